What follows belongs to an exercise in optimizing a design on an open flow for small area, a short achievable clock period and few clock cycles per item; a production flow would make more cautious choices.
In this exercise RTL edits were held to simulation tests only and were not proved equivalent to the original.
The runs stand in the order in which they began. Some may have run side by side, so a run need not build on the results above it, and the first need not be the original design.
Some runs may be left out. An edit can pass the tests and still lose a function that they never use.
Power and IR drop assume default switching activity.

### flow/design.v
`timescale 1ns / 1ps
package msae_pkg;
   localparam int unsigned DATA_W = 32;
   localparam int unsigned IDX_FIELD_W = 5;
   localparam logic OPER_EXEC = 1'b0;
   localparam logic OPER_LOAD = 1'b1;
   localparam logic [4:0] OPC_SPECIAL = 5'd0;
   localparam logic [4:0] OPC_ADDI    = 5'd8;
   localparam logic [4:0] OPC_MUL     = 5'd28;
   localparam logic [5:0] FN_SLL  = 6'd0;
   localparam logic [5:0] FN_SRL  = 6'd2;
   localparam logic [5:0] FN_MOVZ = 6'd10;
   localparam logic [5:0] FN_ADD  = 6'd32;
   localparam logic [5:0] FN_SUB  = 6'd34;
   localparam logic [5:0] FN_OR   = 6'd36;
   localparam logic [5:0] FN_AND  = 6'd37;
   typedef struct packed {
      logic [IDX_FIELD_W-1:0] dest;
      logic [DATA_W-1:0]      value;
      logic                   write_req;
      logic                   unknown;
   } alu_result_type;
endpackage
`timescale 1ns / 1ps
module msae_ram #(
   parameter int WIDTH = 32,
   parameter int DEPTH = 32
) (
   input  logic                     clock,
   input  logic                     wr_en,
   input  logic [$clog2(DEPTH)-1:0] wr_addr,
   input  logic [WIDTH-1:0]         wr_data,
   input  logic                     rd_en,
   input  logic [$clog2(DEPTH)-1:0] rd_addr,
   output logic [WIDTH-1:0]         rd_data
);
   logic [WIDTH-1:0] mem_ff [DEPTH];
   logic [WIDTH-1:0] rd_data_ff;
   always_ff @(posedge clock) begin
      if (wr_en) begin
         mem_ff[wr_addr] <= wr_data;
      end
      if (rd_en) begin
         rd_data_ff <= mem_ff[rd_addr];
      end
   end
   assign rd_data = rd_data_ff;
endmodule
`timescale 1ns / 1ps
module msae_alu (
   input  logic                                     operation,
   input  logic [31:0]                              instruction,
   input  logic [msae_pkg::IDX_FIELD_W-1:0]         load_index,
   input  logic [msae_pkg::DATA_W-1:0]              load_data,
   input  logic [msae_pkg::DATA_W-1:0]              opnd_s,
   input  logic [msae_pkg::DATA_W-1:0]              opnd_t,
   input  logic [msae_pkg::DATA_W-1:0]              opnd_d,
   output msae_pkg::alu_result_type                 result
);
   logic [4:0]        opc;
   logic [4:0]        rt;
   logic [4:0]        rd;
   logic [4:0]        sa;
   logic [5:0]        fn;
   logic [msae_pkg::DATA_W-1:0] imm_ext;
   logic [msae_pkg::DATA_W-1:0] product;
   logic              known;
   assign opc     = instruction[30:26];
   assign rt      = instruction[20:16];
   assign rd      = instruction[15:11];
   assign sa      = instruction[10:6];
   assign fn      = instruction[5:0];
   assign imm_ext = {{16{instruction[15]}}, instruction[15:0]};
   assign product = opnd_s * opnd_t;
   always_comb begin
      result = '0;
      known  = 1'b1;
      if (operation == msae_pkg::OPER_LOAD) begin
         result.dest      = load_index;
         result.value     = load_data;
         result.write_req = 1'b1;
      end else begin
         unique case (opc)
            msae_pkg::OPC_SPECIAL: begin
               result.dest = rd;
               unique case (fn)
                  msae_pkg::FN_ADD:  result.value = opnd_s + opnd_t;
                  msae_pkg::FN_SUB:  result.value = opnd_s - opnd_t;
                  msae_pkg::FN_SLL:  result.value = opnd_t << sa;
                  msae_pkg::FN_SRL:  result.value = opnd_t >> sa;
                  msae_pkg::FN_AND:  result.value = opnd_s & opnd_t;
                  msae_pkg::FN_OR:   result.value = opnd_s | opnd_t;
                  msae_pkg::FN_MOVZ: result.value = (opnd_t == '0) ? opnd_s : opnd_d;
                  default: known = 1'b0;
               endcase
            end
            msae_pkg::OPC_ADDI: begin
               result.dest  = rt;
               result.value = opnd_s + imm_ext;
            end
            msae_pkg::OPC_MUL: begin
               result.dest  = rd;
               result.value = product;
            end
            default: known = 1'b0;
         endcase
         if (known) begin
            result.write_req = 1'b1;
         end else begin
            result.dest    = '0;
            result.value   = '0;
            result.unknown = 1'b1;
         end
      end
   end
endmodule
`timescale 1ns / 1ps
module mips_subset_alu_execute #(
   parameter int REG_COUNT = 32
) (
   input  logic                                    clock,
   input  logic                                    reset,
   input  logic                                    req_valid,
   output logic                                    req_ready,
   input  logic                                    req_operation,
   input  logic [31:0]                             req_instruction,
   input  logic [msae_pkg::IDX_FIELD_W-1:0]        req_load_index,
   input  logic signed [msae_pkg::DATA_W-1:0]      req_load_data,
   output logic                                    rsp_valid,
   input  logic                                    rsp_ready,
   output logic [msae_pkg::IDX_FIELD_W-1:0]        rsp_dest_index,
   output logic signed [msae_pkg::DATA_W-1:0]      rsp_result_value,
   output logic                                    rsp_wrote,
   output logic                                    rsp_unknown_op
);
   localparam int ADDR_W = $clog2(REG_COUNT);
   localparam logic [msae_pkg::IDX_FIELD_W:0] REG_LIMIT = REG_COUNT;
   function automatic logic in_range(input logic [msae_pkg::IDX_FIELD_W-1:0] idx);
      in_range = ({1'b0, idx} < REG_LIMIT);
   endfunction
   logic                   req_xfer;
   logic                   s1_adv;
   logic                   out_free;
   logic                   s1_valid_ff;
   logic                   s1_operation_ff;
   logic [31:0]            s1_instruction_ff;
   logic [msae_pkg::IDX_FIELD_W-1:0] s1_load_index_ff;
   logic [msae_pkg::DATA_W-1:0]      s1_load_data_ff;
   logic                   rs_ok_ff;
   logic                   rt_ok_ff;
   logic                   rd_ok_ff;
   logic [REG_COUNT-1:0]   valid_ff;
   logic [REG_COUNT-1:0]   valid_in;
   logic                   byp_valid_ff;
   logic [msae_pkg::IDX_FIELD_W-1:0] byp_addr_ff;
   logic [msae_pkg::DATA_W-1:0]      byp_data_ff;
   logic                   rsp_valid_ff;
   logic [msae_pkg::IDX_FIELD_W-1:0] rsp_dest_ff;
   logic [msae_pkg::DATA_W-1:0]      rsp_value_ff;
   logic                   rsp_wrote_ff;
   logic                   rsp_unknown_ff;
   logic [msae_pkg::IDX_FIELD_W-1:0] req_rs;
   logic [msae_pkg::IDX_FIELD_W-1:0] req_rt;
   logic [msae_pkg::IDX_FIELD_W-1:0] req_rd;
   logic [msae_pkg::IDX_FIELD_W-1:0] s1_rs;
   logic [msae_pkg::IDX_FIELD_W-1:0] s1_rt;
   logic [msae_pkg::IDX_FIELD_W-1:0] s1_rd;
   logic [msae_pkg::DATA_W-1:0]      q_s;
   logic [msae_pkg::DATA_W-1:0]      q_t;
   logic [msae_pkg::DATA_W-1:0]      q_d;
   logic [msae_pkg::DATA_W-1:0]      opnd_s;
   logic [msae_pkg::DATA_W-1:0]      opnd_t;
   logic [msae_pkg::DATA_W-1:0]      opnd_d;
   msae_pkg::alu_result_type         alu_res;
   logic                   wr_en;
   logic [ADDR_W-1:0]      wr_addr;
   assign out_free  = !rsp_valid_ff || rsp_ready;
   assign s1_adv    = s1_valid_ff && out_free;
   assign req_ready = !s1_valid_ff || out_free;
   assign req_xfer  = req_valid && req_ready;
   assign req_rs = req_instruction[25:21];
   assign req_rt = req_instruction[20:16];
   assign req_rd = req_instruction[15:11];
   assign s1_rs  = s1_instruction_ff[25:21];
   assign s1_rt  = s1_instruction_ff[20:16];
   assign s1_rd  = s1_instruction_ff[15:11];
   assign wr_en   = s1_adv && alu_res.write_req && in_range(alu_res.dest);
   assign wr_addr = alu_res.dest[ADDR_W-1:0];
   msae_ram #(.WIDTH(msae_pkg::DATA_W), .DEPTH(REG_COUNT)) u_ram_s (
      .clock   (clock),
      .wr_en   (wr_en),
      .wr_addr (wr_addr),
      .wr_data (alu_res.value),
      .rd_en   (req_xfer),
      .rd_addr (req_rs[ADDR_W-1:0]),
      .rd_data (q_s)
   );
   msae_ram #(.WIDTH(msae_pkg::DATA_W), .DEPTH(REG_COUNT)) u_ram_t (
      .clock   (clock),
      .wr_en   (wr_en),
      .wr_addr (wr_addr),
      .wr_data (alu_res.value),
      .rd_en   (req_xfer),
      .rd_addr (req_rt[ADDR_W-1:0]),
      .rd_data (q_t)
   );
   msae_ram #(.WIDTH(msae_pkg::DATA_W), .DEPTH(REG_COUNT)) u_ram_d (
      .clock   (clock),
      .wr_en   (wr_en),
      .wr_addr (wr_addr),
      .wr_data (alu_res.value),
      .rd_en   (req_xfer),
      .rd_addr (req_rd[ADDR_W-1:0]),
      .rd_data (q_d)
   );
   always_comb begin
      opnd_s = rs_ok_ff ? q_s : '0;
      opnd_t = rt_ok_ff ? q_t : '0;
      opnd_d = rd_ok_ff ? q_d : '0;
      if (byp_valid_ff && byp_addr_ff == s1_rs) begin
         opnd_s = byp_data_ff;
      end
      if (byp_valid_ff && byp_addr_ff == s1_rt) begin
         opnd_t = byp_data_ff;
      end
      if (byp_valid_ff && byp_addr_ff == s1_rd) begin
         opnd_d = byp_data_ff;
      end
   end
   msae_alu u_alu (
      .operation   (s1_operation_ff),
      .instruction (s1_instruction_ff),
      .load_index  (s1_load_index_ff),
      .load_data   (s1_load_data_ff),
      .opnd_s      (opnd_s),
      .opnd_t      (opnd_t),
      .opnd_d      (opnd_d),
      .result      (alu_res)
   );
   always_comb begin
      valid_in = valid_ff;
      if (wr_en) begin
         valid_in[wr_addr] = 1'b1;
      end
   end
   always_ff @(posedge clock) begin
      if (reset) begin
         s1_valid_ff  <= 1'b0;
         rsp_valid_ff <= 1'b0;
         valid_ff     <= '0;
         byp_valid_ff <= 1'b0;
      end else begin
         valid_ff <= valid_in;
         if (req_xfer) begin
            s1_valid_ff <= 1'b1;
         end else if (s1_adv) begin
            s1_valid_ff <= 1'b0;
         end
         if (s1_adv) begin
            rsp_valid_ff <= 1'b1;
         end else if (rsp_ready) begin
            rsp_valid_ff <= 1'b0;
         end
         if (wr_en) begin
            byp_valid_ff <= 1'b1;
         end
      end
   end
   always_ff @(posedge clock) begin
      if (req_xfer) begin
         s1_operation_ff   <= req_operation;
         s1_instruction_ff <= req_instruction;
         s1_load_index_ff  <= req_load_index;
         s1_load_data_ff   <= $unsigned(req_load_data);
         rs_ok_ff <= in_range(req_rs) && valid_in[req_rs[ADDR_W-1:0]];
         rt_ok_ff <= in_range(req_rt) && valid_in[req_rt[ADDR_W-1:0]];
         rd_ok_ff <= in_range(req_rd) && valid_in[req_rd[ADDR_W-1:0]];
      end
      if (wr_en) begin
         byp_addr_ff <= alu_res.dest;
         byp_data_ff <= alu_res.value;
      end
      if (s1_adv) begin
         rsp_dest_ff    <= alu_res.dest;
         rsp_value_ff   <= alu_res.value;
         rsp_wrote_ff   <= wr_en;
         rsp_unknown_ff <= alu_res.unknown;
      end
   end
   assign rsp_valid        = rsp_valid_ff;
   assign rsp_dest_index   = rsp_dest_ff;
   assign rsp_result_value = $signed(rsp_value_ff);
   assign rsp_wrote        = rsp_wrote_ff;
   assign rsp_unknown_op   = rsp_unknown_ff;
endmodule
### flow/run.sh
#!/bin/bash
# synth_recipe.tcl (not shown) runs the flow's synth.tcl, then flattens the netlist and writes it again
# the make line also repeats each setting of config.mk as NAME=value (left out here)
make -C /OpenROAD-flow-scripts/flow DESIGN_CONFIG=/design/flow/config.mk WORK_HOME=/design/flow/orfs CLKGATE_MAP_FILE= SYNTH_SCRIPT=/design/flow/synth_recipe.tcl finish
### flow/config.mk
export PLATFORM = sky130hd
export DESIGN_NAME = mips_subset_alu_execute
export DESIGN_NICKNAME = mips_subset_alu_execute
export VERILOG_FILES = /design/flow/design.v
export SDC_FILE = /design/flow/constraint.sdc
export NUM_CORES = 4
export LEC_CHECK = 0
export CAP_MARGIN = 20
export CORE_MARGIN = 2
export CORE_UTILIZATION = 40
export PLACE_DENSITY = 0.6
export SLEW_MARGIN = 20
### flow/constraint.sdc
create_clock -name core_clock -period 12.0 [get_ports {clock}]
set_input_delay 2.4000 -clock core_clock [delete_from_list [all_inputs] [get_ports {clock}]]
set_output_delay 2.4000 -clock core_clock [all_outputs]
set_load 0.01 [all_outputs]
==> summary.txt, run 1 <==
flops & latches, synth 1303; status complete, no violations; die height 481 um; dominant synthesized flop cell edfxtp_1; worst-margin pin slew 1300 ps; initial core utilization 0.401; Post-layout nets 7031; hold buffers post-CTS 0; Synth Instances 6294; slowest library cell on the worst path nor2_2; RSZ-0062 raised after global routing false; Max Slew Vio Count 0; share of power burned in registers 0.387; area of the die 231000 um2; Routed WL 363000 um; first-pass GRT wire length 503000 um; final-report hold violation count 0; worst clock skew 52.5 ps; clock latency (worst-skew pair) 840 ps; vias in the first global route 63300; WL/cell 38.3 um; number of setup violations in the final report 0; Worst setup SP type register; EDFF count, synth 1268; Psw 4.32 mW; commonest non-fill, non-tap cell in the layout edfxtp_1; count of different cell masters after synthesis 99; Total Power 13.4 mW; Leak 35.0 nW; VDD IR max 0.149 mV; Post-Layout Inst Area 102000 um2; Max Cap Viol 0; clock power share 0.339; largest net degree at the start of global routing 126; P_int 9.11 mW; critical path arrival 11710 ps; initial DRC count 8633; post-route setup slack 848 ps; CTS max path bufs 3; Req. time, crit path 12560 ps; switching part of the total power 0.322; io pins 115; vias 63300; share of cells above drive strength 1 0.277; Post-route DRC 0; CP Class register to register; Pwr Density 132 nW/um2; post-CTS sizing 0; yosys warns 3; clk root buf clkbuf_16; CP Capture Type register; GPL Wtd Cong 1.02; # port buffers 113; dpl ws 1030 ps; commonest cells after routing, fill and taps aside edfxtp_1, mux4_2, nor2_1; cell mode on critical path fa_1; DRT Pass-1 Iters 6; H-Tree Depth 4; total negative slack 0 ps; FP Rows 175; DR vias/cell 6.67; Layout area overhead 11.9%; Mean Syn Cell Area 14.5 um2; Worst path max stage delay 900 ps; Hold WC Path Type register to register; post-synth top area cell edfxtp_1; fin crit period 11150 ps; sequential fraction of the synthesis area 0.426; hpwl dp 239000 um; synth top area cells edfxtp_1, mux4_2, fa_1, ha_1, nor2_1; CTS Buf Count 144; worst-path fanout max 19; CORE AREA 227000 um2; Antenna Nets Post-Route 0; Horiz. Die Dim 481 um; cell area after synthesis 91000 um2; grt total ovfl 0; Slew headroom 0.134; Fmax 89.7 MHz; Mapped Nets 6970; Worst-path clk slew 60 ps; setup bufs post-CTS 0; dpl cell area 96900 um2; Async S/R FF share, synth 0; combinational power share 0.274; Synth top area share 0.418; All-Layer GR Usage 0.313; CTS tree done; final worst path period share 0.929; antenna violations before repair 21; TritonCTS Sinks 1303
==> worst max-delay path: cells and delay by family, from the launching register on <==
family	cells	cell delay [ps]
adders and majority gates	9	4150
buffers and inverters	8	820
DFF	1	480
xor gates and xnor gates	1	260
muxes	1	190
and+or+nand+nor	4	1720
AOI/OAI and AO/OA	10	3220
==> path summary, 6_finish.rpt <==
| kind | startpoint | to | slack, ps | depth (start not counted) |
|---|---|---|---|---|
| setup / recovery | s1_instruction_ff[17] | u_ram_s.mem_ff[12][30] | 850 | 33 |
| hold / removal | valid_ff[9] | valid_ff[9] | 490 | 2 |
| setup reg to reg | s1_instruction_ff[17] | u_ram_s.mem_ff[12][30] | 850 | 33 |
| hold reg to reg | valid_ff[9] | valid_ff[9] | 490 | 2 |
==> synth_stat cells (10+ instances only) <==
cell type and instances:
mux2_2 120, nor2b_1 19, nand2_1 374, buf_2 24, a21oi_1 237, o21ai_0 96
nand3_1 122, clkbuf_1 350, a221oi_1 12, o22ai_1 34, o31ai_1 19, xnor3_1 15
a22oi_1 22, a211oi_1 27, clkinv_1 16, o22a_1 12, a31oi_1 43, or2_2 16
and3_1 15, xor2_1 39, mux4_2 1046, nand2b_1 29, a2bb2oi_1 14, o211ai_1 72
nor2_1 532, fa_1 410, xnor2_1 99, nand4_1 16, inv_1 429, a21boi_0 12
o21a_1 31, a41oi_1 10, edfxtp_1 1268, o221ai_1 14, dfxtp_1 35, a21o_1 57
and2_1 54, buf_1 99, nor3_1 42, o32ai_1 10, mux2i_1 38, ha_1 192
a221o_1 10
==> routing by layer <==
layer | vias up | GRT usage | part of all wire
met2 | 4068 | 0.494 | 0.47
met1 | 33500 | 0.404 | 0.37
met5 | - | 0 | 0.00041
li1 | 24700 | - | -
met3 | 919 | 0.0673 | 0.10
met4 | 22 | 0.173 | 0.067
==> state kept, by name (all words and copies together), names as in the netlist, 5 cells and up <==
signal              count
u_ram_s.rd_data_ff     32
u_ram_t.rd_data_ff     32
s1_instruction_ff      31
u_ram_s.mem_ff       1024
byp_data_ff            32
u_ram_d.rd_data_ff     32
valid_ff               32
s1_load_data_ff        32
rsp_value_ff           32
byp_addr_ff             5
s1_load_index_ff        5
rsp_dest_ff             5
==> cell type report <==
class	instances	area, um2
diodes	6	15.0
clock buffers	170	3760
clock inverters	90	1090
fillers	20000	125000
inverters	451	1700
multi-input cells	4064	49200
flip-flops and latches	1303	38800
well taps	3009	3760
repair buffers	391	3490
==> metrics by stage <==
stage           util  hold WS, ps  std cells
3_3_place_gp   0.427          463       9215
2_1_floorplan      -          441       6294
3_5_place_dp   0.427          469       9215
5_1_grt        0.449          515       9480
6_report       0.449          487       9484
4_1_cts        0.448          483       9475
==> power by group through the flow <==
| stage | sequential [mW] | combinational (mW) | clock (mW) |
|---|---|---|---|
| floorplan | 5.24 | 2.14 | 0 |
| global placement | 5.28 | 3.59 | 0 |
| detailed placement | 5.28 | 3.61 | 0 |
| CTS | 5.19 | 3.63 | 4.63 |
| global route | 5.19 | 3.85 | 4.80 |
| finish | 5.19 | 3.68 | 4.56 |
==> kinds of logic after synthesis <==
logic type      after synthesis  synth area share
mux                        1204             0.278
buf+inv                     927            0.0387
xor+xnor                    153            0.0170
compound gates              820            0.0609
simple gates               1276            0.0618
fa+ha+maj                   611             0.118
flops                      1303             0.426
Testbench counts, summed over its fixed seeds: cycles 32,016, items 32,000.
==> run 2, diff against run 1 <==
==> flow/design.v (replaced) <==
`timescale 1ns / 1ps
package msae_pkg;
   localparam int unsigned DATA_W = 32;
   localparam int unsigned IDX_FIELD_W = 5;
   localparam logic [4:0] OPC_SPECIAL = 5'd0;
   localparam logic [4:0] OPC_ADDI    = 5'd8;
   localparam logic [4:0] OPC_MUL     = 5'd28;
   localparam logic [5:0] FN_SLL  = 6'd0;
   localparam logic [5:0] FN_SRL  = 6'd2;
   localparam logic [5:0] FN_MOVZ = 6'd10;
   localparam logic [5:0] FN_ADD  = 6'd32;
   localparam logic [5:0] FN_SUB  = 6'd34;
   localparam logic [5:0] FN_OR   = 6'd36;
   localparam logic [5:0] FN_AND  = 6'd37;
endpackage
`timescale 1ns / 1ps
module msae_ram (
   input  logic        clock,
   input  logic        reset,
   output logic        busy,
   output logic        busy_nx,
   input  logic        wr_en,
   input  logic [4:0]  wr_addr,
   input  logic [31:0] wr_data,
   input  logic [4:0]  a_addr,
   output logic [31:0] a_data,
   input  logic [4:0]  b_addr,
   output logic [31:0] b_data,
   input  logic [4:0]  z_addr,
   output logic        z_zero
);
   logic [31:0] mem_ff [32];
   logic [31:0] nz_ff;
   logic        busy_ff;
   logic [4:0]  clr_ff;
   logic        we;
   logic [4:0]  wa;
   logic [31:0] wd;
   assign busy    = busy_ff;
   assign busy_nx = reset || (busy_ff && clr_ff != 5'd31);
   always_ff @(posedge clock) begin
      if (reset) begin
         busy_ff <= 1'b1;
         clr_ff  <= '0;
      end else if (busy_ff) begin
         busy_ff <= clr_ff != 5'd31;
         clr_ff  <= clr_ff + 5'd1;
      end
   end
   assign we = busy_ff || wr_en;
   assign wa = busy_ff ? clr_ff : wr_addr;
   assign wd = busy_ff ? '0 : wr_data;
   always_ff @(posedge clock) begin
      if (we) begin
         mem_ff[wa] <= wd;
         nz_ff[wa]  <= |wd;
      end
   end
   always_comb begin
      a_data = '0;
      b_data = '0;
      z_zero = 1'b1;
      for (int r = 0; r < 32; r++) begin
         a_data = a_data | (mem_ff[r] & {32{a_addr == 5'(r)}});
         b_data = b_data | (mem_ff[r] & {32{b_addr == 5'(r)}});
         z_zero = z_zero & !(nz_ff[r] && z_addr == 5'(r));
      end
   end
endmodule
`timescale 1ns / 1ps
module msae_alu (
   input  logic [31:0] a,
   input  logic [31:0] b,
   input  logic        t_zero,
   input  logic [4:0]  sa,
   input  logic        op_add,
   input  logic        op_sub,
   input  logic        op_and,
   input  logic        op_or,
   input  logic        op_sll,
   input  logic        op_srl,
   input  logic        op_movz,
   output logic [31:0] value
);
   logic [31:0] sum;
   logic [31:0] shl;
   logic [31:0] shr;
   logic [31:0] mz;
   assign sum  = a + (op_sub ? ~b : b) + {31'd0, op_sub};
   assign shl  = b << sa;
   assign shr  = b >> sa;
   assign mz   = t_zero ? a : b;
   assign value = ({32{op_add | op_sub}} & sum)
              | ({32{op_and}} & (a & b))
              | ({32{op_or}} & (a | b))
              | ({32{op_sll}} & shl)
              | ({32{op_srl}} & shr)
              | ({32{op_movz}} & mz);
endmodule
module msae_mul_cs (
   input  logic [31:0] a,
   input  logic [31:0] b,
   output logic [31:0] s0,
   output logic [31:0] c0,
   output logic [31:0] s1,
   output logic [31:0] c1,
   output logic [31:0] s2,
   output logic [31:0] c2
);
   logic [31:0] pp [32];
   always_comb for (int i = 0; i < 32; i++) pp[i] = a & {32{b[i]}};
   logic w1;
   logic w2;
   logic w3;
   logic w4;
   logic w5;
   logic w6;
   logic w7;
   logic w8;
   logic w9;
   logic w10;
   logic w11;
   logic w12;
   logic w13;
   logic w14;
   logic w15;
   logic w16;
   logic w17;
   logic w18;
   logic w19;
   logic w20;
   logic w21;
   logic w22;
   logic w23;
   logic w24;
   logic w25;
   logic w26;
   logic w27;
   logic w28;
   logic w29;
   logic w30;
   logic w31;
   logic w32;
   logic w33;
   logic w34;
   logic w35;
   logic w36;
   logic w37;
   logic w38;
   logic w39;
   logic w40;
   logic w41;
   logic w42;
   logic w43;
   logic w44;
   logic w45;
   logic w46;
   logic w47;
   logic w48;
   logic w49;
   logic w50;
   logic w51;
   logic w52;
   logic w53;
   logic w54;
   logic w55;
   logic w56;
   logic w57;
   logic w58;
   logic w59;
   logic w60;
   logic w61;
   logic w62;
   logic w63;
   logic w64;
   logic w65;
   logic w66;
   logic w67;
   logic w68;
   logic w69;
   logic w70;
   logic w71;
   logic w72;
   logic w73;
   logic w74;
   logic w75;
   logic w76;
   logic w77;
   logic w78;
   logic w79;
   logic w80;
   logic w81;
   logic w82;
   logic w83;
   logic w84;
   logic w85;
   logic w86;
   logic w87;
   logic w88;
   logic w89;
   logic w90;
   logic w91;
   logic w92;
   logic w93;
   logic w94;
   logic w95;
   logic w96;
   logic w97;
   logic w98;
   logic w99;
   logic w100;
   logic w101;
   logic w102;
   logic w103;
   logic w104;
   logic w105;
   logic w106;
   logic w107;
   logic w108;
   logic w109;
   logic w110;
   logic w111;
   logic w112;
   logic w113;
   logic w114;
   logic w115;
   logic w116;
   logic w117;
   logic w118;
   logic w119;
   logic w120;
   logic w121;
   logic w122;
   logic w123;
   logic w124;
   logic w125;
   logic w126;
   logic w127;
   logic w128;
   logic w129;
   logic w130;
   logic w131;
   logic w132;
   logic w133;
   logic w134;
   logic w135;
   logic w136;
   logic w137;
   logic w138;
   logic w139;
   logic w140;
   logic w141;
   logic w142;
   logic w143;
   logic w144;
   logic w145;
   logic w146;
   logic w147;
   logic w148;
   logic w149;
   logic w150;
   logic w151;
   logic w152;
   logic w153;
   logic w154;
   logic w155;
   logic w156;
   logic w157;
   logic w158;
   logic w159;
   logic w160;
   logic w161;
   logic w162;
   logic w163;
   logic w164;
   logic w165;
   logic w166;
   logic w167;
   logic w168;
   logic w169;
   logic w170;
   logic w171;
   logic w172;
   logic w173;
   logic w174;
   logic w175;
   logic w176;
   logic w177;
   logic w178;
   logic w179;
   logic w180;
   logic w181;
   logic w182;
   logic w183;
   logic w184;
   logic w185;
   logic w186;
   logic w187;
   logic w188;
   logic w189;
   logic w190;
   logic w191;
   logic w192;
   logic w193;
   logic w194;
   logic w195;
   logic w196;
   logic w197;
   logic w198;
   logic w199;
   logic w200;
   logic w201;
   logic w202;
   logic w203;
   logic w204;
   logic w205;
   logic w206;
   logic w207;
   logic w208;
   logic w209;
   logic w210;
   logic w211;
   logic w212;
   logic w213;
   logic w214;
   logic w215;
   logic w216;
   logic w217;
   logic w218;
   logic w219;
   logic w220;
   logic w221;
   logic w222;
   logic w223;
   logic w224;
   logic w225;
   logic w226;
   logic w227;
   logic w228;
   logic w229;
   logic w230;
   logic w231;
   logic w232;
   logic w233;
   logic w234;
   logic w235;
   logic w236;
   logic w237;
   logic w238;
   logic w239;
   logic w240;
   logic w241;
   logic w242;
   logic w243;
   logic w244;
   logic w245;
   logic w246;
   logic w247;
   logic w248;
   logic w249;
   logic w250;
   logic w251;
   logic w252;
   logic w253;
   logic w254;
   logic w255;
   logic w256;
   logic w257;
   logic w258;
   logic w259;
   logic w260;
   logic w261;
   logic w262;
   logic w263;
   logic w264;
   logic w265;
   logic w266;
   logic w267;
   logic w268;
   logic w269;
   logic w270;
   logic w271;
   logic w272;
   logic w273;
   logic w274;
   logic w275;
   logic w276;
   logic w277;
   logic w278;
   logic w279;
   logic w280;
   logic w281;
   logic w282;
   logic w283;
   logic w284;
   logic w285;
   logic w286;
   logic w287;
   logic w288;
   logic w289;
   logic w290;
   logic w291;
   logic w292;
   logic w293;
   logic w294;
   logic w295;
   logic w296;
   logic w297;
   logic w298;
   logic w299;
   logic w300;
   logic w301;
   logic w302;
   logic w303;
   logic w304;
   logic w305;
   logic w306;
   logic w307;
   logic w308;
   logic w309;
   logic w310;
   logic w311;
   logic w312;
   logic w313;
   logic w314;
   logic w315;
   logic w316;
   logic w317;
   logic w318;
   logic w319;
   logic w320;
   logic w321;
   logic w322;
   logic w323;
   logic w324;
   logic w325;
   logic w326;
   logic w327;
   logic w328;
   logic w329;
   logic w330;
   logic w331;
   logic w332;
   logic w333;
   logic w334;
   logic w335;
   logic w336;
   logic w337;
   logic w338;
   logic w339;
   logic w340;
   logic w341;
   logic w342;
   logic w343;
   logic w344;
   logic w345;
   logic w346;
   logic w347;
   logic w348;
   logic w349;
   logic w350;
   logic w351;
   logic w352;
   logic w353;
   logic w354;
   logic w355;
   logic w356;
   logic w357;
   logic w358;
   logic w359;
   logic w360;
   logic w361;
   logic w362;
   logic w363;
   logic w364;
   logic w365;
   logic w366;
   logic w367;
   logic w368;
   logic w369;
   logic w370;
   logic w371;
   logic w372;
   logic w373;
   logic w374;
   logic w375;
   logic w376;
   logic w377;
   logic w378;
   logic w379;
   logic w380;
   logic w381;
   logic w382;
   logic w383;
   logic w384;
   logic w385;
   logic w386;
   logic w387;
   logic w388;
   logic w389;
   logic w390;
   logic w391;
   logic w392;
   logic w393;
   logic w394;
   logic w395;
   logic w396;
   logic w397;
   logic w398;
   logic w399;
   logic w400;
   logic w401;
   logic w402;
   logic w403;
   logic w404;
   logic w405;
   logic w406;
   logic w407;
   logic w408;
   logic w409;
   logic w410;
   logic w411;
   logic w412;
   logic w413;
   logic w414;
   logic w415;
   logic w416;
   logic w417;
   logic w418;
   logic w419;
   logic w420;
   logic w421;
   logic w422;
   logic w423;
   logic w424;
   logic w425;
   logic w426;
   logic w427;
   logic w428;
   logic w429;
   logic w430;
   logic w431;
   logic w432;
   logic w433;
   logic w434;
   logic w435;
   logic w436;
   logic w437;
   logic w438;
   logic w439;
   logic w440;
   logic w441;
   logic w442;
   logic w443;
   logic w444;
   logic w445;
   logic w446;
   logic w447;
   logic w448;
   logic w449;
   logic w450;
   logic w451;
   logic w452;
   logic w453;
   logic w454;
   logic w455;
   logic w456;
   logic w457;
   logic w458;
   logic w459;
   logic w460;
   logic w461;
   logic w462;
   logic w463;
   logic w464;
   logic w465;
   logic w466;
   logic w467;
   logic w468;
   logic w469;
   logic w470;
   logic w471;
   logic w472;
   logic w473;
   logic w474;
   logic w475;
   logic w476;
   logic w477;
   logic w478;
   logic w479;
   logic w480;
   logic w481;
   logic w482;
   logic w483;
   logic w484;
   logic w485;
   logic w486;
   logic w487;
   logic w488;
   logic w489;
   logic w490;
   logic w491;
   logic w492;
   logic w493;
   logic w494;
   logic w495;
   logic w496;
   logic w497;
   logic w498;
   logic w499;
   logic w500;
   logic w501;
   logic w502;
   logic w503;
   logic w504;
   logic w505;
   logic w506;
   logic w507;
   logic w508;
   logic w509;
   logic w510;
   logic w511;
   logic w512;
   logic w513;
   logic w514;
   logic w515;
   logic w516;
   logic w517;
   logic w518;
   logic w519;
   logic w520;
   logic w521;
   logic w522;
   logic w523;
   logic w524;
   logic w525;
   logic w526;
   logic w527;
   logic w528;
   logic w529;
   logic w530;
   logic w531;
   logic w532;
   logic w533;
   logic w534;
   logic w535;
   logic w536;
   logic w537;
   logic w538;
   logic w539;
   logic w540;
   logic w541;
   logic w542;
   logic w543;
   logic w544;
   logic w545;
   logic w546;
   logic w547;
   logic w548;
   logic w549;
   logic w550;
   logic w551;
   logic w552;
   logic w553;
   logic w554;
   logic w555;
   logic w556;
   logic w557;
   logic w558;
   logic w559;
   logic w560;
   logic w561;
   logic w562;
   logic w563;
   logic w564;
   logic w565;
   logic w566;
   logic w567;
   logic w568;
   logic w569;
   logic w570;
   logic w571;
   logic w572;
   logic w573;
   logic w574;
   logic w575;
   logic w576;
   logic w577;
   logic w578;
   logic w579;
   logic w580;
   logic w581;
   logic w582;
   logic w583;
   logic w584;
   logic w585;
   logic w586;
   logic w587;
   logic w588;
   logic w589;
   logic w590;
   logic w591;
   logic w592;
   logic w593;
   logic w594;
   logic w595;
   logic w596;
   logic w597;
   logic w598;
   logic w599;
   logic w600;
   logic w601;
   logic w602;
   logic w603;
   logic w604;
   logic w605;
   logic w606;
   logic w607;
   logic w608;
   logic w609;
   logic w610;
   logic w611;
   logic w612;
   logic w613;
   logic w614;
   logic w615;
   logic w616;
   logic w617;
   logic w618;
   logic w619;
   logic w620;
   logic w621;
   logic w622;
   logic w623;
   logic w624;
   logic w625;
   logic w626;
   logic w627;
   logic w628;
   logic w629;
   logic w630;
   logic w631;
   logic w632;
   logic w633;
   logic w634;
   logic w635;
   logic w636;
   logic w637;
   logic w638;
   logic w639;
   logic w640;
   logic w641;
   logic w642;
   logic w643;
   logic w644;
   logic w645;
   logic w646;
   logic w647;
   logic w648;
   logic w649;
   logic w650;
   logic w651;
   logic w652;
   logic w653;
   logic w654;
   logic w655;
   logic w656;
   logic w657;
   logic w658;
   logic w659;
   logic w660;
   logic w661;
   logic w662;
   logic w663;
   logic w664;
   logic w665;
   logic w666;
   logic w667;
   logic w668;
   logic w669;
   logic w670;
   logic w671;
   logic w672;
   logic w673;
   logic w674;
   logic w675;
   logic w676;
   logic w677;
   logic w678;
   logic w679;
   logic w680;
   logic w681;
   logic w682;
   logic w683;
   logic w684;
   logic w685;
   logic w686;
   logic w687;
   logic w688;
   logic w689;
   logic w690;
   logic w691;
   logic w692;
   logic w693;
   logic w694;
   logic w695;
   logic w696;
   logic w697;
   logic w698;
   logic w699;
   logic w700;
   logic w701;
   logic w702;
   logic w703;
   logic w704;
   logic w705;
   logic w706;
   logic w707;
   logic w708;
   logic w709;
   logic w710;
   logic w711;
   logic w712;
   logic w713;
   logic w714;
   logic w715;
   logic w716;
   logic w717;
   logic w718;
   logic w719;
   logic w720;
   logic w721;
   logic w722;
   logic w723;
   logic w724;
   logic w725;
   logic w726;
   logic w727;
   logic w728;
   logic w729;
   logic w730;
   logic w731;
   logic w732;
   logic w733;
   logic w734;
   logic w735;
   logic w736;
   logic w737;
   logic w738;
   logic w739;
   logic w740;
   logic w741;
   logic w742;
   logic w743;
   logic w744;
   logic w745;
   logic w746;
   logic w747;
   logic w748;
   logic w749;
   logic w750;
   logic w751;
   logic w752;
   logic w753;
   logic w754;
   logic w755;
   logic w756;
   logic w757;
   logic w758;
   logic w759;
   logic w760;
   logic w761;
   logic w762;
   logic w763;
   logic w764;
   logic w765;
   logic w766;
   logic w767;
   logic w768;
   logic w769;
   logic w770;
   logic w771;
   logic w772;
   logic w773;
   logic w774;
   logic w775;
   logic w776;
   logic w777;
   logic w778;
   logic w779;
   logic w780;
   logic w781;
   logic w782;
   logic w783;
   logic w784;
   assign w1 = pp[0][9] ^ pp[1][8];
   assign w2 = pp[0][9] & pp[1][8];
   assign w3 = pp[0][10] ^ pp[1][9] ^ pp[2][8];
   assign w4 = (pp[0][10] & pp[1][9]) | (pp[0][10] & pp[2][8]) | (pp[1][9] & pp[2][8]);
   assign w5 = pp[3][7] ^ pp[4][6];
   assign w6 = pp[3][7] & pp[4][6];
   assign w7 = pp[0][11] ^ pp[1][10] ^ pp[2][9];
   assign w8 = (pp[0][11] & pp[1][10]) | (pp[0][11] & pp[2][9]) | (pp[1][10] & pp[2][9]);
   assign w9 = pp[3][8] ^ pp[4][7] ^ pp[5][6];
   assign w10 = (pp[3][8] & pp[4][7]) | (pp[3][8] & pp[5][6]) | (pp[4][7] & pp[5][6]);
   assign w11 = pp[0][12] ^ pp[1][11] ^ pp[2][10];
   assign w12 = (pp[0][12] & pp[1][11]) | (pp[0][12] & pp[2][10]) | (pp[1][11] & pp[2][10]);
   assign w13 = pp[3][9] ^ pp[4][8] ^ pp[5][7];
   assign w14 = (pp[3][9] & pp[4][8]) | (pp[3][9] & pp[5][7]) | (pp[4][8] & pp[5][7]);
   assign w15 = pp[0][13] ^ pp[1][12] ^ pp[2][11];
   assign w16 = (pp[0][13] & pp[1][12]) | (pp[0][13] & pp[2][11]) | (pp[1][12] & pp[2][11]);
   assign w17 = pp[3][10] ^ pp[4][9] ^ pp[5][8];
   assign w18 = (pp[3][10] & pp[4][9]) | (pp[3][10] & pp[5][8]) | (pp[4][9] & pp[5][8]);
   assign w19 = pp[0][14] ^ pp[1][13] ^ pp[2][12];
   assign w20 = (pp[0][14] & pp[1][13]) | (pp[0][14] & pp[2][12]) | (pp[1][13] & pp[2][12]);
   assign w21 = pp[3][11] ^ pp[4][10] ^ pp[5][9];
   assign w22 = (pp[3][11] & pp[4][10]) | (pp[3][11] & pp[5][9]) | (pp[4][10] & pp[5][9]);
   assign w23 = pp[0][15] ^ pp[1][14] ^ pp[2][13];
   assign w24 = (pp[0][15] & pp[1][14]) | (pp[0][15] & pp[2][13]) | (pp[1][14] & pp[2][13]);
   assign w25 = pp[3][12] ^ pp[4][11] ^ pp[5][10];
   assign w26 = (pp[3][12] & pp[4][11]) | (pp[3][12] & pp[5][10]) | (pp[4][11] & pp[5][10]);
   assign w27 = pp[0][16] ^ pp[1][15] ^ pp[2][14];
   assign w28 = (pp[0][16] & pp[1][15]) | (pp[0][16] & pp[2][14]) | (pp[1][15] & pp[2][14]);
   assign w29 = pp[3][13] ^ pp[4][12] ^ pp[5][11];
   assign w30 = (pp[3][13] & pp[4][12]) | (pp[3][13] & pp[5][11]) | (pp[4][12] & pp[5][11]);
   assign w31 = pp[0][17] ^ pp[1][16] ^ pp[2][15];
   assign w32 = (pp[0][17] & pp[1][16]) | (pp[0][17] & pp[2][15]) | (pp[1][16] & pp[2][15]);
   assign w33 = pp[3][14] ^ pp[4][13] ^ pp[5][12];
   assign w34 = (pp[3][14] & pp[4][13]) | (pp[3][14] & pp[5][12]) | (pp[4][13] & pp[5][12]);
   assign w35 = pp[0][18] ^ pp[1][17] ^ pp[2][16];
   assign w36 = (pp[0][18] & pp[1][17]) | (pp[0][18] & pp[2][16]) | (pp[1][17] & pp[2][16]);
   assign w37 = pp[3][15] ^ pp[4][14] ^ pp[5][13];
   assign w38 = (pp[3][15] & pp[4][14]) | (pp[3][15] & pp[5][13]) | (pp[4][14] & pp[5][13]);
   assign w39 = pp[0][19] ^ pp[1][18] ^ pp[2][17];
   assign w40 = (pp[0][19] & pp[1][18]) | (pp[0][19] & pp[2][17]) | (pp[1][18] & pp[2][17]);
   assign w41 = pp[3][16] ^ pp[4][15] ^ pp[5][14];
   assign w42 = (pp[3][16] & pp[4][15]) | (pp[3][16] & pp[5][14]) | (pp[4][15] & pp[5][14]);
   assign w43 = pp[0][20] ^ pp[1][19] ^ pp[2][18];
   assign w44 = (pp[0][20] & pp[1][19]) | (pp[0][20] & pp[2][18]) | (pp[1][19] & pp[2][18]);
   assign w45 = pp[3][17] ^ pp[4][16] ^ pp[5][15];
   assign w46 = (pp[3][17] & pp[4][16]) | (pp[3][17] & pp[5][15]) | (pp[4][16] & pp[5][15]);
   assign w47 = pp[0][21] ^ pp[1][20] ^ pp[2][19];
   assign w48 = (pp[0][21] & pp[1][20]) | (pp[0][21] & pp[2][19]) | (pp[1][20] & pp[2][19]);
   assign w49 = pp[3][18] ^ pp[4][17] ^ pp[5][16];
   assign w50 = (pp[3][18] & pp[4][17]) | (pp[3][18] & pp[5][16]) | (pp[4][17] & pp[5][16]);
   assign w51 = pp[0][22] ^ pp[1][21] ^ pp[2][20];
   assign w52 = (pp[0][22] & pp[1][21]) | (pp[0][22] & pp[2][20]) | (pp[1][21] & pp[2][20]);
   assign w53 = pp[3][19] ^ pp[4][18] ^ pp[5][17];
   assign w54 = (pp[3][19] & pp[4][18]) | (pp[3][19] & pp[5][17]) | (pp[4][18] & pp[5][17]);
   assign w55 = pp[0][23] ^ pp[1][22] ^ pp[2][21];
   assign w56 = (pp[0][23] & pp[1][22]) | (pp[0][23] & pp[2][21]) | (pp[1][22] & pp[2][21]);
   assign w57 = pp[3][20] ^ pp[4][19] ^ pp[5][18];
   assign w58 = (pp[3][20] & pp[4][19]) | (pp[3][20] & pp[5][18]) | (pp[4][19] & pp[5][18]);
   assign w59 = pp[0][24] ^ pp[1][23] ^ pp[2][22];
   assign w60 = (pp[0][24] & pp[1][23]) | (pp[0][24] & pp[2][22]) | (pp[1][23] & pp[2][22]);
   assign w61 = pp[3][21] ^ pp[4][20] ^ pp[5][19];
   assign w62 = (pp[3][21] & pp[4][20]) | (pp[3][21] & pp[5][19]) | (pp[4][20] & pp[5][19]);
   assign w63 = pp[0][25] ^ pp[1][24] ^ pp[2][23];
   assign w64 = (pp[0][25] & pp[1][24]) | (pp[0][25] & pp[2][23]) | (pp[1][24] & pp[2][23]);
   assign w65 = pp[3][22] ^ pp[4][21] ^ pp[5][20];
   assign w66 = (pp[3][22] & pp[4][21]) | (pp[3][22] & pp[5][20]) | (pp[4][21] & pp[5][20]);
   assign w67 = pp[0][26] ^ pp[1][25] ^ pp[2][24];
   assign w68 = (pp[0][26] & pp[1][25]) | (pp[0][26] & pp[2][24]) | (pp[1][25] & pp[2][24]);
   assign w69 = pp[3][23] ^ pp[4][22] ^ pp[5][21];
   assign w70 = (pp[3][23] & pp[4][22]) | (pp[3][23] & pp[5][21]) | (pp[4][22] & pp[5][21]);
   assign w71 = pp[0][27] ^ pp[1][26] ^ pp[2][25];
   assign w72 = (pp[0][27] & pp[1][26]) | (pp[0][27] & pp[2][25]) | (pp[1][26] & pp[2][25]);
   assign w73 = pp[3][24] ^ pp[4][23] ^ pp[5][22];
   assign w74 = (pp[3][24] & pp[4][23]) | (pp[3][24] & pp[5][22]) | (pp[4][23] & pp[5][22]);
   assign w75 = pp[0][28] ^ pp[1][27] ^ pp[2][26];
   assign w76 = (pp[0][28] & pp[1][27]) | (pp[0][28] & pp[2][26]) | (pp[1][27] & pp[2][26]);
   assign w77 = pp[3][25] ^ pp[4][24] ^ pp[5][23];
   assign w78 = (pp[3][25] & pp[4][24]) | (pp[3][25] & pp[5][23]) | (pp[4][24] & pp[5][23]);
   assign w79 = pp[0][29] ^ pp[1][28] ^ pp[2][27];
   assign w80 = (pp[0][29] & pp[1][28]) | (pp[0][29] & pp[2][27]) | (pp[1][28] & pp[2][27]);
   assign w81 = pp[3][26] ^ pp[4][25] ^ pp[5][24];
   assign w82 = (pp[3][26] & pp[4][25]) | (pp[3][26] & pp[5][24]) | (pp[4][25] & pp[5][24]);
   assign w83 = pp[0][30] ^ pp[1][29] ^ pp[2][28];
   assign w84 = (pp[0][30] & pp[1][29]) | (pp[0][30] & pp[2][28]) | (pp[1][29] & pp[2][28]);
   assign w85 = pp[3][27] ^ pp[4][26] ^ pp[5][25];
   assign w86 = (pp[3][27] & pp[4][26]) | (pp[3][27] & pp[5][25]) | (pp[4][26] & pp[5][25]);
   assign w87 = pp[0][31] ^ pp[1][30] ^ pp[2][29];
   assign w88 = pp[3][28] ^ pp[4][27] ^ pp[5][26];
   assign w89 = pp[0][6] ^ pp[1][5];
   assign w90 = pp[0][6] & pp[1][5];
   assign w91 = pp[0][7] ^ pp[1][6] ^ pp[2][5];
   assign w92 = (pp[0][7] & pp[1][6]) | (pp[0][7] & pp[2][5]) | (pp[1][6] & pp[2][5]);
   assign w93 = pp[3][4] ^ pp[4][3];
   assign w94 = pp[3][4] & pp[4][3];
   assign w95 = pp[0][8] ^ pp[1][7] ^ pp[2][6];
   assign w96 = (pp[0][8] & pp[1][7]) | (pp[0][8] & pp[2][6]) | (pp[1][7] & pp[2][6]);
   assign w97 = pp[3][5] ^ pp[4][4] ^ pp[5][3];
   assign w98 = (pp[3][5] & pp[4][4]) | (pp[3][5] & pp[5][3]) | (pp[4][4] & pp[5][3]);
   assign w99 = pp[6][2] ^ pp[7][1];
   assign w100 = pp[6][2] & pp[7][1];
   assign w101 = w1 ^ pp[2][7] ^ pp[3][6];
   assign w102 = (w1 & pp[2][7]) | (w1 & pp[3][6]) | (pp[2][7] & pp[3][6]);
   assign w103 = pp[4][5] ^ pp[5][4] ^ pp[6][3];
   assign w104 = (pp[4][5] & pp[5][4]) | (pp[4][5] & pp[6][3]) | (pp[5][4] & pp[6][3]);
   assign w105 = pp[7][2] ^ pp[8][1] ^ pp[9][0];
   assign w106 = (pp[7][2] & pp[8][1]) | (pp[7][2] & pp[9][0]) | (pp[8][1] & pp[9][0]);
   assign w107 = w2 ^ w3 ^ w5;
   assign w108 = (w2 & w3) | (w2 & w5) | (w3 & w5);
   assign w109 = pp[5][5] ^ pp[6][4] ^ pp[7][3];
   assign w110 = (pp[5][5] & pp[6][4]) | (pp[5][5] & pp[7][3]) | (pp[6][4] & pp[7][3]);
   assign w111 = pp[8][2] ^ pp[9][1] ^ pp[10][0];
   assign w112 = (pp[8][2] & pp[9][1]) | (pp[8][2] & pp[10][0]) | (pp[9][1] & pp[10][0]);
   assign w113 = w4 ^ w6 ^ w7;
   assign w114 = (w4 & w6) | (w4 & w7) | (w6 & w7);
   assign w115 = w9 ^ pp[6][5] ^ pp[7][4];
   assign w116 = (w9 & pp[6][5]) | (w9 & pp[7][4]) | (pp[6][5] & pp[7][4]);
   assign w117 = pp[8][3] ^ pp[9][2] ^ pp[10][1];
   assign w118 = (pp[8][3] & pp[9][2]) | (pp[8][3] & pp[10][1]) | (pp[9][2] & pp[10][1]);
   assign w119 = w8 ^ w10 ^ w11;
   assign w120 = (w8 & w10) | (w8 & w11) | (w10 & w11);
   assign w121 = w13 ^ pp[6][6] ^ pp[7][5];
   assign w122 = (w13 & pp[6][6]) | (w13 & pp[7][5]) | (pp[6][6] & pp[7][5]);
   assign w123 = pp[8][4] ^ pp[9][3] ^ pp[10][2];
   assign w124 = (pp[8][4] & pp[9][3]) | (pp[8][4] & pp[10][2]) | (pp[9][3] & pp[10][2]);
   assign w125 = w12 ^ w14 ^ w15;
   assign w126 = (w12 & w14) | (w12 & w15) | (w14 & w15);
   assign w127 = w17 ^ pp[6][7] ^ pp[7][6];
   assign w128 = (w17 & pp[6][7]) | (w17 & pp[7][6]) | (pp[6][7] & pp[7][6]);
   assign w129 = pp[8][5] ^ pp[9][4] ^ pp[10][3];
   assign w130 = (pp[8][5] & pp[9][4]) | (pp[8][5] & pp[10][3]) | (pp[9][4] & pp[10][3]);
   assign w131 = w16 ^ w18 ^ w19;
   assign w132 = (w16 & w18) | (w16 & w19) | (w18 & w19);
   assign w133 = w21 ^ pp[6][8] ^ pp[7][7];
   assign w134 = (w21 & pp[6][8]) | (w21 & pp[7][7]) | (pp[6][8] & pp[7][7]);
   assign w135 = pp[8][6] ^ pp[9][5] ^ pp[10][4];
   assign w136 = (pp[8][6] & pp[9][5]) | (pp[8][6] & pp[10][4]) | (pp[9][5] & pp[10][4]);
   assign w137 = w20 ^ w22 ^ w23;
   assign w138 = (w20 & w22) | (w20 & w23) | (w22 & w23);
   assign w139 = w25 ^ pp[6][9] ^ pp[7][8];
   assign w140 = (w25 & pp[6][9]) | (w25 & pp[7][8]) | (pp[6][9] & pp[7][8]);
   assign w141 = pp[8][7] ^ pp[9][6] ^ pp[10][5];
   assign w142 = (pp[8][7] & pp[9][6]) | (pp[8][7] & pp[10][5]) | (pp[9][6] & pp[10][5]);
   assign w143 = w24 ^ w26 ^ w27;
   assign w144 = (w24 & w26) | (w24 & w27) | (w26 & w27);
   assign w145 = w29 ^ pp[6][10] ^ pp[7][9];
   assign w146 = (w29 & pp[6][10]) | (w29 & pp[7][9]) | (pp[6][10] & pp[7][9]);
   assign w147 = pp[8][8] ^ pp[9][7] ^ pp[10][6];
   assign w148 = (pp[8][8] & pp[9][7]) | (pp[8][8] & pp[10][6]) | (pp[9][7] & pp[10][6]);
   assign w149 = w28 ^ w30 ^ w31;
   assign w150 = (w28 & w30) | (w28 & w31) | (w30 & w31);
   assign w151 = w33 ^ pp[6][11] ^ pp[7][10];
   assign w152 = (w33 & pp[6][11]) | (w33 & pp[7][10]) | (pp[6][11] & pp[7][10]);
   assign w153 = pp[8][9] ^ pp[9][8] ^ pp[10][7];
   assign w154 = (pp[8][9] & pp[9][8]) | (pp[8][9] & pp[10][7]) | (pp[9][8] & pp[10][7]);
   assign w155 = w32 ^ w34 ^ w35;
   assign w156 = (w32 & w34) | (w32 & w35) | (w34 & w35);
   assign w157 = w37 ^ pp[6][12] ^ pp[7][11];
   assign w158 = (w37 & pp[6][12]) | (w37 & pp[7][11]) | (pp[6][12] & pp[7][11]);
   assign w159 = pp[8][10] ^ pp[9][9] ^ pp[10][8];
   assign w160 = (pp[8][10] & pp[9][9]) | (pp[8][10] & pp[10][8]) | (pp[9][9] & pp[10][8]);
   assign w161 = w36 ^ w38 ^ w39;
   assign w162 = (w36 & w38) | (w36 & w39) | (w38 & w39);
   assign w163 = w41 ^ pp[6][13] ^ pp[7][12];
   assign w164 = (w41 & pp[6][13]) | (w41 & pp[7][12]) | (pp[6][13] & pp[7][12]);
   assign w165 = pp[8][11] ^ pp[9][10] ^ pp[10][9];
   assign w166 = (pp[8][11] & pp[9][10]) | (pp[8][11] & pp[10][9]) | (pp[9][10] & pp[10][9]);
   assign w167 = w40 ^ w42 ^ w43;
   assign w168 = (w40 & w42) | (w40 & w43) | (w42 & w43);
   assign w169 = w45 ^ pp[6][14] ^ pp[7][13];
   assign w170 = (w45 & pp[6][14]) | (w45 & pp[7][13]) | (pp[6][14] & pp[7][13]);
   assign w171 = pp[8][12] ^ pp[9][11] ^ pp[10][10];
   assign w172 = (pp[8][12] & pp[9][11]) | (pp[8][12] & pp[10][10]) | (pp[9][11] & pp[10][10]);
   assign w173 = w44 ^ w46 ^ w47;
   assign w174 = (w44 & w46) | (w44 & w47) | (w46 & w47);
   assign w175 = w49 ^ pp[6][15] ^ pp[7][14];
   assign w176 = (w49 & pp[6][15]) | (w49 & pp[7][14]) | (pp[6][15] & pp[7][14]);
   assign w177 = pp[8][13] ^ pp[9][12] ^ pp[10][11];
   assign w178 = (pp[8][13] & pp[9][12]) | (pp[8][13] & pp[10][11]) | (pp[9][12] & pp[10][11]);
   assign w179 = w48 ^ w50 ^ w51;
   assign w180 = (w48 & w50) | (w48 & w51) | (w50 & w51);
   assign w181 = w53 ^ pp[6][16] ^ pp[7][15];
   assign w182 = (w53 & pp[6][16]) | (w53 & pp[7][15]) | (pp[6][16] & pp[7][15]);
   assign w183 = pp[8][14] ^ pp[9][13] ^ pp[10][12];
   assign w184 = (pp[8][14] & pp[9][13]) | (pp[8][14] & pp[10][12]) | (pp[9][13] & pp[10][12]);
   assign w185 = w52 ^ w54 ^ w55;
   assign w186 = (w52 & w54) | (w52 & w55) | (w54 & w55);
   assign w187 = w57 ^ pp[6][17] ^ pp[7][16];
   assign w188 = (w57 & pp[6][17]) | (w57 & pp[7][16]) | (pp[6][17] & pp[7][16]);
   assign w189 = pp[8][15] ^ pp[9][14] ^ pp[10][13];
   assign w190 = (pp[8][15] & pp[9][14]) | (pp[8][15] & pp[10][13]) | (pp[9][14] & pp[10][13]);
   assign w191 = w56 ^ w58 ^ w59;
   assign w192 = (w56 & w58) | (w56 & w59) | (w58 & w59);
   assign w193 = w61 ^ pp[6][18] ^ pp[7][17];
   assign w194 = (w61 & pp[6][18]) | (w61 & pp[7][17]) | (pp[6][18] & pp[7][17]);
   assign w195 = pp[8][16] ^ pp[9][15] ^ pp[10][14];
   assign w196 = (pp[8][16] & pp[9][15]) | (pp[8][16] & pp[10][14]) | (pp[9][15] & pp[10][14]);
   assign w197 = w60 ^ w62 ^ w63;
   assign w198 = (w60 & w62) | (w60 & w63) | (w62 & w63);
   assign w199 = w65 ^ pp[6][19] ^ pp[7][18];
   assign w200 = (w65 & pp[6][19]) | (w65 & pp[7][18]) | (pp[6][19] & pp[7][18]);
   assign w201 = pp[8][17] ^ pp[9][16] ^ pp[10][15];
   assign w202 = (pp[8][17] & pp[9][16]) | (pp[8][17] & pp[10][15]) | (pp[9][16] & pp[10][15]);
   assign w203 = w64 ^ w66 ^ w67;
   assign w204 = (w64 & w66) | (w64 & w67) | (w66 & w67);
   assign w205 = w69 ^ pp[6][20] ^ pp[7][19];
   assign w206 = (w69 & pp[6][20]) | (w69 & pp[7][19]) | (pp[6][20] & pp[7][19]);
   assign w207 = pp[8][18] ^ pp[9][17] ^ pp[10][16];
   assign w208 = (pp[8][18] & pp[9][17]) | (pp[8][18] & pp[10][16]) | (pp[9][17] & pp[10][16]);
   assign w209 = w68 ^ w70 ^ w71;
   assign w210 = (w68 & w70) | (w68 & w71) | (w70 & w71);
   assign w211 = w73 ^ pp[6][21] ^ pp[7][20];
   assign w212 = (w73 & pp[6][21]) | (w73 & pp[7][20]) | (pp[6][21] & pp[7][20]);
   assign w213 = pp[8][19] ^ pp[9][18] ^ pp[10][17];
   assign w214 = (pp[8][19] & pp[9][18]) | (pp[8][19] & pp[10][17]) | (pp[9][18] & pp[10][17]);
   assign w215 = w72 ^ w74 ^ w75;
   assign w216 = (w72 & w74) | (w72 & w75) | (w74 & w75);
   assign w217 = w77 ^ pp[6][22] ^ pp[7][21];
   assign w218 = (w77 & pp[6][22]) | (w77 & pp[7][21]) | (pp[6][22] & pp[7][21]);
   assign w219 = pp[8][20] ^ pp[9][19] ^ pp[10][18];
   assign w220 = (pp[8][20] & pp[9][19]) | (pp[8][20] & pp[10][18]) | (pp[9][19] & pp[10][18]);
   assign w221 = w76 ^ w78 ^ w79;
   assign w222 = (w76 & w78) | (w76 & w79) | (w78 & w79);
   assign w223 = w81 ^ pp[6][23] ^ pp[7][22];
   assign w224 = (w81 & pp[6][23]) | (w81 & pp[7][22]) | (pp[6][23] & pp[7][22]);
   assign w225 = pp[8][21] ^ pp[9][20] ^ pp[10][19];
   assign w226 = (pp[8][21] & pp[9][20]) | (pp[8][21] & pp[10][19]) | (pp[9][20] & pp[10][19]);
   assign w227 = w80 ^ w82 ^ w83;
   assign w228 = (w80 & w82) | (w80 & w83) | (w82 & w83);
   assign w229 = w85 ^ pp[6][24] ^ pp[7][23];
   assign w230 = (w85 & pp[6][24]) | (w85 & pp[7][23]) | (pp[6][24] & pp[7][23]);
   assign w231 = pp[8][22] ^ pp[9][21] ^ pp[10][20];
   assign w232 = (pp[8][22] & pp[9][21]) | (pp[8][22] & pp[10][20]) | (pp[9][21] & pp[10][20]);
   assign w233 = w84 ^ w86 ^ w87;
   assign w234 = w88 ^ pp[6][25] ^ pp[7][24];
   assign w235 = pp[8][23] ^ pp[9][22] ^ pp[10][21];
   assign w236 = pp[0][4] ^ pp[1][3];
   assign w237 = pp[0][4] & pp[1][3];
   assign w238 = pp[0][5] ^ pp[1][4] ^ pp[2][3];
   assign w239 = (pp[0][5] & pp[1][4]) | (pp[0][5] & pp[2][3]) | (pp[1][4] & pp[2][3]);
   assign w240 = pp[3][2] ^ pp[4][1];
   assign w241 = pp[3][2] & pp[4][1];
   assign w242 = w89 ^ pp[2][4] ^ pp[3][3];
   assign w243 = (w89 & pp[2][4]) | (w89 & pp[3][3]) | (pp[2][4] & pp[3][3]);
   assign w244 = pp[4][2] ^ pp[5][1] ^ pp[6][0];
   assign w245 = (pp[4][2] & pp[5][1]) | (pp[4][2] & pp[6][0]) | (pp[5][1] & pp[6][0]);
   assign w246 = w90 ^ w91 ^ w93;
   assign w247 = (w90 & w91) | (w90 & w93) | (w91 & w93);
   assign w248 = pp[5][2] ^ pp[6][1] ^ pp[7][0];
   assign w249 = (pp[5][2] & pp[6][1]) | (pp[5][2] & pp[7][0]) | (pp[6][1] & pp[7][0]);
   assign w250 = w92 ^ w94 ^ w95;
   assign w251 = (w92 & w94) | (w92 & w95) | (w94 & w95);
   assign w252 = w97 ^ w99 ^ pp[8][0];
   assign w253 = (w97 & w99) | (w97 & pp[8][0]) | (w99 & pp[8][0]);
   assign w254 = w96 ^ w98 ^ w100;
   assign w255 = (w96 & w98) | (w96 & w100) | (w98 & w100);
   assign w256 = w101 ^ w103 ^ w105;
   assign w257 = (w101 & w103) | (w101 & w105) | (w103 & w105);
   assign w258 = w102 ^ w104 ^ w106;
   assign w259 = (w102 & w104) | (w102 & w106) | (w104 & w106);
   assign w260 = w107 ^ w109 ^ w111;
   assign w261 = (w107 & w109) | (w107 & w111) | (w109 & w111);
   assign w262 = w108 ^ w110 ^ w112;
   assign w263 = (w108 & w110) | (w108 & w112) | (w110 & w112);
   assign w264 = w113 ^ w115 ^ w117;
   assign w265 = (w113 & w115) | (w113 & w117) | (w115 & w117);
   assign w266 = w114 ^ w116 ^ w118;
   assign w267 = (w114 & w116) | (w114 & w118) | (w116 & w118);
   assign w268 = w119 ^ w121 ^ w123;
   assign w269 = (w119 & w121) | (w119 & w123) | (w121 & w123);
   assign w270 = w120 ^ w122 ^ w124;
   assign w271 = (w120 & w122) | (w120 & w124) | (w122 & w124);
   assign w272 = w125 ^ w127 ^ w129;
   assign w273 = (w125 & w127) | (w125 & w129) | (w127 & w129);
   assign w274 = w126 ^ w128 ^ w130;
   assign w275 = (w126 & w128) | (w126 & w130) | (w128 & w130);
   assign w276 = w131 ^ w133 ^ w135;
   assign w277 = (w131 & w133) | (w131 & w135) | (w133 & w135);
   assign w278 = w132 ^ w134 ^ w136;
   assign w279 = (w132 & w134) | (w132 & w136) | (w134 & w136);
   assign w280 = w137 ^ w139 ^ w141;
   assign w281 = (w137 & w139) | (w137 & w141) | (w139 & w141);
   assign w282 = w138 ^ w140 ^ w142;
   assign w283 = (w138 & w140) | (w138 & w142) | (w140 & w142);
   assign w284 = w143 ^ w145 ^ w147;
   assign w285 = (w143 & w145) | (w143 & w147) | (w145 & w147);
   assign w286 = w144 ^ w146 ^ w148;
   assign w287 = (w144 & w146) | (w144 & w148) | (w146 & w148);
   assign w288 = w149 ^ w151 ^ w153;
   assign w289 = (w149 & w151) | (w149 & w153) | (w151 & w153);
   assign w290 = w150 ^ w152 ^ w154;
   assign w291 = (w150 & w152) | (w150 & w154) | (w152 & w154);
   assign w292 = w155 ^ w157 ^ w159;
   assign w293 = (w155 & w157) | (w155 & w159) | (w157 & w159);
   assign w294 = w156 ^ w158 ^ w160;
   assign w295 = (w156 & w158) | (w156 & w160) | (w158 & w160);
   assign w296 = w161 ^ w163 ^ w165;
   assign w297 = (w161 & w163) | (w161 & w165) | (w163 & w165);
   assign w298 = w162 ^ w164 ^ w166;
   assign w299 = (w162 & w164) | (w162 & w166) | (w164 & w166);
   assign w300 = w167 ^ w169 ^ w171;
   assign w301 = (w167 & w169) | (w167 & w171) | (w169 & w171);
   assign w302 = w168 ^ w170 ^ w172;
   assign w303 = (w168 & w170) | (w168 & w172) | (w170 & w172);
   assign w304 = w173 ^ w175 ^ w177;
   assign w305 = (w173 & w175) | (w173 & w177) | (w175 & w177);
   assign w306 = w174 ^ w176 ^ w178;
   assign w307 = (w174 & w176) | (w174 & w178) | (w176 & w178);
   assign w308 = w179 ^ w181 ^ w183;
   assign w309 = (w179 & w181) | (w179 & w183) | (w181 & w183);
   assign w310 = w180 ^ w182 ^ w184;
   assign w311 = (w180 & w182) | (w180 & w184) | (w182 & w184);
   assign w312 = w185 ^ w187 ^ w189;
   assign w313 = (w185 & w187) | (w185 & w189) | (w187 & w189);
   assign w314 = w186 ^ w188 ^ w190;
   assign w315 = (w186 & w188) | (w186 & w190) | (w188 & w190);
   assign w316 = w191 ^ w193 ^ w195;
   assign w317 = (w191 & w193) | (w191 & w195) | (w193 & w195);
   assign w318 = w192 ^ w194 ^ w196;
   assign w319 = (w192 & w194) | (w192 & w196) | (w194 & w196);
   assign w320 = w197 ^ w199 ^ w201;
   assign w321 = (w197 & w199) | (w197 & w201) | (w199 & w201);
   assign w322 = w198 ^ w200 ^ w202;
   assign w323 = (w198 & w200) | (w198 & w202) | (w200 & w202);
   assign w324 = w203 ^ w205 ^ w207;
   assign w325 = (w203 & w205) | (w203 & w207) | (w205 & w207);
   assign w326 = w204 ^ w206 ^ w208;
   assign w327 = (w204 & w206) | (w204 & w208) | (w206 & w208);
   assign w328 = w209 ^ w211 ^ w213;
   assign w329 = (w209 & w211) | (w209 & w213) | (w211 & w213);
   assign w330 = w210 ^ w212 ^ w214;
   assign w331 = (w210 & w212) | (w210 & w214) | (w212 & w214);
   assign w332 = w215 ^ w217 ^ w219;
   assign w333 = (w215 & w217) | (w215 & w219) | (w217 & w219);
   assign w334 = w216 ^ w218 ^ w220;
   assign w335 = (w216 & w218) | (w216 & w220) | (w218 & w220);
   assign w336 = w221 ^ w223 ^ w225;
   assign w337 = (w221 & w223) | (w221 & w225) | (w223 & w225);
   assign w338 = w222 ^ w224 ^ w226;
   assign w339 = (w222 & w224) | (w222 & w226) | (w224 & w226);
   assign w340 = w227 ^ w229 ^ w231;
   assign w341 = (w227 & w229) | (w227 & w231) | (w229 & w231);
   assign w342 = w228 ^ w230 ^ w232;
   assign w343 = w233 ^ w234 ^ w235;
   assign w344 = pp[0][3] ^ pp[1][2];
   assign w345 = pp[0][3] & pp[1][2];
   assign w346 = w236 ^ pp[2][2] ^ pp[3][1];
   assign w347 = (w236 & pp[2][2]) | (w236 & pp[3][1]) | (pp[2][2] & pp[3][1]);
   assign w348 = w237 ^ w238 ^ w240;
   assign w349 = (w237 & w238) | (w237 & w240) | (w238 & w240);
   assign w350 = w239 ^ w241 ^ w242;
   assign w351 = (w239 & w241) | (w239 & w242) | (w241 & w242);
   assign w352 = w243 ^ w245 ^ w246;
   assign w353 = (w243 & w245) | (w243 & w246) | (w245 & w246);
   assign w354 = w247 ^ w249 ^ w250;
   assign w355 = (w247 & w249) | (w247 & w250) | (w249 & w250);
   assign w356 = w251 ^ w253 ^ w254;
   assign w357 = (w251 & w253) | (w251 & w254) | (w253 & w254);
   assign w358 = w255 ^ w257 ^ w258;
   assign w359 = (w255 & w257) | (w255 & w258) | (w257 & w258);
   assign w360 = w259 ^ w261 ^ w262;
   assign w361 = (w259 & w261) | (w259 & w262) | (w261 & w262);
   assign w362 = w263 ^ w265 ^ w266;
   assign w363 = (w263 & w265) | (w263 & w266) | (w265 & w266);
   assign w364 = w267 ^ w269 ^ w270;
   assign w365 = (w267 & w269) | (w267 & w270) | (w269 & w270);
   assign w366 = w271 ^ w273 ^ w274;
   assign w367 = (w271 & w273) | (w271 & w274) | (w273 & w274);
   assign w368 = w275 ^ w277 ^ w278;
   assign w369 = (w275 & w277) | (w275 & w278) | (w277 & w278);
   assign w370 = w279 ^ w281 ^ w282;
   assign w371 = (w279 & w281) | (w279 & w282) | (w281 & w282);
   assign w372 = w283 ^ w285 ^ w286;
   assign w373 = (w283 & w285) | (w283 & w286) | (w285 & w286);
   assign w374 = w287 ^ w289 ^ w290;
   assign w375 = (w287 & w289) | (w287 & w290) | (w289 & w290);
   assign w376 = w291 ^ w293 ^ w294;
   assign w377 = (w291 & w293) | (w291 & w294) | (w293 & w294);
   assign w378 = w295 ^ w297 ^ w298;
   assign w379 = (w295 & w297) | (w295 & w298) | (w297 & w298);
   assign w380 = w299 ^ w301 ^ w302;
   assign w381 = (w299 & w301) | (w299 & w302) | (w301 & w302);
   assign w382 = w303 ^ w305 ^ w306;
   assign w383 = (w303 & w305) | (w303 & w306) | (w305 & w306);
   assign w384 = w307 ^ w309 ^ w310;
   assign w385 = (w307 & w309) | (w307 & w310) | (w309 & w310);
   assign w386 = w311 ^ w313 ^ w314;
   assign w387 = (w311 & w313) | (w311 & w314) | (w313 & w314);
   assign w388 = w315 ^ w317 ^ w318;
   assign w389 = (w315 & w317) | (w315 & w318) | (w317 & w318);
   assign w390 = w319 ^ w321 ^ w322;
   assign w391 = (w319 & w321) | (w319 & w322) | (w321 & w322);
   assign w392 = w323 ^ w325 ^ w326;
   assign w393 = (w323 & w325) | (w323 & w326) | (w325 & w326);
   assign w394 = w327 ^ w329 ^ w330;
   assign w395 = (w327 & w329) | (w327 & w330) | (w329 & w330);
   assign w396 = w331 ^ w333 ^ w334;
   assign w397 = (w331 & w333) | (w331 & w334) | (w333 & w334);
   assign w398 = w335 ^ w337 ^ w338;
   assign w399 = (w335 & w337) | (w335 & w338) | (w337 & w338);
   assign w400 = w339 ^ w341 ^ w342;
   assign w401 = pp[0][2] ^ pp[1][1];
   assign w402 = pp[0][2] & pp[1][1];
   assign w403 = w344 ^ pp[2][1] ^ pp[3][0];
   assign w404 = (w344 & pp[2][1]) | (w344 & pp[3][0]) | (pp[2][1] & pp[3][0]);
   assign w405 = w345 ^ w346 ^ pp[4][0];
   assign w406 = (w345 & w346) | (w345 & pp[4][0]) | (w346 & pp[4][0]);
   assign w407 = w347 ^ w348 ^ pp[5][0];
   assign w408 = (w347 & w348) | (w347 & pp[5][0]) | (w348 & pp[5][0]);
   assign w409 = w349 ^ w350 ^ w244;
   assign w410 = (w349 & w350) | (w349 & w244) | (w350 & w244);
   assign w411 = w351 ^ w352 ^ w248;
   assign w412 = (w351 & w352) | (w351 & w248) | (w352 & w248);
   assign w413 = w353 ^ w354 ^ w252;
   assign w414 = (w353 & w354) | (w353 & w252) | (w354 & w252);
   assign w415 = w355 ^ w356 ^ w256;
   assign w416 = (w355 & w356) | (w355 & w256) | (w356 & w256);
   assign w417 = w357 ^ w358 ^ w260;
   assign w418 = (w357 & w358) | (w357 & w260) | (w358 & w260);
   assign w419 = w359 ^ w360 ^ w264;
   assign w420 = (w359 & w360) | (w359 & w264) | (w360 & w264);
   assign w421 = w361 ^ w362 ^ w268;
   assign w422 = (w361 & w362) | (w361 & w268) | (w362 & w268);
   assign w423 = w363 ^ w364 ^ w272;
   assign w424 = (w363 & w364) | (w363 & w272) | (w364 & w272);
   assign w425 = w365 ^ w366 ^ w276;
   assign w426 = (w365 & w366) | (w365 & w276) | (w366 & w276);
   assign w427 = w367 ^ w368 ^ w280;
   assign w428 = (w367 & w368) | (w367 & w280) | (w368 & w280);
   assign w429 = w369 ^ w370 ^ w284;
   assign w430 = (w369 & w370) | (w369 & w284) | (w370 & w284);
   assign w431 = w371 ^ w372 ^ w288;
   assign w432 = (w371 & w372) | (w371 & w288) | (w372 & w288);
   assign w433 = w373 ^ w374 ^ w292;
   assign w434 = (w373 & w374) | (w373 & w292) | (w374 & w292);
   assign w435 = w375 ^ w376 ^ w296;
   assign w436 = (w375 & w376) | (w375 & w296) | (w376 & w296);
   assign w437 = w377 ^ w378 ^ w300;
   assign w438 = (w377 & w378) | (w377 & w300) | (w378 & w300);
   assign w439 = w379 ^ w380 ^ w304;
   assign w440 = (w379 & w380) | (w379 & w304) | (w380 & w304);
   assign w441 = w381 ^ w382 ^ w308;
   assign w442 = (w381 & w382) | (w381 & w308) | (w382 & w308);
   assign w443 = w383 ^ w384 ^ w312;
   assign w444 = (w383 & w384) | (w383 & w312) | (w384 & w312);
   assign w445 = w385 ^ w386 ^ w316;
   assign w446 = (w385 & w386) | (w385 & w316) | (w386 & w316);
   assign w447 = w387 ^ w388 ^ w320;
   assign w448 = (w387 & w388) | (w387 & w320) | (w388 & w320);
   assign w449 = w389 ^ w390 ^ w324;
   assign w450 = (w389 & w390) | (w389 & w324) | (w390 & w324);
   assign w451 = w391 ^ w392 ^ w328;
   assign w452 = (w391 & w392) | (w391 & w328) | (w392 & w328);
   assign w453 = w393 ^ w394 ^ w332;
   assign w454 = (w393 & w394) | (w393 & w332) | (w394 & w332);
   assign w455 = w395 ^ w396 ^ w336;
   assign w456 = (w395 & w396) | (w395 & w336) | (w396 & w336);
   assign w457 = w397 ^ w398 ^ w340;
   assign w458 = (w397 & w398) | (w397 & w340) | (w398 & w340);
   assign w459 = w399 ^ w400 ^ w343;
   assign s0 = {w458, w456, w454, w452, w450, w448, w446, w444, w442, w440, w438, w436, w434, w432, w430, w428, w426, w424, w422, w420, w418, w416, w414, w412, w410, w408, w406, w404, w402, w401, pp[0][1], pp[0][0]};
   assign c0 = {w459, w457, w455, w453, w451, w449, w447, w445, w443, w441, w439, w437, w435, w433, w431, w429, w427, w425, w423, w421, w419, w417, w415, w413, w411, w409, w407, w405, w403, pp[2][0], pp[1][0], 1'b0};
   assign w460 = pp[11][9] ^ pp[12][8];
   assign w461 = pp[11][9] & pp[12][8];
   assign w462 = pp[11][10] ^ pp[12][9] ^ pp[13][8];
   assign w463 = (pp[11][10] & pp[12][9]) | (pp[11][10] & pp[13][8]) | (pp[12][9] & pp[13][8]);
   assign w464 = pp[14][7] ^ pp[15][6];
   assign w465 = pp[14][7] & pp[15][6];
   assign w466 = pp[11][11] ^ pp[12][10] ^ pp[13][9];
   assign w467 = (pp[11][11] & pp[12][10]) | (pp[11][11] & pp[13][9]) | (pp[12][10] & pp[13][9]);
   assign w468 = pp[14][8] ^ pp[15][7] ^ pp[16][6];
   assign w469 = (pp[14][8] & pp[15][7]) | (pp[14][8] & pp[16][6]) | (pp[15][7] & pp[16][6]);
   assign w470 = pp[11][12] ^ pp[12][11] ^ pp[13][10];
   assign w471 = (pp[11][12] & pp[12][11]) | (pp[11][12] & pp[13][10]) | (pp[12][11] & pp[13][10]);
   assign w472 = pp[14][9] ^ pp[15][8] ^ pp[16][7];
   assign w473 = (pp[14][9] & pp[15][8]) | (pp[14][9] & pp[16][7]) | (pp[15][8] & pp[16][7]);
   assign w474 = pp[11][13] ^ pp[12][12] ^ pp[13][11];
   assign w475 = (pp[11][13] & pp[12][12]) | (pp[11][13] & pp[13][11]) | (pp[12][12] & pp[13][11]);
   assign w476 = pp[14][10] ^ pp[15][9] ^ pp[16][8];
   assign w477 = (pp[14][10] & pp[15][9]) | (pp[14][10] & pp[16][8]) | (pp[15][9] & pp[16][8]);
   assign w478 = pp[11][14] ^ pp[12][13] ^ pp[13][12];
   assign w479 = (pp[11][14] & pp[12][13]) | (pp[11][14] & pp[13][12]) | (pp[12][13] & pp[13][12]);
   assign w480 = pp[14][11] ^ pp[15][10] ^ pp[16][9];
   assign w481 = (pp[14][11] & pp[15][10]) | (pp[14][11] & pp[16][9]) | (pp[15][10] & pp[16][9]);
   assign w482 = pp[11][15] ^ pp[12][14] ^ pp[13][13];
   assign w483 = (pp[11][15] & pp[12][14]) | (pp[11][15] & pp[13][13]) | (pp[12][14] & pp[13][13]);
   assign w484 = pp[14][12] ^ pp[15][11] ^ pp[16][10];
   assign w485 = (pp[14][12] & pp[15][11]) | (pp[14][12] & pp[16][10]) | (pp[15][11] & pp[16][10]);
   assign w486 = pp[11][16] ^ pp[12][15] ^ pp[13][14];
   assign w487 = (pp[11][16] & pp[12][15]) | (pp[11][16] & pp[13][14]) | (pp[12][15] & pp[13][14]);
   assign w488 = pp[14][13] ^ pp[15][12] ^ pp[16][11];
   assign w489 = (pp[14][13] & pp[15][12]) | (pp[14][13] & pp[16][11]) | (pp[15][12] & pp[16][11]);
   assign w490 = pp[11][17] ^ pp[12][16] ^ pp[13][15];
   assign w491 = (pp[11][17] & pp[12][16]) | (pp[11][17] & pp[13][15]) | (pp[12][16] & pp[13][15]);
   assign w492 = pp[14][14] ^ pp[15][13] ^ pp[16][12];
   assign w493 = (pp[14][14] & pp[15][13]) | (pp[14][14] & pp[16][12]) | (pp[15][13] & pp[16][12]);
   assign w494 = pp[11][18] ^ pp[12][17] ^ pp[13][16];
   assign w495 = (pp[11][18] & pp[12][17]) | (pp[11][18] & pp[13][16]) | (pp[12][17] & pp[13][16]);
   assign w496 = pp[14][15] ^ pp[15][14] ^ pp[16][13];
   assign w497 = (pp[14][15] & pp[15][14]) | (pp[14][15] & pp[16][13]) | (pp[15][14] & pp[16][13]);
   assign w498 = pp[11][19] ^ pp[12][18] ^ pp[13][17];
   assign w499 = (pp[11][19] & pp[12][18]) | (pp[11][19] & pp[13][17]) | (pp[12][18] & pp[13][17]);
   assign w500 = pp[14][16] ^ pp[15][15] ^ pp[16][14];
   assign w501 = (pp[14][16] & pp[15][15]) | (pp[14][16] & pp[16][14]) | (pp[15][15] & pp[16][14]);
   assign w502 = pp[11][20] ^ pp[12][19] ^ pp[13][18];
   assign w503 = pp[14][17] ^ pp[15][16] ^ pp[16][15];
   assign w504 = pp[11][6] ^ pp[12][5];
   assign w505 = pp[11][6] & pp[12][5];
   assign w506 = pp[11][7] ^ pp[12][6] ^ pp[13][5];
   assign w507 = (pp[11][7] & pp[12][6]) | (pp[11][7] & pp[13][5]) | (pp[12][6] & pp[13][5]);
   assign w508 = pp[14][4] ^ pp[15][3];
   assign w509 = pp[14][4] & pp[15][3];
   assign w510 = pp[11][8] ^ pp[12][7] ^ pp[13][6];
   assign w511 = (pp[11][8] & pp[12][7]) | (pp[11][8] & pp[13][6]) | (pp[12][7] & pp[13][6]);
   assign w512 = pp[14][5] ^ pp[15][4] ^ pp[16][3];
   assign w513 = (pp[14][5] & pp[15][4]) | (pp[14][5] & pp[16][3]) | (pp[15][4] & pp[16][3]);
   assign w514 = pp[17][2] ^ pp[18][1];
   assign w515 = pp[17][2] & pp[18][1];
   assign w516 = w460 ^ pp[13][7] ^ pp[14][6];
   assign w517 = (w460 & pp[13][7]) | (w460 & pp[14][6]) | (pp[13][7] & pp[14][6]);
   assign w518 = pp[15][5] ^ pp[16][4] ^ pp[17][3];
   assign w519 = (pp[15][5] & pp[16][4]) | (pp[15][5] & pp[17][3]) | (pp[16][4] & pp[17][3]);
   assign w520 = pp[18][2] ^ pp[19][1] ^ pp[20][0];
   assign w521 = (pp[18][2] & pp[19][1]) | (pp[18][2] & pp[20][0]) | (pp[19][1] & pp[20][0]);
   assign w522 = w461 ^ w462 ^ w464;
   assign w523 = (w461 & w462) | (w461 & w464) | (w462 & w464);
   assign w524 = pp[16][5] ^ pp[17][4] ^ pp[18][3];
   assign w525 = (pp[16][5] & pp[17][4]) | (pp[16][5] & pp[18][3]) | (pp[17][4] & pp[18][3]);
   assign w526 = pp[19][2] ^ pp[20][1] ^ pp[21][0];
   assign w527 = (pp[19][2] & pp[20][1]) | (pp[19][2] & pp[21][0]) | (pp[20][1] & pp[21][0]);
   assign w528 = w463 ^ w465 ^ w466;
   assign w529 = (w463 & w465) | (w463 & w466) | (w465 & w466);
   assign w530 = w468 ^ pp[17][5] ^ pp[18][4];
   assign w531 = (w468 & pp[17][5]) | (w468 & pp[18][4]) | (pp[17][5] & pp[18][4]);
   assign w532 = pp[19][3] ^ pp[20][2] ^ pp[21][1];
   assign w533 = (pp[19][3] & pp[20][2]) | (pp[19][3] & pp[21][1]) | (pp[20][2] & pp[21][1]);
   assign w534 = w467 ^ w469 ^ w470;
   assign w535 = (w467 & w469) | (w467 & w470) | (w469 & w470);
   assign w536 = w472 ^ pp[17][6] ^ pp[18][5];
   assign w537 = (w472 & pp[17][6]) | (w472 & pp[18][5]) | (pp[17][6] & pp[18][5]);
   assign w538 = pp[19][4] ^ pp[20][3] ^ pp[21][2];
   assign w539 = (pp[19][4] & pp[20][3]) | (pp[19][4] & pp[21][2]) | (pp[20][3] & pp[21][2]);
   assign w540 = w471 ^ w473 ^ w474;
   assign w541 = (w471 & w473) | (w471 & w474) | (w473 & w474);
   assign w542 = w476 ^ pp[17][7] ^ pp[18][6];
   assign w543 = (w476 & pp[17][7]) | (w476 & pp[18][6]) | (pp[17][7] & pp[18][6]);
   assign w544 = pp[19][5] ^ pp[20][4] ^ pp[21][3];
   assign w545 = (pp[19][5] & pp[20][4]) | (pp[19][5] & pp[21][3]) | (pp[20][4] & pp[21][3]);
   assign w546 = w475 ^ w477 ^ w478;
   assign w547 = (w475 & w477) | (w475 & w478) | (w477 & w478);
   assign w548 = w480 ^ pp[17][8] ^ pp[18][7];
   assign w549 = (w480 & pp[17][8]) | (w480 & pp[18][7]) | (pp[17][8] & pp[18][7]);
   assign w550 = pp[19][6] ^ pp[20][5] ^ pp[21][4];
   assign w551 = (pp[19][6] & pp[20][5]) | (pp[19][6] & pp[21][4]) | (pp[20][5] & pp[21][4]);
   assign w552 = w479 ^ w481 ^ w482;
   assign w553 = (w479 & w481) | (w479 & w482) | (w481 & w482);
   assign w554 = w484 ^ pp[17][9] ^ pp[18][8];
   assign w555 = (w484 & pp[17][9]) | (w484 & pp[18][8]) | (pp[17][9] & pp[18][8]);
   assign w556 = pp[19][7] ^ pp[20][6] ^ pp[21][5];
   assign w557 = (pp[19][7] & pp[20][6]) | (pp[19][7] & pp[21][5]) | (pp[20][6] & pp[21][5]);
   assign w558 = w483 ^ w485 ^ w486;
   assign w559 = (w483 & w485) | (w483 & w486) | (w485 & w486);
   assign w560 = w488 ^ pp[17][10] ^ pp[18][9];
   assign w561 = (w488 & pp[17][10]) | (w488 & pp[18][9]) | (pp[17][10] & pp[18][9]);
   assign w562 = pp[19][8] ^ pp[20][7] ^ pp[21][6];
   assign w563 = (pp[19][8] & pp[20][7]) | (pp[19][8] & pp[21][6]) | (pp[20][7] & pp[21][6]);
   assign w564 = w487 ^ w489 ^ w490;
   assign w565 = (w487 & w489) | (w487 & w490) | (w489 & w490);
   assign w566 = w492 ^ pp[17][11] ^ pp[18][10];
   assign w567 = (w492 & pp[17][11]) | (w492 & pp[18][10]) | (pp[17][11] & pp[18][10]);
   assign w568 = pp[19][9] ^ pp[20][8] ^ pp[21][7];
   assign w569 = (pp[19][9] & pp[20][8]) | (pp[19][9] & pp[21][7]) | (pp[20][8] & pp[21][7]);
   assign w570 = w491 ^ w493 ^ w494;
   assign w571 = (w491 & w493) | (w491 & w494) | (w493 & w494);
   assign w572 = w496 ^ pp[17][12] ^ pp[18][11];
   assign w573 = (w496 & pp[17][12]) | (w496 & pp[18][11]) | (pp[17][12] & pp[18][11]);
   assign w574 = pp[19][10] ^ pp[20][9] ^ pp[21][8];
   assign w575 = (pp[19][10] & pp[20][9]) | (pp[19][10] & pp[21][8]) | (pp[20][9] & pp[21][8]);
   assign w576 = w495 ^ w497 ^ w498;
   assign w577 = (w495 & w497) | (w495 & w498) | (w497 & w498);
   assign w578 = w500 ^ pp[17][13] ^ pp[18][12];
   assign w579 = (w500 & pp[17][13]) | (w500 & pp[18][12]) | (pp[17][13] & pp[18][12]);
   assign w580 = pp[19][11] ^ pp[20][10] ^ pp[21][9];
   assign w581 = (pp[19][11] & pp[20][10]) | (pp[19][11] & pp[21][9]) | (pp[20][10] & pp[21][9]);
   assign w582 = w499 ^ w501 ^ w502;
   assign w583 = w503 ^ pp[17][14] ^ pp[18][13];
   assign w584 = pp[19][12] ^ pp[20][11] ^ pp[21][10];
   assign w585 = pp[11][4] ^ pp[12][3];
   assign w586 = pp[11][4] & pp[12][3];
   assign w587 = pp[11][5] ^ pp[12][4] ^ pp[13][3];
   assign w588 = (pp[11][5] & pp[12][4]) | (pp[11][5] & pp[13][3]) | (pp[12][4] & pp[13][3]);
   assign w589 = pp[14][2] ^ pp[15][1];
   assign w590 = pp[14][2] & pp[15][1];
   assign w591 = w504 ^ pp[13][4] ^ pp[14][3];
   assign w592 = (w504 & pp[13][4]) | (w504 & pp[14][3]) | (pp[13][4] & pp[14][3]);
   assign w593 = pp[15][2] ^ pp[16][1] ^ pp[17][0];
   assign w594 = (pp[15][2] & pp[16][1]) | (pp[15][2] & pp[17][0]) | (pp[16][1] & pp[17][0]);
   assign w595 = w505 ^ w506 ^ w508;
   assign w596 = (w505 & w506) | (w505 & w508) | (w506 & w508);
   assign w597 = pp[16][2] ^ pp[17][1] ^ pp[18][0];
   assign w598 = (pp[16][2] & pp[17][1]) | (pp[16][2] & pp[18][0]) | (pp[17][1] & pp[18][0]);
   assign w599 = w507 ^ w509 ^ w510;
   assign w600 = (w507 & w509) | (w507 & w510) | (w509 & w510);
   assign w601 = w512 ^ w514 ^ pp[19][0];
   assign w602 = (w512 & w514) | (w512 & pp[19][0]) | (w514 & pp[19][0]);
   assign w603 = w511 ^ w513 ^ w515;
   assign w604 = (w511 & w513) | (w511 & w515) | (w513 & w515);
   assign w605 = w516 ^ w518 ^ w520;
   assign w606 = (w516 & w518) | (w516 & w520) | (w518 & w520);
   assign w607 = w517 ^ w519 ^ w521;
   assign w608 = (w517 & w519) | (w517 & w521) | (w519 & w521);
   assign w609 = w522 ^ w524 ^ w526;
   assign w610 = (w522 & w524) | (w522 & w526) | (w524 & w526);
   assign w611 = w523 ^ w525 ^ w527;
   assign w612 = (w523 & w525) | (w523 & w527) | (w525 & w527);
   assign w613 = w528 ^ w530 ^ w532;
   assign w614 = (w528 & w530) | (w528 & w532) | (w530 & w532);
   assign w615 = w529 ^ w531 ^ w533;
   assign w616 = (w529 & w531) | (w529 & w533) | (w531 & w533);
   assign w617 = w534 ^ w536 ^ w538;
   assign w618 = (w534 & w536) | (w534 & w538) | (w536 & w538);
   assign w619 = w535 ^ w537 ^ w539;
   assign w620 = (w535 & w537) | (w535 & w539) | (w537 & w539);
   assign w621 = w540 ^ w542 ^ w544;
   assign w622 = (w540 & w542) | (w540 & w544) | (w542 & w544);
   assign w623 = w541 ^ w543 ^ w545;
   assign w624 = (w541 & w543) | (w541 & w545) | (w543 & w545);
   assign w625 = w546 ^ w548 ^ w550;
   assign w626 = (w546 & w548) | (w546 & w550) | (w548 & w550);
   assign w627 = w547 ^ w549 ^ w551;
   assign w628 = (w547 & w549) | (w547 & w551) | (w549 & w551);
   assign w629 = w552 ^ w554 ^ w556;
   assign w630 = (w552 & w554) | (w552 & w556) | (w554 & w556);
   assign w631 = w553 ^ w555 ^ w557;
   assign w632 = (w553 & w555) | (w553 & w557) | (w555 & w557);
   assign w633 = w558 ^ w560 ^ w562;
   assign w634 = (w558 & w560) | (w558 & w562) | (w560 & w562);
   assign w635 = w559 ^ w561 ^ w563;
   assign w636 = (w559 & w561) | (w559 & w563) | (w561 & w563);
   assign w637 = w564 ^ w566 ^ w568;
   assign w638 = (w564 & w566) | (w564 & w568) | (w566 & w568);
   assign w639 = w565 ^ w567 ^ w569;
   assign w640 = (w565 & w567) | (w565 & w569) | (w567 & w569);
   assign w641 = w570 ^ w572 ^ w574;
   assign w642 = (w570 & w572) | (w570 & w574) | (w572 & w574);
   assign w643 = w571 ^ w573 ^ w575;
   assign w644 = (w571 & w573) | (w571 & w575) | (w573 & w575);
   assign w645 = w576 ^ w578 ^ w580;
   assign w646 = (w576 & w578) | (w576 & w580) | (w578 & w580);
   assign w647 = w577 ^ w579 ^ w581;
   assign w648 = w582 ^ w583 ^ w584;
   assign w649 = pp[11][3] ^ pp[12][2];
   assign w650 = pp[11][3] & pp[12][2];
   assign w651 = w585 ^ pp[13][2] ^ pp[14][1];
   assign w652 = (w585 & pp[13][2]) | (w585 & pp[14][1]) | (pp[13][2] & pp[14][1]);
   assign w653 = w586 ^ w587 ^ w589;
   assign w654 = (w586 & w587) | (w586 & w589) | (w587 & w589);
   assign w655 = w588 ^ w590 ^ w591;
   assign w656 = (w588 & w590) | (w588 & w591) | (w590 & w591);
   assign w657 = w592 ^ w594 ^ w595;
   assign w658 = (w592 & w594) | (w592 & w595) | (w594 & w595);
   assign w659 = w596 ^ w598 ^ w599;
   assign w660 = (w596 & w598) | (w596 & w599) | (w598 & w599);
   assign w661 = w600 ^ w602 ^ w603;
   assign w662 = (w600 & w602) | (w600 & w603) | (w602 & w603);
   assign w663 = w604 ^ w606 ^ w607;
   assign w664 = (w604 & w606) | (w604 & w607) | (w606 & w607);
   assign w665 = w608 ^ w610 ^ w611;
   assign w666 = (w608 & w610) | (w608 & w611) | (w610 & w611);
   assign w667 = w612 ^ w614 ^ w615;
   assign w668 = (w612 & w614) | (w612 & w615) | (w614 & w615);
   assign w669 = w616 ^ w618 ^ w619;
   assign w670 = (w616 & w618) | (w616 & w619) | (w618 & w619);
   assign w671 = w620 ^ w622 ^ w623;
   assign w672 = (w620 & w622) | (w620 & w623) | (w622 & w623);
   assign w673 = w624 ^ w626 ^ w627;
   assign w674 = (w624 & w626) | (w624 & w627) | (w626 & w627);
   assign w675 = w628 ^ w630 ^ w631;
   assign w676 = (w628 & w630) | (w628 & w631) | (w630 & w631);
   assign w677 = w632 ^ w634 ^ w635;
   assign w678 = (w632 & w634) | (w632 & w635) | (w634 & w635);
   assign w679 = w636 ^ w638 ^ w639;
   assign w680 = (w636 & w638) | (w636 & w639) | (w638 & w639);
   assign w681 = w640 ^ w642 ^ w643;
   assign w682 = (w640 & w642) | (w640 & w643) | (w642 & w643);
   assign w683 = w644 ^ w646 ^ w647;
   assign w684 = pp[11][2] ^ pp[12][1];
   assign w685 = pp[11][2] & pp[12][1];
   assign w686 = w649 ^ pp[13][1] ^ pp[14][0];
   assign w687 = (w649 & pp[13][1]) | (w649 & pp[14][0]) | (pp[13][1] & pp[14][0]);
   assign w688 = w650 ^ w651 ^ pp[15][0];
   assign w689 = (w650 & w651) | (w650 & pp[15][0]) | (w651 & pp[15][0]);
   assign w690 = w652 ^ w653 ^ pp[16][0];
   assign w691 = (w652 & w653) | (w652 & pp[16][0]) | (w653 & pp[16][0]);
   assign w692 = w654 ^ w655 ^ w593;
   assign w693 = (w654 & w655) | (w654 & w593) | (w655 & w593);
   assign w694 = w656 ^ w657 ^ w597;
   assign w695 = (w656 & w657) | (w656 & w597) | (w657 & w597);
   assign w696 = w658 ^ w659 ^ w601;
   assign w697 = (w658 & w659) | (w658 & w601) | (w659 & w601);
   assign w698 = w660 ^ w661 ^ w605;
   assign w699 = (w660 & w661) | (w660 & w605) | (w661 & w605);
   assign w700 = w662 ^ w663 ^ w609;
   assign w701 = (w662 & w663) | (w662 & w609) | (w663 & w609);
   assign w702 = w664 ^ w665 ^ w613;
   assign w703 = (w664 & w665) | (w664 & w613) | (w665 & w613);
   assign w704 = w666 ^ w667 ^ w617;
   assign w705 = (w666 & w667) | (w666 & w617) | (w667 & w617);
   assign w706 = w668 ^ w669 ^ w621;
   assign w707 = (w668 & w669) | (w668 & w621) | (w669 & w621);
   assign w708 = w670 ^ w671 ^ w625;
   assign w709 = (w670 & w671) | (w670 & w625) | (w671 & w625);
   assign w710 = w672 ^ w673 ^ w629;
   assign w711 = (w672 & w673) | (w672 & w629) | (w673 & w629);
   assign w712 = w674 ^ w675 ^ w633;
   assign w713 = (w674 & w675) | (w674 & w633) | (w675 & w633);
   assign w714 = w676 ^ w677 ^ w637;
   assign w715 = (w676 & w677) | (w676 & w637) | (w677 & w637);
   assign w716 = w678 ^ w679 ^ w641;
   assign w717 = (w678 & w679) | (w678 & w641) | (w679 & w641);
   assign w718 = w680 ^ w681 ^ w645;
   assign w719 = (w680 & w681) | (w680 & w645) | (w681 & w645);
   assign w720 = w682 ^ w683 ^ w648;
   assign s1 = {w719, w717, w715, w713, w711, w709, w707, w705, w703, w701, w699, w697, w695, w693, w691, w689, w687, w685, w684, pp[11][1], pp[11][0], 1'b0, 1'b0, 1'b0, 1'b0, 1'b0, 1'b0, 1'b0, 1'b0, 1'b0, 1'b0, 1'b0};
   assign c1 = {w720, w718, w716, w714, w712, w710, w708, w706, w704, w702, w700, w698, w696, w694, w692, w690, w688, w686, pp[13][0], pp[12][0], 1'b0, 1'b0, 1'b0, 1'b0, 1'b0, 1'b0, 1'b0, 1'b0, 1'b0, 1'b0, 1'b0, 1'b0};
   assign w721 = pp[22][9] ^ pp[23][8];
   assign w722 = pp[22][6] ^ pp[23][5];
   assign w723 = pp[22][6] & pp[23][5];
   assign w724 = pp[22][7] ^ pp[23][6] ^ pp[24][5];
   assign w725 = (pp[22][7] & pp[23][6]) | (pp[22][7] & pp[24][5]) | (pp[23][6] & pp[24][5]);
   assign w726 = pp[25][4] ^ pp[26][3];
   assign w727 = pp[25][4] & pp[26][3];
   assign w728 = pp[22][8] ^ pp[23][7] ^ pp[24][6];
   assign w729 = (pp[22][8] & pp[23][7]) | (pp[22][8] & pp[24][6]) | (pp[23][7] & pp[24][6]);
   assign w730 = pp[25][5] ^ pp[26][4] ^ pp[27][3];
   assign w731 = (pp[25][5] & pp[26][4]) | (pp[25][5] & pp[27][3]) | (pp[26][4] & pp[27][3]);
   assign w732 = pp[28][2] ^ pp[29][1];
   assign w733 = pp[28][2] & pp[29][1];
   assign w734 = w721 ^ pp[24][7] ^ pp[25][6];
   assign w735 = pp[26][5] ^ pp[27][4] ^ pp[28][3];
   assign w736 = pp[29][2] ^ pp[30][1] ^ pp[31][0];
   assign w737 = pp[22][4] ^ pp[23][3];
   assign w738 = pp[22][4] & pp[23][3];
   assign w739 = pp[22][5] ^ pp[23][4] ^ pp[24][3];
   assign w740 = (pp[22][5] & pp[23][4]) | (pp[22][5] & pp[24][3]) | (pp[23][4] & pp[24][3]);
   assign w741 = pp[25][2] ^ pp[26][1];
   assign w742 = pp[25][2] & pp[26][1];
   assign w743 = w722 ^ pp[24][4] ^ pp[25][3];
   assign w744 = (w722 & pp[24][4]) | (w722 & pp[25][3]) | (pp[24][4] & pp[25][3]);
   assign w745 = pp[26][2] ^ pp[27][1] ^ pp[28][0];
   assign w746 = (pp[26][2] & pp[27][1]) | (pp[26][2] & pp[28][0]) | (pp[27][1] & pp[28][0]);
   assign w747 = w723 ^ w724 ^ w726;
   assign w748 = (w723 & w724) | (w723 & w726) | (w724 & w726);
   assign w749 = pp[27][2] ^ pp[28][1] ^ pp[29][0];
   assign w750 = (pp[27][2] & pp[28][1]) | (pp[27][2] & pp[29][0]) | (pp[28][1] & pp[29][0]);
   assign w751 = w725 ^ w727 ^ w728;
   assign w752 = (w725 & w727) | (w725 & w728) | (w727 & w728);
   assign w753 = w730 ^ w732 ^ pp[30][0];
   assign w754 = (w730 & w732) | (w730 & pp[30][0]) | (w732 & pp[30][0]);
   assign w755 = w729 ^ w731 ^ w733;
   assign w756 = w734 ^ w735 ^ w736;
   assign w757 = pp[22][3] ^ pp[23][2];
   assign w758 = pp[22][3] & pp[23][2];
   assign w759 = w737 ^ pp[24][2] ^ pp[25][1];
   assign w760 = (w737 & pp[24][2]) | (w737 & pp[25][1]) | (pp[24][2] & pp[25][1]);
   assign w761 = w738 ^ w739 ^ w741;
   assign w762 = (w738 & w739) | (w738 & w741) | (w739 & w741);
   assign w763 = w740 ^ w742 ^ w743;
   assign w764 = (w740 & w742) | (w740 & w743) | (w742 & w743);
   assign w765 = w744 ^ w746 ^ w747;
   assign w766 = (w744 & w746) | (w744 & w747) | (w746 & w747);
   assign w767 = w748 ^ w750 ^ w751;
   assign w768 = (w748 & w750) | (w748 & w751) | (w750 & w751);
   assign w769 = w752 ^ w754 ^ w755;
   assign w770 = pp[22][2] ^ pp[23][1];
   assign w771 = pp[22][2] & pp[23][1];
   assign w772 = w757 ^ pp[24][1] ^ pp[25][0];
   assign w773 = (w757 & pp[24][1]) | (w757 & pp[25][0]) | (pp[24][1] & pp[25][0]);
   assign w774 = w758 ^ w759 ^ pp[26][0];
   assign w775 = (w758 & w759) | (w758 & pp[26][0]) | (w759 & pp[26][0]);
   assign w776 = w760 ^ w761 ^ pp[27][0];
   assign w777 = (w760 & w761) | (w760 & pp[27][0]) | (w761 & pp[27][0]);
   assign w778 = w762 ^ w763 ^ w745;
   assign w779 = (w762 & w763) | (w762 & w745) | (w763 & w745);
   assign w780 = w764 ^ w765 ^ w749;
   assign w781 = (w764 & w765) | (w764 & w749) | (w765 & w749);
   assign w782 = w766 ^ w767 ^ w753;
   assign w783 = (w766 & w767) | (w766 & w753) | (w767 & w753);
   assign w784 = w768 ^ w769 ^ w756;
   assign s2 = {w783, w781, w779, w777, w775, w773, w771, w770, pp[22][1], pp[22][0], 1'b0, 1'b0, 1'b0, 1'b0, 1'b0, 1'b0, 1'b0, 1'b0, 1'b0, 1'b0, 1'b0, 1'b0, 1'b0, 1'b0, 1'b0, 1'b0, 1'b0, 1'b0, 1'b0, 1'b0, 1'b0, 1'b0};
   assign c2 = {w784, w782, w780, w778, w776, w774, w772, pp[24][0], pp[23][0], 1'b0, 1'b0, 1'b0, 1'b0, 1'b0, 1'b0, 1'b0, 1'b0, 1'b0, 1'b0, 1'b0, 1'b0, 1'b0, 1'b0, 1'b0, 1'b0, 1'b0, 1'b0, 1'b0, 1'b0, 1'b0, 1'b0, 1'b0};
endmodule
`timescale 1ns / 1ps
module mips_subset_alu_execute #(
   parameter int REG_COUNT = 32
) (
   input  logic                                    clock,
   input  logic                                    reset,
   input  logic                                    req_valid,
   output logic                                    req_ready,
   input  logic                                    req_operation,
   input  logic [31:0]                             req_instruction,
   input  logic [msae_pkg::IDX_FIELD_W-1:0]        req_load_index,
   input  logic signed [msae_pkg::DATA_W-1:0]      req_load_data,
   output logic                                    rsp_valid,
   input  logic                                    rsp_ready,
   output logic [msae_pkg::IDX_FIELD_W-1:0]        rsp_dest_index,
   output logic signed [msae_pkg::DATA_W-1:0]      rsp_result_value,
   output logic                                    rsp_wrote,
   output logic                                    rsp_unknown_op
);
   logic        rdy_ff;
   logic        ehold_ff;
   logic        s0_v_ff;
   logic        s0_ld_ff;
   logic [31:0] s0_w_ff;      
   logic [4:0]  s0_li_ff;
   logic        e_v_ff;
   logic [31:0] e_a_ff;
   logic [31:0] e_b_ff;
   logic        e_tz_ff;
   logic [4:0]  e_sa_ff;
   logic        e_add_ff, e_sub_ff, e_and_ff, e_or_ff;
   logic        e_sll_ff, e_srl_ff, e_movz_ff, e_mul_ff;
   logic        e_wr_ff;
   logic [4:0]  e_dest_ff;
   logic        e_xa_ff, e_ra_ff, e_xb_ff, e_rb_ff, e_xz_ff, e_rz_ff;
   logic        x_v_ff;
   logic [31:0] x_val_ff;     
   logic [31:0] x_c0_ff, x_s1_ff, x_c1_ff, x_s2_ff, x_c2_ff;
   logic        x_mul_ff;
   logic        x_wr_ff;
   logic [4:0]  x_dest_ff;
   logic        r_v_ff;
   logic [31:0] r_val_ff;
   logic        r_wr_ff;
   logic [4:0]  r_dest_ff;
   logic        k_v_ff;
   logic [31:0] k_val_ff;
   logic        k_wr_ff;
   logic [4:0]  k_dest_ff;
   logic adv;       
   logic ehold;     
   logic s0_go;     
   logic r_free;    
   assign adv    = !k_v_ff;
   assign ehold  = ehold_ff;
   assign s0_go  = adv && !ehold;
   assign r_free = !r_v_ff || rsp_ready;
   logic [4:0]  s0_opc, s0_rs, s0_rt, s0_rd;
   logic [5:0]  s0_fn;
   logic        d_special, d_addi, d_mul;
   logic        d_add, d_sub, d_and, d_or, d_sll, d_srl, d_movz;
   logic        d_known;
   logic        d_use_a, d_use_b, d_use_z;
   logic [4:0]  d_dest;
   logic [4:0]  b_addr;
   logic [31:0] rf_a, rf_b;
   logic        rf_busy, rf_busy_nx;
   logic        rf_z;
   logic        r_hit_a, r_hit_b, r_hit_z;
   logic        x_hit_a, x_hit_b, x_hit_z;
   logic        r_zero;
   logic [31:0] d_a, d_b;
   logic        d_tz;
   logic        d_xa, d_ra, d_xb, d_rb, d_xz, d_rz;
   assign s0_opc = s0_w_ff[30:26];
   assign s0_rs  = s0_w_ff[25:21];
   assign s0_rt  = s0_w_ff[20:16];
   assign s0_rd  = s0_w_ff[15:11];
   assign s0_fn  = s0_w_ff[5:0];
   assign d_special = !s0_ld_ff && s0_opc == msae_pkg::OPC_SPECIAL;
   assign d_addi    = !s0_ld_ff && s0_opc == msae_pkg::OPC_ADDI;
   assign d_mul     = !s0_ld_ff && s0_opc == msae_pkg::OPC_MUL;
   assign d_add     = d_special && s0_fn == msae_pkg::FN_ADD;
   assign d_sub     = d_special && s0_fn == msae_pkg::FN_SUB;
   assign d_and     = d_special && s0_fn == msae_pkg::FN_AND;
   assign d_or      = d_special && s0_fn == msae_pkg::FN_OR;
   assign d_sll     = d_special && s0_fn == msae_pkg::FN_SLL;
   assign d_srl     = d_special && s0_fn == msae_pkg::FN_SRL;
   assign d_movz    = d_special && s0_fn == msae_pkg::FN_MOVZ;
   assign d_known   = s0_ld_ff || d_addi || d_mul || d_add || d_sub || d_and || d_or ||
                      d_sll || d_srl || d_movz;
   assign d_use_a = d_add || d_sub || d_and || d_or || d_movz || d_addi || d_mul;
   assign d_use_b = d_add || d_sub || d_and || d_or || d_movz || d_sll || d_srl || d_mul;
   assign d_use_z = d_movz;
   assign b_addr  = d_movz ? s0_rd : s0_rt;
   always_comb begin
      d_dest = '0;
      if (s0_ld_ff)     d_dest = s0_li_ff;
      else if (d_addi)  d_dest = s0_rt;
      else if (d_known) d_dest = s0_rd;
   end
   msae_ram u_rf (
      .clock   (clock),
      .reset   (reset),
      .busy    (rf_busy),
      .busy_nx (rf_busy_nx),
      .wr_en   (r_v_ff && r_wr_ff),
      .wr_addr (r_dest_ff),
      .wr_data (r_val_ff),
      .a_addr  (s0_rs),
      .a_data  (rf_a),
      .b_addr  (b_addr),
      .b_data  (rf_b),
      .z_addr  (s0_rt),
      .z_zero  (rf_z)
   );
   assign x_hit_a = x_v_ff && x_wr_ff && !x_mul_ff && x_dest_ff == s0_rs;
   assign x_hit_b = x_v_ff && x_wr_ff && !x_mul_ff && x_dest_ff == b_addr;
   assign x_hit_z = x_v_ff && x_wr_ff && !x_mul_ff && x_dest_ff == s0_rt;
   assign r_hit_a = r_v_ff && r_wr_ff && r_dest_ff == s0_rs;
   assign r_hit_b = r_v_ff && r_wr_ff && r_dest_ff == b_addr;
   assign r_hit_z = r_v_ff && r_wr_ff && r_dest_ff == s0_rt;
   assign r_zero  = (r_val_ff == '0);
   always_comb begin
      if (s0_ld_ff)     d_a = s0_w_ff;
      else if (x_hit_a) d_a = x_val_ff;
      else if (r_hit_a) d_a = r_val_ff;
      else              d_a = rf_a;
      if (d_addi)       d_b = {{16{s0_w_ff[15]}}, s0_w_ff[15:0]};
      else if (!d_use_b) d_b = '0;
      else if (x_hit_b) d_b = x_val_ff;
      else if (r_hit_b) d_b = r_val_ff;
      else              d_b = rf_b;
      if (x_hit_z)      d_tz = (x_val_ff == '0);
      else if (r_hit_z) d_tz = r_zero;
      else              d_tz = rf_z;
   end
   assign d_xa = d_use_a && e_v_ff && e_wr_ff && e_dest_ff == s0_rs;
   assign d_ra = d_use_a && x_v_ff && x_wr_ff && x_mul_ff && x_dest_ff == s0_rs && !d_xa;
   assign d_xb = d_use_b && e_v_ff && e_wr_ff && e_dest_ff == b_addr;
   assign d_rb = d_use_b && x_v_ff && x_wr_ff && x_mul_ff && x_dest_ff == b_addr && !d_xb;
   assign d_xz = d_use_z && e_v_ff && e_wr_ff && e_dest_ff == s0_rt;
   assign d_rz = d_use_z && x_v_ff && x_wr_ff && x_mul_ff && x_dest_ff == s0_rt && !d_xz;
   logic [31:0] f_a, f_b;
   logic        f_tz;
   logic [31:0] ex_val;
   logic [31:0] mc_s0, mc_c0, mc_s1, mc_c1, mc_s2, mc_c2;
   always_comb begin
      if (e_xa_ff)      f_a = x_val_ff;
      else if (e_ra_ff) f_a = r_val_ff;
      else              f_a = e_a_ff;
      if (e_xb_ff)      f_b = x_val_ff;
      else if (e_rb_ff) f_b = r_val_ff;
      else              f_b = e_b_ff;
      if (e_xz_ff)      f_tz = (x_val_ff == '0);
      else if (e_rz_ff) f_tz = r_zero;
      else              f_tz = e_tz_ff;
   end
   msae_alu u_alu (
      .a       (f_a),
      .b       (f_b),
      .t_zero  (f_tz),
      .sa      (e_sa_ff),
      .op_add  (e_add_ff),
      .op_sub  (e_sub_ff),
      .op_and  (e_and_ff),
      .op_or   (e_or_ff),
      .op_sll  (e_sll_ff),
      .op_srl  (e_srl_ff),
      .op_movz (e_movz_ff),
      .value   (ex_val)
   );
   logic [31:0] m_a, m_b;
   assign m_a = e_xa_ff ? x_val_ff : e_a_ff;
   assign m_b = e_xb_ff ? x_val_ff : e_b_ff;
   msae_mul_cs u_mul (
      .a  (m_a),
      .b  (m_b),
      .s0 (mc_s0),
      .c0 (mc_c0),
      .s1 (mc_s1),
      .c1 (mc_c1),
      .s2 (mc_s2),
      .c2 (mc_c2)
   );
   logic [31:0] m_val;
   assign m_val = x_val_ff + x_c0_ff + x_s1_ff + x_c1_ff + x_s2_ff + x_c2_ff;
   logic s0_v_nx, k_v_nx, ehold_nx;
   logic e_x_any_nx;
   logic e_mul_hold_nx;
   assign s0_v_nx = (req_valid && rdy_ff) || (s0_v_ff && !s0_go);
   assign k_v_nx  = k_v_ff ? !rsp_ready : (x_v_ff && r_v_ff && !rsp_ready);
   assign e_x_any_nx = s0_v_ff && (d_xa || d_xb || d_xz);
   assign e_mul_hold_nx = s0_v_ff && d_mul && (d_ra || d_rb);
   always_comb begin
      if (!adv)       ehold_nx = ehold;
      else if (ehold) ehold_nx = e_mul_ff && (e_xa_ff || e_xb_ff);
      else            ehold_nx = (e_v_ff && e_mul_ff && e_x_any_nx) || e_mul_hold_nx;
   end
   always_ff @(posedge clock) begin
      if (reset) begin
         rdy_ff  <= 1'b0;
         ehold_ff <= 1'b0;
         s0_v_ff <= 1'b0;
         e_v_ff  <= 1'b0;
         x_v_ff  <= 1'b0;
         r_v_ff  <= 1'b0;
         k_v_ff  <= 1'b0;
         x_mul_ff <= 1'b0;
         e_xa_ff <= 1'b0;
         e_xb_ff <= 1'b0;
         e_xz_ff <= 1'b0;
      end else begin
         rdy_ff  <= !rf_busy_nx && (!s0_v_nx || (!k_v_nx && !ehold_nx));
         ehold_ff <= ehold_nx;
         s0_v_ff <= s0_v_nx;
         k_v_ff  <= k_v_nx;
         if (adv) begin
            if (ehold) begin
               x_v_ff   <= 1'b0;
               x_mul_ff <= 1'b0;
               e_xa_ff  <= 1'b0;
               e_xb_ff  <= 1'b0;
               e_xz_ff  <= 1'b0;
            end else begin
               x_v_ff   <= e_v_ff;
               x_mul_ff <= e_v_ff && e_mul_ff;
               e_v_ff   <= s0_v_ff;
               e_xa_ff  <= s0_v_ff && d_xa;
               e_xb_ff  <= s0_v_ff && d_xb;
               e_xz_ff  <= s0_v_ff && d_xz;
            end
         end
         if (k_v_ff) begin
            if (rsp_ready) r_v_ff <= 1'b1;
         end else if (x_v_ff) begin
            if (r_free) r_v_ff <= 1'b1;
         end else if (rsp_ready) begin
            r_v_ff <= 1'b0;
         end
      end
   end
   always_ff @(posedge clock) begin
      if (rdy_ff) begin
         s0_ld_ff   <= req_operation;
         s0_w_ff    <= req_operation ? $unsigned(req_load_data)
                                     : {1'b0, req_instruction[30:0]};
         s0_li_ff   <= req_load_index;
      end
      if (adv) begin
         if (ehold) begin
            e_a_ff  <= f_a;
            e_b_ff  <= f_b;
            e_tz_ff <= f_tz;
            e_ra_ff <= e_xa_ff;
            e_rb_ff <= e_xb_ff;
            e_rz_ff <= e_xz_ff;
         end else begin
            e_a_ff    <= d_a;
            e_b_ff    <= d_b;
            e_tz_ff   <= d_tz;
            e_sa_ff   <= s0_w_ff[10:6];
            e_add_ff  <= d_add || d_addi;
            e_sub_ff  <= d_sub;
            e_and_ff  <= d_and;
            e_or_ff   <= d_or || s0_ld_ff;
            e_sll_ff  <= d_sll;
            e_srl_ff  <= d_srl;
            e_movz_ff <= d_movz;
            e_mul_ff  <= d_mul;
            e_wr_ff   <= d_known;
            e_dest_ff <= d_dest;
            e_ra_ff   <= d_ra;
            e_rb_ff   <= d_rb;
            e_rz_ff   <= d_rz;
            x_val_ff  <= e_mul_ff ? mc_s0 : ex_val;
            x_c0_ff   <= mc_c0 & {32{e_mul_ff}};
            x_s1_ff   <= mc_s1 & {32{e_mul_ff}};
            x_c1_ff   <= mc_c1 & {32{e_mul_ff}};
            x_s2_ff   <= mc_s2 & {32{e_mul_ff}};
            x_c2_ff   <= mc_c2 & {32{e_mul_ff}};
            x_wr_ff   <= e_wr_ff;
            x_dest_ff <= e_dest_ff;
         end
      end
      if (k_v_ff) begin
         if (rsp_ready) begin
            r_val_ff  <= k_val_ff;
            r_wr_ff   <= k_wr_ff;
            r_dest_ff <= k_dest_ff;
         end
      end else if (x_v_ff) begin
         if (r_free) begin
            r_val_ff  <= m_val;
            r_wr_ff   <= x_wr_ff;
            r_dest_ff <= x_dest_ff;
         end else begin
            k_val_ff  <= m_val;
            k_wr_ff   <= x_wr_ff;
            k_dest_ff <= x_dest_ff;
         end
      end
   end
   assign req_ready        = rdy_ff;
   assign rsp_valid        = r_v_ff;
   assign rsp_dest_index   = r_dest_ff;
   assign rsp_result_value = $signed(r_val_ff);
   assign rsp_wrote        = r_wr_ff;
   assign rsp_unknown_op   = !r_wr_ff;
endmodule
==> flow/flow/run.sh (new file) <==
#!/bin/bash
# The standard layout (standard.sh: ORFS synthesis through finish), with
# timing repair asked to leave a setup margin, so that the design is sized for a
# clock well below the design's period. The SDC is the design's own.
set -euo pipefail
bash standard.sh SETUP_SLACK_MARGIN=8.2 TNS_END_PERCENT=100 ABC_CLOCK_PERIOD_IN_PS=4000 finish > flow_make.log 2>&1
==> flow/standard.sh (new file) <==
#!/bin/bash
# synth_recipe.tcl (not shown) runs the flow's synth.tcl, then flattens the netlist and writes it again
# the make line also repeats each setting of config.mk as NAME=value (left out here)
make -C /OpenROAD-flow-scripts/flow DESIGN_CONFIG=/design/flow/config.mk WORK_HOME=/design/flow/orfs CLKGATE_MAP_FILE= SYNTH_SCRIPT=/design/flow/synth_recipe.tcl "${@:-finish}"
--- a/flow/config.mk
+++ b/flow/config.mk
@@ -7,6 +7,8 @@
 export LEC_CHECK = 0
 export CAP_MARGIN = 20
 export CORE_MARGIN = 2
-export CORE_UTILIZATION = 40
-export PLACE_DENSITY = 0.6
+export CORE_UTILIZATION = 45
+export CTS_CLUSTER_DIAMETER = 80
+export CTS_CLUSTER_SIZE = 30
+export PLACE_DENSITY = 0.55
 export SLEW_MARGIN = 20
removed: flow/run.sh
==> summary.txt, run 2 <==
Largest Register u_rf.mem_ff; CTS tree done; top cells by count, synth edfxtp_1, a22oi_1, nor2_1; Post-route DRC 0 (unchanged); area of the die 190000 um2 (-18%); largest net degree at the start of global routing 74 (-41%); commonest cells after routing, fill and taps aside edfxtp_1, a22oi_1, nand2_1; number of setup violations in the final report 0 (unchanged); first-pass GRT wire length 586000 um (+17%); gr busiest metal met2; Mapped Nets 7965 (+14%); All-Layer GR Usage 0.446 (+0.132); sequential fraction of the synthesis area 0.501 (+0.0751); Worst path max stage delay 590 ps (-310 ps); post-synth top area cell edfxtp_1; Antenna Nets Post-Route 0 (unchanged); worst clock skew 104 ps (+51.9 ps); Synth Instances 7351 (+17%); synth top area cells edfxtp_1, fa_1, a22oi_1, nor2_1, nand2_1; commonest non-fill, non-tap cell in the layout edfxtp_1; EDFF count, synth 1386 (+9.3%); top-count cell post-synth edfxtp_1; critical-path cell list buf_12 -> clkinv_8 -> buf_16 -> buf_12 -> a21boi_4 -> buf_12 -> buf_12 -> buf_16 -> buf_4 -> nor2_2 -> fa_1 -> inv_2 -> fa_2 -> inv_2 -> fa_2 -> inv_2 -> fa_2 -> fa_2 -> nor2_1; WL/cell 41.6 um (+8.8%); max reg flops 1024 (unchanged); clk root buf clkbuf_16; initial DRC count 14700 (+70%); CTS max path bufs 3 (unchanged); Worst setup SP type register; Slew headroom 0.196 (+0.0615); Layout area overhead 26.6%; Req. time, crit path 12510 ps (-50 ps); # port buffers 113 (unchanged); share of cells above drive strength 1 0.272 (-0.00558); Post-Layout Inst Area 106000 um2 (+4.1%); Mean Syn Cell Area 11.4 um2 (-21%); Reg2Reg Setup Slack 7470 ps (+6620 ps); CP Capture Type register; TritonCTS Sinks 1403 (+7.7%); yosys warns 4 (+1); FP Rows 158 (-9.7%); Post-layout nets 8619 (+23%); count of different cell masters after synthesis 83 (-16%); vias 76200 (+20%); Fmax 221 MHz (+150%); Synth top area share 0.497 (+0.0787); hold buffers post-CTS 0 (unchanged); Hold WC Path Type register to register; dpl cell area 89800 um2 (-7.3%); final worst path period share 0.377 (-0.552); RSZ-0062 raised after global routing true; vias in the first global route 71500 (+13%); worst-path fanout max 7 (-12); total negative slack 0 ps (unchanged); die height 435 um (-9.5%); worst-margin pin slew 1190 ps (-104 ps); initial core utilization 0.452 (+0.0508); cell area after synthesis 83700 um2 (-8.0%); hpwl dp 248000 um (+3.7%); Max Slew Vio Count 0 (unchanged); antenna violations before repair 23 (+9.5%); clock latency (worst-skew pair) 860 ps (+20 ps); status complete, no violations; critical path arrival 5040 ps (-6670 ps); flops & latches, synth 1403 (+7.7%); io pins 115 (unchanged); grt met3 use 0.160 (+0.0929); GPL Wtd Cong 1.03 (+0.89%); Max Cap Viol 0 (unchanged); Async S/R FF share, synth 0 (unchanged); Horiz. Die Dim 435 um (-9.5%); CORE AREA 185000 um2 (-18%); grt met1 use 0.541 (+0.138); final-report hold violation count 0 (unchanged); dominant synthesized flop cell edfxtp_1; H-Tree Depth 3 (-1); met2 Usage GRT 0.635 (+0.141); CP Class register to register; final hold slack 476 ps (-11.2 ps); CTS Buf Count 94 (-35%); Routed WL 441000 um (+21%); grt total ovfl 0 (unchanged); Worst-path clk slew 100 ps (+40 ps); slowest library cell on the worst path fa_2; DR vias/cell 7.19 (+7.8%); DRT Pass-1 Iters 8 (+2); fin crit period 4530 ps (-6620 ps)
[run 2: changes by cell type in the layout (fill, tap and decap cells not counted), moves of 151 or more]
cell,change
buf_6,+151
buf_4,+285
nand4_1,+161
o21ai_0,+153
a22oi_1,+752
mux4_2,-1019
nand2_1,+221
[run 2: layout make-up]
type,count,area [um2]
Antenna cell,24,60.1
Clock buffer,97,2380
Clock inverter,78,1270
Fill cell,15300,79200
Inverter,424,1610
Multi-Input combinational cell,5041,43300
Sequential cell,1403,42000
Tap cell,2480,3100
Timing Repair Buffer,1041,12300
[run 2: cell families (layout without fill, tap and decap cells)]
| group | after synthesis | in the layout | share of synthesized area |
|---|---|---|---|
| buffers and inverters | 911 | 1640 | 0.0425 |
| AOI/OAI and AO/OA | 1934 | 1935 | 0.163 |
| other | 0 | 24 | 0 |
| muxes | 351 | 351 | 0.0476 |
| adders and majority gates | 540 | 540 | 0.118 |
| xor gates and xnor gates | 194 | 194 | 0.0203 |
| DFF | 1403 | 1403 | 0.501 |
| and+or+nand+nor | 2018 | 2021 | 0.107 |
[run 2: timing repair]
| item | in CTS | in global routing |
|---|---|---|
| endpoints found under the hold margin | 0 | 0 |
| resized for setup | 1015 | 500 |
| setup buffers | 420 | 187 |
| endpoints found under the setup margin | 564 | 832 |
| gates cloned | 38 | 18 |
| pin swaps | 283 | 297 |
[run 2: worst max-delay path, delay by kind of cell (launching register included)]
family	cells	cell delay (ps)
AOI/OAI and AO/OA	1	160
adders and majority gates	5	2370
buffers and inverters	11	1170
DFF	1	430
and+or+nand+nor	2	90
[run 2: routing by layer]
metal | share of wire | wire, um | vias to the layer above
met1 | 0.33 | 147000 | 37300
met3 | 0.15 | 64700 | 2448
met4 | 0.11 | 49100 | 14
met5 | 0.00040 | 178 | -
met2 | 0.41 | 180000 | 7478
li1 | - | - | 28900
[run 2: final timing paths]
path,startpoint,endpoint,cells past startpoint
max reg2reg,e_xb_ff,x_c0_ff[20],19
min,e_wr_ff,x_wr_ff,0
max,e_xb_ff,x_c0_ff[20],19
min reg2reg,e_wr_ff,x_wr_ff,0
[run 2: per-stage QoR]
step / setup WS, ps / util / instances
final: 7470 / 0.572 / 10600
after global routing: 7450 / 0.572 / 10600
after CTS: 7530 / 0.549 / 10400
after detailed placement: 6230 / 0.485 / 9725
after global placement: 6330 / 0.485 / 9725
after floorplan: 7910 / - / 7351
Testbench counts for the RTL of run 2, summed over its fixed seeds: cycles 32,316, items 32,000.
Power of run 2 is not shown: the default activity estimate is doubtful for this run.
==> run 3, diff against run 2 <==
--- a/flow/config.mk
+++ b/flow/config.mk
@@ -8,7 +8,7 @@
 export CAP_MARGIN = 20
 export CORE_MARGIN = 2
 export CORE_UTILIZATION = 45
-export CTS_CLUSTER_DIAMETER = 80
-export CTS_CLUSTER_SIZE = 30
+export CTS_CLUSTER_DIAMETER = 70
+export CTS_CLUSTER_SIZE = 25
 export PLACE_DENSITY = 0.55
 export SLEW_MARGIN = 20
==> summary.txt, run 3 <==
Routed WL 441000 um (about the same); WL/cell 41.5 um (-0.31%); Mean Syn Cell Area 11.4 um2 (unchanged); Synth Instances 7351 (unchanged); total negative slack 0 ps (unchanged); area of the die 190000 um2 (unchanged); slowest library cell on the worst path fa_1; Hold WC Path Type register to register; worst-path fanout max 2 (-5); clock latency (worst-skew pair) 850 ps (about the same); worst clock skew 51.7 ps (-52.8 ps); Horiz. Die Dim 435 um (unchanged); Crit. path cell count 16 (-3); Antenna Nets Post-Route 0 (unchanged); initial DRC count 14600 (-0.65%); worst-margin pin slew 1430 ps (+235 ps); critical path arrival 5030 ps (about the same); cell area after synthesis 83700 um2 (unchanged); synth top area cells edfxtp_1, fa_1, a22oi_1, nor2_1, nand2_1; count of different cell masters after synthesis 83 (unchanged); yosys warns 4 (unchanged); first-pass GRT wire length 586000 um (about the same); DRT Pass-1 Iters 13 (+5); Synth top area share 0.497 (unchanged); final worst path period share 0.372 (-0.00506); hold path cells 0 (unchanged); status complete, no violations; clk root buf clkbuf_16; CP Capture Type register; Layout area overhead 26.7% (about the same); Filler cells 15300 (+0.020%); share of cells above drive strength 1 0.272 (about the same); TritonCTS Sinks 1403 (unchanged); Largest Register u_rf.mem_ff; EDFF count, synth 1386 (unchanged); Post-layout nets 8646 (+0.31%); H-Tree Depth 3 (unchanged); top-count cell post-synth edfxtp_1; cell mode on critical path a21oi_2; hpwl dp 248000 um (unchanged); Mapped Nets 7965 (unchanged); largest net degree at the start of global routing 74 (unchanged); sequential fraction of the synthesis area 0.501 (unchanged); FP Rows 158 (unchanged); RSZ-0062 raised after global routing true; CTS max path bufs 3 (unchanged); grt total ovfl 0 (unchanged); final hold slack 470 ps (-6.14 ps); Worst setup SP type register; Max Slew Vio Count 0 (unchanged); commonest non-fill, non-tap cell in the layout edfxtp_1; GPL Wtd Cong 1.03 (unchanged); CTS Buf Count 111 (+18%); DR vias/cell 7.16 (-0.51%); Async S/R FF share, synth 0 (unchanged); vias in the first global route 71900 (+0.54%); WP buf/inv 2 (-9); All-Layer GR Usage 0.444 (-0.00120); final-report hold violation count 0 (unchanged); crit-path leading delay family adder cells; critical-path cell list fa_1 -> fa_2 -> ha_4 -> ha_4 -> and3_4 -> and3_4 -> a311o_2 -> buf_6 -> buf_6 -> o21ai_2 -> a21oi_2 -> o21ai_2 -> a21oi_2 -> a21oi_2 -> xnor2_2 -> mux2_4; Req. time, crit path 12560 ps (+50 ps); Post-route DRC 0 (unchanged); vias 76100 (-0.12%); flops & latches, synth 1403 (unchanged); antenna violations before repair 28 (+22%); # port buffers 113 (unchanged); die height 435 um (unchanged); number of setup violations in the final report 0 (unchanged); top cells by count, synth edfxtp_1, a22oi_1, nor2_1; commonest cells after routing, fill and taps aside edfxtp_1, a22oi_1, nand2_1; io pins 115 (unchanged); Slew headroom 0.0376 (-0.158); fin crit period 4470 ps (-60.8 ps); CTS tree done; CORE AREA 185000 um2 (unchanged); Worst-path clk slew 90 ps (about the same); max reg flops 1024 (unchanged); initial core utilization 0.452 (unchanged); Max Cap Viol 0 (unchanged); CP Class register to register; Worst Reg-to-Reg Cells 16 (-3); dominant synthesized flop cell edfxtp_1; Fmax 224 MHz (+1.4%); post-synth top area cell edfxtp_1; Worst path max stage delay 600 ps (about the same)
-- run 3: cell types whose count changed in the layout (fill, tap and decap cells not counted), moves of 7 or more --
cell and delta:
nor2_2 -16, a221oi_2 -18, fa_1 -9, clkbuf_16 +22, buf_16 -12, buf_4 +13, clkinv_16 -7, inv_1 -14
a221oi_1 +21, a22oi_1 +18, a22oi_2 -18, nor2_4 +12, inv_2 +14, fa_2 +9
-- run 3: path summary, 6_finish.rpt --
| path | to | from | slack [ps] |
|---|---|---|---|
| max reg2reg | r_val_ff[23] | x_c0_ff[12] | 7530 |
| min reg2reg | x_wr_ff | e_wr_ff | 470 |
| max | r_val_ff[23] | x_c0_ff[12] | 7530 |
| min | x_wr_ff | e_wr_ff | 470 |
-- run 3: area by class of cell --
cell class | instances | area (um2) | share of cell area
repair buffers | 1052 | 12200 | 0.115
diodes | 21 | 52.6 | 0.000495
flip-flops and latches | 1403 | 42000 | 0.396
clock buffers | 119 | 2890 | 0.0273
clock inverters | 90 | 1270 | 0.0120
well taps | 2480 | 3100 | 0.0292
multi-input cells | 5040 | 43000 | 0.405
inverters | 424 | 1610 | 0.0152
-- run 3: cell families (layout without fill, tap and decap cells) --
family                   after synthesis  after routing  synth area share
AND/OR/NAND/NOR                     2018           2020             0.107
multiplexers                         351            351            0.0476
adder cells (fa/ha/maj)              540            540             0.118
flip-flops                          1403           1403             0.501
XOR/XNOR                             194            194            0.0203
AO/OA/AOI/OAI                       1934           1935             0.163
other                                  0             21                 0
buffers and inverters                911           1685            0.0425
-- run 3: per-stage QoR --
stage	std cells	cell area [um2]	setup slack (ps)	utilization
detailed placement	9725	89800	6230	0.485
floorplan	7351	84900	7910	-
global placement	9725	89800	6330	0.485
global route	10600	106000	7450	0.573
CTS	10400	102000	7500	0.552
finish	10600	106000	7530	0.573
-- run 3: what timing repair did --
action,in CTS,in global routing
pin swaps,326,246
setup buffers,425,197
hold buffers,0,0
cloned,31,21
endpoints found under the setup margin,556,736
gates resized for setup,1064,391
-- run 3: worst register-to-register path, stage by stage, from the launching register on --
cell and delay, ps:
edfxtp_1 420, fa_1 600, fa_2 480, ha_4 270, ha_4 240, and3_4 150, and3_4 170, a311o_2 530
buf_6 190, buf_6 110, o21ai_2 150, a21oi_2 90, o21ai_2 180, a21oi_2 80, a21oi_2 170, xnor2_2 120
mux2_4 270
-- run 3: per-layer routing --
layer	global-route usage	up-vias	wire (um)
met3	0.160	2328	66400
met2	0.637	7294	180000
met5	0.00252	-	332
met4	0.355	24	47800
met1	0.540	37400	146000
li1	-	29000	-
Power of run 3 is not shown: the default activity estimate is doubtful for this run.

[separate check: timing with driven ports]
The flow's constraints put no driver on any port. The routed layouts listed below were extracted and timed again, unchanged, in two steps.
Step 1 assumes that a clkbuf_16 drives the clock port and a buf_2 every other input.
Step 2 times the ports against the registers' clock, not the clock port: input delays grow and output delays shrink by t, the midpoint of the rising clock arrivals with the driver on.
Slacks: ideal / step 1 / step 2; pairs: ideal / step 1.
| run | t, ns | setup WS [ns] | worst setup path at the end | worst slew at a driven data input, ns | cell pins on the clock port's net |
|---|---|---|---|---|---|
| run 1 | 0.901 | 0.848 / 0.848 / 0.848 | register to register | 0.11 | 1 |
| run 2 | 0.895 | 7.473 / 7.473 / 7.473 | register to register | 0.04 | 1 |
| run 3 | 0.910 | 7.533 / 7.533 / 7.452 | input to register | 0.04 | 1 |
After both steps every run listed still meets setup and hold. For run 3, which loses most, drivers alone change the setup slack by 0.000 ns; drivers and shift together by -0.081 ns.
